Background: an optimization exercise with open tools, aiming at small area. Do not read the settings as production practice. At most, simulation tests tie the RTL to the original design; equivalence was not proved. The runs stand in the order in which they began. Some may have run side by side, so a run need not build on the results above it, and the first need not be the original design. Not every run is shown, and edits may drop behaviour that the tests do not exercise. Only the layout flow was run in runs 3 and 4; the RTL was not checked for function there. Power and IR drop assume default switching activity.

## design.v

```verilog
`timescale 1ns/1ps
package pcie_tlp_pkg;
    typedef enum logic [3:0] {
        REQ_READ  = 4'd0,
        REQ_WRITE = 4'd1
    } tlp_req_e;
    typedef logic [255:0] beat_t;        
    typedef struct packed {
        tlp_req_e    req_type;
        logic [15:0] reg_addr;            
        logic [63:0] payload;
        logic [15:0] requester_id;
        logic [7:0]  tag;
        logic [2:0]  tc;
        logic [6:0]  lower_addr;
        logic [10:0] dw_count;
    } mmio_req_t;
    typedef struct packed {
        logic [15:0] requester_id;
        logic [7:0]  tag;
        logic [2:0]  tc;
        logic [6:0]  lower_addr;
        logic [10:0] dword_count;
        logic [2:0]  status;
    } cpl_hdr_t;
    typedef struct packed {
        tlp_req_e    req_type;
        logic        sop;
        logic        last;
        logic [63:0] addr;
        logic [10:0] dw_count;            
        logic [7:0]  tag;
        logic [2:0]  tc;
        beat_t       payload;
    } rq_req_t;
    typedef struct packed {
        beat_t payload;
        logic  last;
    } rc_beat_t;
    localparam logic [2:0] CPL_STATUS_SC = 3'd0;    
endpackage
`timescale 1ns/1ps
package user_regs_pkg;
    localparam logic [15:0] REG_SCRATCH     = 16'h00;
    localparam logic [15:0] REG_ID          = 16'h04;
    localparam logic [15:0] REG_INT_CTRL    = 16'h08;
    localparam logic [15:0] REG_STATUS      = 16'h0C;
    localparam logic [15:0] REG_DMA_ADDR    = 16'h10;    
    localparam logic [15:0] REG_DMA_CTRL    = 16'h18;
    localparam logic [15:0] REG_DMA_STATUS  = 16'h1C;
    localparam logic [15:0] REG_RT_SRC_ADDR = 16'h20;
    localparam logic [15:0] REG_RT_DST_ADDR = 16'h28;
    localparam logic [15:0] REG_RT_CTRL     = 16'h30;
    localparam logic [15:0] REG_RT_STATUS   = 16'h34;    
    typedef enum logic [1:0] {
        RT_MODE_OFF   = 2'd0,
        RT_MODE_SMALL = 2'd1,
        RT_MODE_LARGE = 2'd2
    } rt_mode_e;
    localparam logic [10:0] RT_SMALL_DWS   = 11'd4;     
    localparam logic [10:0] RT_LARGE_DWS   = 11'd12;    
    localparam logic [63:0] RT_STATUS_DONE = 64'd2;
endpackage
`timescale 1ns/1ps
module mmio_reg_file (
    input  logic                     user_clk,
    input  logic                     user_reset_p,
    input  logic                     cq_valid,
    input  pcie_tlp_pkg::mmio_req_t  cq_req,
    input  logic [15:0]              rd_addr,
    input  logic                     rt_done,
    output logic [63:0]              rd_data,
    output logic [63:0]              rt_src_addr,
    output logic [63:0]              rt_dst_addr,
    output logic [63:0]              rt_ctrl
);
    logic [63:0] scratch;
    logic [63:0] id_reg;
    logic [63:0] int_ctrl;
    logic [63:0] status;
    logic [63:0] dma_addr;
    logic [63:0] dma_ctrl;
    logic [63:0] dma_status;
    logic        wr_req;
    assign wr_req = cq_valid && (cq_req.req_type == pcie_tlp_pkg::REQ_WRITE);
    always_ff @(posedge user_clk or posedge user_reset_p) begin
        if (user_reset_p) begin
            scratch     <= '0;
            id_reg      <= '0;
            int_ctrl    <= '0;
            status      <= '0;
            dma_addr    <= '0;
            dma_ctrl    <= '0;
            dma_status  <= '0;
            rt_src_addr <= '0;
            rt_dst_addr <= '0;
            rt_ctrl     <= '0;
        end else if (wr_req) begin
            case (cq_req.reg_addr)
                user_regs_pkg::REG_SCRATCH:     scratch     <= cq_req.payload;
                user_regs_pkg::REG_ID:          id_reg      <= cq_req.payload;
                user_regs_pkg::REG_INT_CTRL:    int_ctrl    <= cq_req.payload;
                user_regs_pkg::REG_STATUS:      status      <= cq_req.payload;
                user_regs_pkg::REG_DMA_ADDR:    dma_addr    <= cq_req.payload;
                user_regs_pkg::REG_DMA_CTRL:    dma_ctrl    <= cq_req.payload;
                user_regs_pkg::REG_DMA_STATUS:  dma_status  <= cq_req.payload;
                user_regs_pkg::REG_RT_SRC_ADDR: rt_src_addr <= cq_req.payload;
                user_regs_pkg::REG_RT_DST_ADDR: rt_dst_addr <= cq_req.payload;
                user_regs_pkg::REG_RT_CTRL:     rt_ctrl     <= cq_req.payload;
                default: ;                   
            endcase
        end
    end
    always_comb begin
        case (rd_addr)
            user_regs_pkg::REG_SCRATCH:     rd_data = scratch;
            user_regs_pkg::REG_ID:          rd_data = id_reg;
            user_regs_pkg::REG_INT_CTRL:    rd_data = int_ctrl;
            user_regs_pkg::REG_STATUS:      rd_data = status;
            user_regs_pkg::REG_DMA_ADDR:    rd_data = dma_addr;
            user_regs_pkg::REG_DMA_CTRL:    rd_data = dma_ctrl;
            user_regs_pkg::REG_DMA_STATUS:  rd_data = dma_status;
            user_regs_pkg::REG_RT_SRC_ADDR: rd_data = rt_src_addr;
            user_regs_pkg::REG_RT_DST_ADDR: rd_data = rt_dst_addr;
            user_regs_pkg::REG_RT_CTRL:     rd_data = rt_ctrl;
            user_regs_pkg::REG_RT_STATUS:   rd_data = rt_done ? user_regs_pkg::RT_STATUS_DONE : '0;
            default:         rd_data = '0;       
        endcase
    end
endmodule
`timescale 1ns/1ps
module cpl_responder (
    input  logic                     user_clk,
    input  logic                     user_reset_p,
    input  logic                     cq_valid,
    input  pcie_tlp_pkg::mmio_req_t  cq_req,
    input  logic                     cc_ready,
    input  logic [63:0]              rd_data,
    output logic [15:0]              rd_addr,
    output logic                     cc_valid,
    output pcie_tlp_pkg::cpl_hdr_t   cc_hdr,
    output logic [63:0]              cc_data
);
    typedef enum logic {
        ST_IDLE,
        ST_PENDING
    } cc_state_e;
    cc_state_e state;
    pcie_tlp_pkg::cpl_hdr_t  pend_hdr;
    logic      rd_req;
    logic      take_req;
    logic      send_cpl;
    assign rd_req   = cq_valid && (cq_req.req_type == pcie_tlp_pkg::REQ_READ);
    assign take_req = (state == ST_IDLE) && rd_req;
    assign send_cpl = (state == ST_PENDING) && cc_ready;
    always_ff @(posedge user_clk or posedge user_reset_p) begin
        if (user_reset_p) begin
            state    <= ST_IDLE;
            cc_valid <= 1'b0;
        end else begin
            cc_valid <= send_cpl;            
            if (take_req)
                state <= ST_PENDING;
            else if (send_cpl)
                state <= ST_IDLE;
        end
    end
    always_ff @(posedge user_clk) begin
        if (take_req) begin
            rd_addr               <= cq_req.reg_addr;
            pend_hdr.requester_id <= cq_req.requester_id;
            pend_hdr.tag          <= cq_req.tag;
            pend_hdr.tc           <= cq_req.tc;
            pend_hdr.lower_addr   <= cq_req.lower_addr;
            pend_hdr.dword_count  <= cq_req.dw_count;
            pend_hdr.status       <= pcie_tlp_pkg::CPL_STATUS_SC;
        end
        if (send_cpl) begin
            cc_hdr  <= pend_hdr;
            cc_data <= rd_data;              
        end
    end
endmodule
`timescale 1ns/1ps
module rc_capture_buffer (
    input  logic                     user_clk,
    input  logic                     user_reset_p,
    input  logic                     rc_arm,
    input  logic                     rc_valid,
    input  pcie_tlp_pkg::rc_beat_t   rc,
    output pcie_tlp_pkg::beat_t      beat0,
    output pcie_tlp_pkg::beat_t      beat1,
    output logic                     rc_done
);
    logic slot;          
    logic capture;
    assign capture = rc_arm && rc_valid && !rc_done;
    always_ff @(posedge user_clk or posedge user_reset_p) begin
        if (user_reset_p) begin
            slot    <= 1'b0;
            rc_done <= 1'b0;
        end else if (!rc_arm) begin
            slot    <= 1'b0;
            rc_done <= 1'b0;
        end else if (capture) begin
            if (rc.last)
                rc_done <= 1'b1;
            else
                slot <= 1'b1;
        end
    end
    always_ff @(posedge user_clk) begin
        if (capture) begin
            if (!slot)
                beat0 <= rc.payload;
            else
                beat1 <= rc.payload;
        end
    end
endmodule
`timescale 1ns/1ps
module round_trip_engine #(
    parameter logic [7:0] rq_read_tag  = 8'd1,
    parameter logic [7:0] rq_write_tag = 8'd2
) (
    input  logic                     user_clk,
    input  logic                     user_reset_p,
    input  logic [63:0]              rt_src_addr,
    input  logic [63:0]              rt_dst_addr,
    input  logic [63:0]              rt_ctrl,
    input  logic                     rc_done,
    input  pcie_tlp_pkg::beat_t      beat0,
    input  pcie_tlp_pkg::beat_t      beat1,
    input  logic                     rq_ready,
    output logic                     rc_arm,
    output logic                     rt_done,
    output logic                     rq_valid,
    output pcie_tlp_pkg::rq_req_t    rq
);
    typedef enum logic [2:0] {
        ST_IDLE,
        ST_SEND_READ,
        ST_WAIT_DATA,
        ST_SEND_WRITE,
        ST_DONE
    } rt_state_e;
    rt_state_e state;
    user_regs_pkg::rt_mode_e  mode;             
    user_regs_pkg::rt_mode_e  start_mode;
    logic      start_req;
    logic      rq_accept;
    logic      load_read;
    logic      load_wr0;
    logic      load_wr1;
    function automatic logic [10:0] dws_for(input user_regs_pkg::rt_mode_e m);
        dws_for = (m == user_regs_pkg::RT_MODE_LARGE) ? user_regs_pkg::RT_LARGE_DWS : user_regs_pkg::RT_SMALL_DWS;
    endfunction
    assign start_mode = user_regs_pkg::rt_mode_e'(rt_ctrl[1:0]);
    assign start_req  = (rt_ctrl == 64'(user_regs_pkg::RT_MODE_SMALL)) || (rt_ctrl == 64'(user_regs_pkg::RT_MODE_LARGE));
    assign rq_accept  = rq_valid && rq_ready;
    assign load_read = (state == ST_IDLE) && start_req;
    assign load_wr0  = (state == ST_WAIT_DATA) && rc_done;
    assign load_wr1  = (state == ST_SEND_WRITE) && rq_accept && !rq.last;
    always_ff @(posedge user_clk or posedge user_reset_p) begin
        if (user_reset_p) begin
            state    <= ST_IDLE;
            mode     <= user_regs_pkg::RT_MODE_OFF;
            rq_valid <= 1'b0;
            rc_arm   <= 1'b0;
            rt_done  <= 1'b0;
        end else begin
            case (state)
                ST_IDLE: begin
                    if (start_req) begin
                        mode     <= start_mode;
                        rc_arm   <= 1'b1;        
                        rq_valid <= 1'b1;
                        state    <= ST_SEND_READ;
                    end
                end
                ST_SEND_READ: begin
                    if (rq_accept) begin
                        rq_valid <= 1'b0;
                        state    <= ST_WAIT_DATA;
                    end
                end
                ST_WAIT_DATA: begin
                    if (rc_done) begin
                        rq_valid <= 1'b1;
                        state    <= ST_SEND_WRITE;
                    end
                end
                ST_SEND_WRITE: begin
                    if (rq_accept && rq.last) begin
                        rq_valid <= 1'b0;
                        rt_done  <= 1'b1;
                        state    <= ST_DONE;
                    end
                end
                ST_DONE: begin
                    if (rt_ctrl == 64'(user_regs_pkg::RT_MODE_OFF)) begin    
                        rt_done <= 1'b0;
                        rc_arm  <= 1'b0;
                        state   <= ST_IDLE;
                    end
                end
                default: state <= ST_IDLE;
            endcase
        end
    end
    always_ff @(posedge user_clk) begin
        if (load_read) begin
            rq.req_type <= pcie_tlp_pkg::REQ_READ;
            rq.sop      <= 1'b1;
            rq.last     <= 1'b1;
            rq.addr     <= rt_src_addr;
            rq.dw_count <= dws_for(start_mode);
            rq.tag      <= rq_read_tag;
            rq.tc       <= 3'd0;
            rq.payload  <= '0;
        end else if (load_wr0) begin
            rq.req_type <= pcie_tlp_pkg::REQ_WRITE;
            rq.sop      <= 1'b1;
            rq.last     <= (mode == user_regs_pkg::RT_MODE_SMALL);    
            rq.addr     <= rt_dst_addr;
            rq.dw_count <= dws_for(mode);
            rq.tag      <= rq_write_tag;
            rq.tc       <= 3'd0;
            rq.payload  <= beat0;
        end else if (load_wr1) begin
            rq.sop     <= 1'b0;                        
            rq.last    <= 1'b1;
            rq.payload <= beat1;
        end
    end
endmodule
`timescale 1ns/1ps
module user_logic (
    input  logic                     user_clk,
    input  logic                     user_reset_p,
    input  logic                     cq_valid,
    input  pcie_tlp_pkg::mmio_req_t  cq_req,
    input  logic                     cc_ready,
    output logic                     cc_valid,
    output pcie_tlp_pkg::cpl_hdr_t   cc_hdr,
    output logic [63:0]              cc_data,
    input  logic                     rq_ready,
    output logic                     rq_valid,
    output pcie_tlp_pkg::rq_req_t    rq,
    input  logic                     rc_valid,
    input  pcie_tlp_pkg::rc_beat_t   rc
);
    logic [15:0] rd_addr;
    logic [63:0] rd_data;
    logic [63:0] rt_src_addr;
    logic [63:0] rt_dst_addr;
    logic [63:0] rt_ctrl;
    logic        rt_done;
    logic        rc_arm;
    logic        rc_done;
    pcie_tlp_pkg::beat_t       beat0;
    pcie_tlp_pkg::beat_t       beat1;
    mmio_reg_file mmio_reg_file_inst (
        .user_clk     (user_clk),
        .user_reset_p (user_reset_p),
        .cq_valid     (cq_valid),
        .cq_req       (cq_req),
        .rd_addr      (rd_addr),
        .rt_done      (rt_done),
        .rd_data      (rd_data),
        .rt_src_addr  (rt_src_addr),
        .rt_dst_addr  (rt_dst_addr),
        .rt_ctrl      (rt_ctrl)
    );
    cpl_responder cpl_responder_inst (
        .user_clk     (user_clk),
        .user_reset_p (user_reset_p),
        .cq_valid     (cq_valid),
        .cq_req       (cq_req),
        .cc_ready     (cc_ready),
        .rd_data      (rd_data),
        .rd_addr      (rd_addr),
        .cc_valid     (cc_valid),
        .cc_hdr       (cc_hdr),
        .cc_data      (cc_data)
    );
    round_trip_engine #(
        .rq_read_tag  (8'd1),
        .rq_write_tag (8'd2)
    ) round_trip_engine_inst (
        .user_clk     (user_clk),
        .user_reset_p (user_reset_p),
        .rt_src_addr  (rt_src_addr),
        .rt_dst_addr  (rt_dst_addr),
        .rt_ctrl      (rt_ctrl),
        .rc_done      (rc_done),
        .beat0        (beat0),
        .beat1        (beat1),
        .rq_ready     (rq_ready),
        .rc_arm       (rc_arm),
        .rt_done      (rt_done),
        .rq_valid     (rq_valid),
        .rq           (rq)
    );
    rc_capture_buffer rc_capture_buffer_inst (
        .user_clk     (user_clk),
        .user_reset_p (user_reset_p),
        .rc_arm       (rc_arm),
        .rc_valid     (rc_valid),
        .rc           (rc),
        .beat0        (beat0),
        .beat1        (beat1),
        .rc_done      (rc_done)
    );
endmodule
```

## run.sh

```bash
#!/bin/bash
# synth_recipe.tcl (not shown) runs the flow's synth.tcl, then flattens the netlist and writes it again
# the make line also repeats each setting of config.mk as NAME=value (left out here)
make -C /OpenROAD-flow-scripts/flow DESIGN_CONFIG=/design/flow/config.mk WORK_HOME=/design/flow/orfs CLKGATE_MAP_FILE= SYNTH_SCRIPT=/design/flow/synth_recipe.tcl finish
```

## config.mk

```make
export PLATFORM = sky130hd
export DESIGN_NAME = user_logic
export DESIGN_NICKNAME = user_logic
export VERILOG_FILES = /design/flow/design.v
export SDC_FILE = /design/flow/constraint.sdc
export NUM_CORES = 4
export LEC_CHECK = 0
export CAP_MARGIN = 20
export CORE_MARGIN = 2
export CORE_UTILIZATION = 40
export SLEW_MARGIN = 20
```

## constraint.sdc

```tcl
create_clock -name core_clock -period 4.0 [get_ports {user_clk}]
set_input_delay 0.8000 -clock core_clock [delete_from_list [all_inputs] [get_ports {user_clk}]]
set_output_delay 0.8000 -clock core_clock [all_outputs]
set_load 0.01 [all_outputs]
```

==> results of run 1 <==
## how the worst max path moves through the flow
stage / from / endpoint / slack, ns / cells after the start
6_report: cpl_responder_inst.rd_addr[9]$_DFFE_PP_ / cpl_responder_inst.cc_data[11]$_DFFE_PP_ / 0.81 / 6
2_1_floorplan: user_reset_p / cpl_responder_inst.cc_valid$_DFF_PP0_ / -5.71 / 1
5_1_grt: mmio_reg_file_inst.rt_ctrl[39]$_DFFE_PP0P_ / round_trip_engine_inst.rq[246]$_SDFFE_PP0P_ / 0.65 / 9
3_3_place_gp: cq_req[126] / mmio_reg_file_inst.rt_src_addr[3]$_DFFE_PP0P_ / 0.18 / 7
3_5_place_dp: cq_req[126] / mmio_reg_file_inst.rt_src_addr[37]$_DFFE_PP0P_ / 0.17 / 7
4_1_cts: mmio_reg_file_inst.rt_ctrl[39]$_DFFE_PP0P_ / round_trip_engine_inst.rq[246]$_SDFFE_PP0P_ / 0.73 / 9
## logic make-up (layout without fill, tap and decap cells)
family	Yosys count	count (layout)
flip-flops	1659	1659
other	2	34
XOR/XNOR	1	1
AO/OA/AOI/OAI	558	558
buffers and inverters	386	1315
multiplexers	707	707
AND/OR/NAND/NOR	955	955
## cells in the final DEF (no fill, tap or decap), drive strengths merged, types with 7 or more instances in the layout
cell type	Yosys	routed
nor4	37	37
a222oi	74	74
a311oi	256	256
nand4	18	18
clkbuf	179	255
nand3	59	59
clkinv	0	47
o21ai	7	7
diode	0	9
clkdlybuf4s50	0	828
inv	10	19
a21oi	9	9
nor3	10	10
edfxtp	747	747
a221oi	75	75
nand2	522	522
dfrtp	652	652
mux2	707	707
buf	197	153
dfxtp	260	260
bufinv	0	10
a22o	79	79
a22oi	48	48
conb	2	25
nor2	272	272
## layer usage
| metal | track usage | vias up | routed length [um] |
|---|---|---|---|
| met5 | 0 | - | 437 |
| met2 | 0.3714 | 1281 | 89110 |
| li1 | - | 17630 | - |
| met1 | 0.2934 | 20550 | 77370 |
| met3 | 0.06972 | 319 | 14270 |
| met4 | 0.06554 | 64 | 5476 |
## area by class of cell
type	instances	area (um^2)
Fill cell	13110	75950
Sequential cell	1659	43950
Multi-Input combinational cell	2246	17200
Timing Repair Buffer	981	10450
Clock buffer	255	5054
Tap cell	2058	2575
Clock inverter	69	775.7
Inverter	10	42.54
Antenna cell	9	22.52
## where the power goes
group | switching, mW | total [mW] | leakage (nW) | internal [mW]
sequential | 0.0111 | 17.8 | 17.9 | 17.8
clock | 6.84 | 16.3 | 2.86 | 9.47
combinational | 0.388 | 0.790 | 12.7 | 0.403
total | 7.23 | 34.9 | 33.4 | 27.7
==> load_flow_metrics.sql, run 1 <==
INSERT INTO impl_metrics (metric_group, metric, value, unit) VALUES
('outcome', 'run_status', 'complete, no violations', ''),
('synthesis', 'number_of_warnings_printed_during_yosys_synthesis', '4', ''),
('synthesis', 'synth_compound_area_frac', '0.07727', ''),
('final_layout', 'design.final.nets', '5463', ''),
('worst_setup_path', 'regToRegEndpoint', 'cpl_responder_inst.cc_data[11]$_DFFE_PP_', ''),
('drt', 'drt_first_pass_iters', '8', ''),
('clock_network', 'tritoncts', 'done', ''),
('floorplan', 'floorplan.io_pins', '854', ''),
('worst_setup_path', 'slowest_delay', '0.96', 'ns'),
('synthesis', 'count_of_different_cell_masters_after_synthesis', '56', ''),
('worst_setup_path', 'worstPathRequired', '4.62', 'ns'),
('drt', 'wire_per_inst', '25.62', 'um'),
('clock_network', 'cts.sinks', '1659', ''),
('grt', 'number_of_global_route_vias_before_repair', '39800', ''),
('worst_setup_path', 'crit_path_max_fanout', '29', ''),
('worst_setup_path', 'worstRegToRegCells', '6', ''),
('synthesis', 'syn_inst', '4268', ''),
('final_layout', 'biggestRegsByFlops', 'round_trip_engine_inst.rq x325, rc_capture_buffer_inst.beat0 x256, rc_capture_buffer_inst.beat1 x256', ''),
('synthesis', 'yosys.area_share.adder', '0', ''),
('drt', 'dr.first_iter.drc_count', '2845', ''),
('floorplan', 'initial_core_utilization', '0.4023', ''),
('drt', 'drtAntennaViolNets', '0', ''),
('grt', 'grt_total_ovfl', '0', ''),
('clock_network', 'cts.htree.levels', '4', ''),
('sta', 'final.period_utilization', '0.7981', ''),
('grt', 'grt_max_degree', '101', ''),
('floorplan', 'horizontal_extent_of_the_die', '400.1', 'um'),
('grt', 'grt_first_pass_wirelength', '270800', 'um'),
('placed_design', 'post_dp_cell_area', '0.07422', 'mm^2'),
('sta', 'timing.clock.skew', '0.04245', 'ns'),
('floorplan', 'std_cell_rows', '145', ''),
('worst_setup_path', 'cp_cell_sequence', 'or4_1 > buf_4 > nor4_2 > buf_4 > a22oi_1 > nand3_1', ''),
('synthesis', 'post_synth_main_area_contributors', 'sky130_fd_sc_hd__edfxtp_1 (36%), sky130_fd_sc_hd__dfrtp_1 (26%), sky130_fd_sc_hd__mux2_2 (11%)', ''),
('placed_design', 'globalplace.congestion', '0.8001', ''),
('floorplan', 'die-height', '400.1', 'um'),
('sta', 'finalSetupTns', '0', 'ns'),
('synthesis', 'synth_mux_area_frac', '0.1268', ''),
('sta', 'hold_fails_final_rpt', '0', ''),
('synthesis', 'synth_comb_area_leader', 'multiplexers', ''),
('hold_path', 'min_to', 'cpl_responder_inst.cc_hdr[46]$_DFFE_PP_', ''),
('synthesis', 'synth_commonest_cells', 'sky130_fd_sc_hd__edfxtp_1 (747), sky130_fd_sc_hd__dfrtp_1 (652), sky130_fd_sc_hd__mux2_2 (590)', ''),
('clock_network', 'max-clock-path-buffers', '3', ''),
('synthesis', 'mean_instance_size_in_the_synthesized_netlist', '14.71', 'um^2'),
('worst_setup_path', 'worstReg2RegStart', 'cpl_responder_inst.rd_addr[9]$_DFFE_PP_', ''),
('floorplan', 'fp.dieArea', '0.1601', 'mm^2'),
('worst_setup_path', 'critical_path.most_common_cell', 'sky130_fd_sc_hd__buf_4', ''),
('hold_path', 'worstHoldPathType', 'register to register', ''),
('clock_network', 'cts-resized-gates', '0', ''),
('placed_design', 'buffer_ports.inserted', '828', ''),
('worst_setup_path', 'path_delay_family', 'simple AND/OR/NAND/NOR gates', ''),
('clock_network', 'cts-hold-fix-buffers', '0', ''),
('placed_design', 'placedCellCount', '6954', ''),
('clock_network', 'clk_latency', '0.81', 'ns'),
('synthesis', 'synth_edf_count', '747', ''),
('final_layout', 'layout.cell_area.non_filler', '0.08007', 'mm^2'),
('drt', 'post-route-drc-count', '0', ''),
('floorplan', 'core_area', '0.1560', 'mm^2'),
('drt', 'finalWirelength', '186700', 'um'),
('synthesis', 'post-synth-top-count-cell', 'sky130_fd_sc_hd__edfxtp_1', ''),
('synthesis', 'yosys.area.top_type_share', '0.3574', ''),
('final_layout', 'largest_reg_flops', '325', ''),
('worst_setup_path', 'critPathCaptureType', 'register', ''),
('final_layout', 'final_instance_count_without_filler_cells', '7287', ''),
('final_layout', 'regMostFlops', 'round_trip_engine_inst.rq', ''),
('sta', 'fmax', '313.3', 'MHz'),
('hold_path', 'cell_depth_of_the_worst_hold_path', '0', ''),
('synthesis', 'yosys.area_share.simple', '0.06587', ''),
('sta', 'tightestPinTransition', '0.9714', 'ns'),
('synthesis', 'synth_area', '0.06276', 'mm^2'),
('synthesis', 'synthArstFlopShare', '0.3930', ''),
('clock_network', 'worst_setup_hold_path_clk_slew', '0.06', 'ns');
==> run 2, diff against run 1 <==
==> design.v (replaced) <==
`timescale 1ns/1ps
package pcie_tlp_pkg;
    typedef enum logic [3:0] {
        REQ_READ  = 4'd0,
        REQ_WRITE = 4'd1
    } tlp_req_e;
    typedef logic [255:0] beat_t;        
    typedef struct packed {
        tlp_req_e    req_type;
        logic [15:0] reg_addr;            
        logic [63:0] payload;
        logic [15:0] requester_id;
        logic [7:0]  tag;
        logic [2:0]  tc;
        logic [6:0]  lower_addr;
        logic [10:0] dw_count;
    } mmio_req_t;
    typedef struct packed {
        logic [15:0] requester_id;
        logic [7:0]  tag;
        logic [2:0]  tc;
        logic [6:0]  lower_addr;
        logic [10:0] dword_count;
        logic [2:0]  status;
    } cpl_hdr_t;
    typedef struct packed {
        tlp_req_e    req_type;
        logic        sop;
        logic        last;
        logic [63:0] addr;
        logic [10:0] dw_count;            
        logic [7:0]  tag;
        logic [2:0]  tc;
        beat_t       payload;
    } rq_req_t;
    typedef struct packed {
        beat_t payload;
        logic  last;
    } rc_beat_t;
    localparam logic [2:0] CPL_STATUS_SC = 3'd0;    
endpackage
`timescale 1ns/1ps
package user_regs_pkg;
    localparam logic [15:0] REG_SCRATCH     = 16'h00;
    localparam logic [15:0] REG_ID          = 16'h04;
    localparam logic [15:0] REG_INT_CTRL    = 16'h08;
    localparam logic [15:0] REG_STATUS      = 16'h0C;
    localparam logic [15:0] REG_DMA_ADDR    = 16'h10;    
    localparam logic [15:0] REG_DMA_CTRL    = 16'h18;
    localparam logic [15:0] REG_DMA_STATUS  = 16'h1C;
    localparam logic [15:0] REG_RT_SRC_ADDR = 16'h20;
    localparam logic [15:0] REG_RT_DST_ADDR = 16'h28;
    localparam logic [15:0] REG_RT_CTRL     = 16'h30;
    localparam logic [15:0] REG_RT_STATUS   = 16'h34;    
    typedef enum logic [1:0] {
        RT_MODE_OFF   = 2'd0,
        RT_MODE_SMALL = 2'd1,
        RT_MODE_LARGE = 2'd2
    } rt_mode_e;
    localparam logic [10:0] RT_SMALL_DWS   = 11'd4;     
    localparam logic [10:0] RT_LARGE_DWS   = 11'd12;    
    localparam logic [63:0] RT_STATUS_DONE = 64'd2;
endpackage
`timescale 1ns/1ps
`timescale 1ns/1ps
`timescale 1ns/1ps
`timescale 1ns/1ps
`timescale 1ns/1ps
module user_logic (
    input  logic                     user_clk,
    input  logic                     user_reset_p,
    input  logic                     cq_valid,
    input  pcie_tlp_pkg::mmio_req_t  cq_req,
    input  logic                     cc_ready,
    output logic                     cc_valid,
    output pcie_tlp_pkg::cpl_hdr_t   cc_hdr,
    output logic [63:0]              cc_data,
    input  logic                     rq_ready,
    output logic                     rq_valid,
    output pcie_tlp_pkg::rq_req_t    rq,
    input  logic                     rc_valid,
    input  pcie_tlp_pkg::rc_beat_t   rc
);
    localparam int NREG = 10;
    function automatic logic [3:0] IDX(input int i);
        case (i)
            0: IDX = 4'd0;   1: IDX = 4'd1;   2: IDX = 4'd2;  3: IDX = 4'd3;
            4: IDX = 4'd4;   5: IDX = 4'd6;   6: IDX = 4'd7;  7: IDX = 4'd8;
            8: IDX = 4'd10;  default: IDX = 4'd12;
        endcase
    endfunction
    localparam int R_SRC  = 7;
    localparam int R_DST  = 8;
    localparam int R_CTRL = 9;
    localparam logic [3:0] IDX_STATUS = 4'd13;
    localparam logic [3:0] IDX_NONE   = 4'd15;
    logic [63:0]     r    [NREG];
    logic [NREG-1:0] rv;
    logic [NREG-1:0] hit;
    logic            hit_status;
    logic            addr_ok;
    logic            wr_req;
    logic            rd_req;
    assign addr_ok    = (cq_req.reg_addr[15:6] == '0) && (cq_req.reg_addr[1:0] == 2'b00);
    assign wr_req     = cq_valid && (cq_req.req_type == pcie_tlp_pkg::REQ_WRITE);
    assign rd_req     = cq_valid && (cq_req.req_type == pcie_tlp_pkg::REQ_READ);
    assign hit_status = addr_ok && (cq_req.reg_addr[5:2] == IDX_STATUS);
    for (genvar i = 0; i < NREG; i++) begin : g_reg
        assign hit[i] = addr_ok && (cq_req.reg_addr[5:2] == IDX(i));
        always_ff @(posedge user_clk or posedge user_reset_p) begin
            if (user_reset_p)
                rv[i] <= 1'b0;
            else if (wr_req && hit[i])
                rv[i] <= 1'b1;
        end
        always_ff @(posedge user_clk) begin
            if (wr_req && hit[i])
                r[i] <= cq_req.payload;
        end
    end
    logic        pending;
    logic        take_req;
    logic        send_cpl;
    logic [3:0]  rd_idx;
    logic [44:0] pend_hdr;
    logic [63:0] rd_data;
    assign take_req = !pending && rd_req;
    assign send_cpl = pending && cc_ready;
    always_ff @(posedge user_clk or posedge user_reset_p) begin
        if (user_reset_p) begin
            pending  <= 1'b0;
            cc_valid <= 1'b0;
        end else begin
            cc_valid <= send_cpl;
            if (take_req)
                pending <= 1'b1;
            else if (send_cpl)
                pending <= 1'b0;
        end
    end
    always_ff @(posedge user_clk) begin
        if (take_req) begin
            rd_idx   <= (hit != '0 || hit_status) ? cq_req.reg_addr[5:2] : IDX_NONE;
            pend_hdr <= cq_req[44:0];
        end
    end
    assign cc_hdr = {pend_hdr, pcie_tlp_pkg::CPL_STATUS_SC};
    logic rt_done;
    always_comb begin
        rd_data = '0;
        for (int i = 0; i < NREG; i++)
            if (rd_idx == IDX(i) && rv[i])
                rd_data = r[i];
        if (rd_idx == IDX_STATUS && rt_done)
            rd_data = user_regs_pkg::RT_STATUS_DONE;
    end
    always_ff @(posedge user_clk)
        cc_data <= rd_data;
    logic ctrl_small, ctrl_large, ctrl_off;
    assign ctrl_small = rv[R_CTRL] && (r[R_CTRL] == 64'd1);
    assign ctrl_large = rv[R_CTRL] && (r[R_CTRL] == 64'd2);
    assign ctrl_off   = !rv[R_CTRL] || (r[R_CTRL] == 64'd0);
    logic busy;          
    logic is_write;      
    logic second;        
    logic big;
    logic wait_data;     
    logic slot;
    logic rc_done;
    logic rq_accept;
    logic load_read, load_wr0, load_wr1, wr_last;
    logic capture;
    logic [63:0]  addr_q;
    logic [255:0] beat0, beat1;
    assign rq_accept = rq_valid && rq_ready;
    assign wr_last   = !big || second;
    assign load_read = !busy && (ctrl_small || ctrl_large);
    assign load_wr0  = wait_data && rc_done;
    assign load_wr1  = rq_accept && is_write && !wr_last;
    assign capture   = busy && rc_valid && !rc_done;
    always_ff @(posedge user_clk or posedge user_reset_p) begin
        if (user_reset_p) begin
            busy      <= 1'b0;
            rq_valid  <= 1'b0;
            rt_done   <= 1'b0;
            wait_data <= 1'b0;
            is_write  <= 1'b0;
            second    <= 1'b0;
            big     <= 1'b0;
            slot      <= 1'b0;
            rc_done   <= 1'b0;
        end else begin
            if (load_read) begin
                busy     <= 1'b1;
                rq_valid <= 1'b1;
                is_write <= 1'b0;
                second   <= 1'b0;
                big    <= ctrl_large;
            end
            if (rq_accept && !is_write) begin
                rq_valid  <= 1'b0;
                wait_data <= 1'b1;
            end
            if (load_wr0) begin
                wait_data <= 1'b0;
                rq_valid  <= 1'b1;
                is_write  <= 1'b1;
            end
            if (load_wr1)
                second <= 1'b1;
            if (rq_accept && is_write && wr_last) begin
                rq_valid <= 1'b0;
                rt_done  <= 1'b1;
            end
            if (rt_done && ctrl_off) begin
                rt_done <= 1'b0;
                busy    <= 1'b0;
            end
            if (!busy) begin
                slot    <= 1'b0;
                rc_done <= 1'b0;
            end else if (capture) begin
                if (rc.last)
                    rc_done <= 1'b1;
                else
                    slot <= 1'b1;
            end
        end
    end
    always_ff @(posedge user_clk) begin
        if (load_read || load_wr0)
            addr_q <= load_read ? (rv[R_SRC] ? r[R_SRC] : '0)
                                : (rv[R_DST] ? r[R_DST] : '0);
        if (capture && !slot)
            beat0 <= rc.payload;
        if (capture && slot)
            beat1 <= rc.payload;
    end
    always_comb begin
        rq.req_type = is_write ? pcie_tlp_pkg::REQ_WRITE : pcie_tlp_pkg::REQ_READ;
        rq.sop      = !second;
        rq.last     = !is_write || wr_last;
        rq.addr     = addr_q;
        rq.dw_count = big ? user_regs_pkg::RT_LARGE_DWS : user_regs_pkg::RT_SMALL_DWS;
        rq.tag      = is_write ? 8'd2 : 8'd1;
        rq.tc       = 3'd0;
        rq.payload  = !is_write ? '0 : second ? beat1 : beat0;
    end
endmodule
==> run 2 against run 1 <==
  * Die area down 21%
  * Largest cell class unchanged
  * Hold slack improved by 0.035 ns
  * Power down 18%
  * Utilization increased by 1.4 points
  * Synthesized area down 21%
  * Sequential power is 13% lower
  * Cell count is 24% lower
  * Count of clock-buffer cells in the layout is 57 lower
  * Combinational power is 22% lower
  * Non-clock buffer count fell by 51
  * Worst setup slack got worse by 0.74 ns
  * Via count shrank 24%
==> load_flow_metrics.sql, run 2 <==
INSERT INTO impl_metrics (metric_group, metric, value, unit) VALUES
('clock_network', 'cts.htree.levels', '4', ''),
('grt', 'grt_max_degree', '132', ''),
('grt', 'grt_first_pass_wirelength', '224300', 'um'),
('clock_network', 'cts.sinks', '1350', ''),
('synthesis', 'post-synth-top-count-cell', 'sky130_fd_sc_hd__edfxtp_1', ''),
('worst_setup_path', 'crit_path_max_fanout', '18', ''),
('final_layout', 'design.final.nets', '4176', ''),
('synthesis', 'synth-seq-area-share', '0.8029', ''),
('sta', 'hold_slack', '0.4505', 'ns'),
('worst_setup_path', 'critical_path.startpoint', 'second$_DFFE_PP0P_', ''),
('synthesis', 'yosys_reg_bits', '1350', ''),
('drt', 'drtAntennaViolNets', '0', ''),
('clock_network', 'max-clock-path-buffers', '3', ''),
('synthesis', 'syn_inst', '2881', ''),
('sta', 'unrepaired_setup_endpoints_after_global_routing', 'false', ''),
('grt', 'number_of_global_route_vias_before_repair', '29270', ''),
('final_layout', 'largest_reg_flops', '640', ''),
('synthesis', 'count_of_different_cell_masters_after_synthesis', '60', ''),
('grt', 'antenna_found_initial', '41', ''),
('flow_run', 'max_cap_viol_count', '0', ''),
('power_and_ir_drop', 'power_density', '442.4', 'mW/mm^2'),
('sta', 'fmax', '254.5', 'MHz'),
('power_and_ir_drop', 'power.share.sequential', '0.536', ''),
('power_and_ir_drop', 'share_clk_of_total_power', '0.442', ''),
('synthesis', 'synth_top_area_cell', 'sky130_fd_sc_hd__edfxtp_1', ''),
('final_layout', 'layout.core_utilization', '0.5273', ''),
('synthesis', 'post_synth_main_area_contributors', 'sky130_fd_sc_hd__edfxtp_1 (77%), sky130_fd_sc_hd__mux2i_1 (5.2%), sky130_fd_sc_hd__dfxtp_1 (2.6%)', ''),
('worst_setup_path', 'worstPathRequired', '3.20', 'ns'),
('placed_design', 'globalplace.congestion', '0.8894', ''),
('worst_setup_path', 'timing.critical_path.arrival', '3.13', 'ns'),
('outcome', 'run_status', 'complete, no violations', ''),
('drt', 'via_per_inst', '5.477', ''),
('floorplan', 'horizontal_extent_of_the_die', '356.0', 'um'),
('power_and_ir_drop', 'total_power', '28.77', 'mW'),
('worst_setup_path', 'critPathCaptureType', 'output pin', ''),
('sta', 'slew_violations', '0', ''),
('final_layout', 'area.growth.synth_to_final', '31.21', '%'),
('synthesis', 'synth_edf_count', '1265', ''),
('synthesis', 'synth_ff_type', 'sky130_fd_sc_hd__edfxtp_1', ''),
('drt', 'dr.first_iter.drc_count', '3420', ''),
('floorplan', 'std_cell_rows', '129', ''),
('clock_network', 'clock_tree.root_cell', 'sky130_fd_sc_hd__clkbuf_16', ''),
('hold_path', 'worstHoldPathType', 'input pin to asynchronous set/reset pin', ''),
('worst_setup_path', 'worst-r2r-setup-slack', '0.68', 'ns'),
('power_and_ir_drop', 'p_switching', '5.769', 'mW'),
('final_layout', 'regMostFlops', 'r', ''),
('synthesis', 'number_of_warnings_printed_during_yosys_synthesis', '2', ''),
('drt', 'finalWirelength', '164300', 'um'),
('worst_setup_path', 'critical_path.endpoint', 'rq[63]', ''),
('final_layout', 'most-common-layout-cells', 'sky130_fd_sc_hd__edfxtp_1 (1265), sky130_fd_sc_hd__clkdlybuf4s50_1 (828), sky130_fd_sc_hd__nor2_1 (284), sky130_fd_sc_hd__mux2i_1 (256), sky130_fd_sc_hd__nand2_1 (165)', ''),
('worst_setup_path', 'path_class', 'register to output pin', ''),
('synthesis', 'synthArstFlopShare', '0.01556', ''),
('grt', 'grt_total_ovfl', '0', ''),
('sta', 'relSlewSlack', '0.2140', ''),
('sta', 'timing.clock.skew', '0.02672', 'ns'),
('sta', 'period_needed', '3.929', 'ns'),
('final_layout', 'mostFrequentLayoutCell', 'sky130_fd_sc_hd__edfxtp_1', ''),
('sta', 'final-setup-viol-count', '0', ''),
('clock_network', 'tritoncts', 'done', ''),
('synthesis', 'yosys.area.top_type_share', '0.7665', ''),
('sta', 'final.period_utilization', '0.9824', ''),
('drt', 'wire_per_inst', '29.58', 'um'),
('worst_setup_path', 'regToRegEndpoint', 'addr_q[32]$_DFFE_PP_', ''),
('worst_setup_path', 'startpoint_type', 'register', ''),
('power_and_ir_drop', 'power.static_leakage', '22.72', 'nW'),
('floorplan', 'die-height', '356.0', 'um'),
('worst_setup_path', 'worstRegToRegCells', '9', ''),
('synthesis', 'mean_instance_size_in_the_synthesized_netlist', '17.20', 'um^2'),
('final_layout', 'fraction_of_final_layout_cells_sized_beyond_drive_strength_1', '0.1018', ''),
('floorplan', 'core_area', '0.1233', 'mm^2'),
('grt', 'globalRouteTotalUtil', '0.2525', ''),
('power_and_ir_drop', 'power.switching_fraction', '0.2005', ''),
('power_and_ir_drop', 'p_comb_frac', '0.022', ''),
('final_layout', 'nFillCells', '10010', ''),
('final_layout', 'biggestRegsByFlops', 'r x640, beat0 x256, beat1 x256', ''),
('placed_design', 'dp_slack', '0.09273', 'ns'),
('drt', 'post-route-drc-count', '0', ''),
('sta', 'tightestPinTransition', '1.168', 'ns'),
('placed_design', 'buffer_ports.inserted', '828', ''),
('placed_design', 'final_hpwl_dp', '117800', 'um'),
('drt', 'drt_first_pass_iters', '6', ''),
('synthesis', 'synth_commonest_cells', 'sky130_fd_sc_hd__edfxtp_1 (1265), sky130_fd_sc_hd__nor2_1 (291), sky130_fd_sc_hd__mux2i_1 (257)', ''),
('synthesis', 'synth_area', '0.04956', 'mm^2'),
('drt', 'total_via_count_after_detailed_routing', '30430', ''),
('clock_network', 'worst_setup_hold_path_clk_slew', '0.06', 'ns'),
('sta', 'setup_slack', '0.07054', 'ns'),
('sta', 'hold_fails_final_rpt', '0', ''),
('clock_network', 'cts-hold-fix-buffers', '0', ''),
('floorplan', 'initial_core_utilization', '0.4019', ''),
('power_and_ir_drop', 'power.internal', '23.00', 'mW'),
('worst_setup_path', 'worstReg2RegStart', 'r[9][20]$_DFFE_PP_', ''),
('clock_network', 'cts_made_buffers', '142', ''),
('floorplan', 'floorplan.io_pins', '854', ''),
('clock_network', 'clk_latency', '0.77', 'ns'),
('floorplan', 'fp.dieArea', '0.1267', 'mm^2'),
('power_and_ir_drop', 'peakVddDrop', '0.3884', 'mV');
==> run 2: power groups by stage <==
stage,Clock (mW),Sequential [mW],Combinational [mW]
after floorplan,0,15.7,0.0518
after global placement,0,15.7,0.596
after detailed placement,0,15.7,0.611
after CTS,12.9,15.4,0.612
after global routing,13.4,15.4,0.649
final,12.7,15.4,0.619
==> run 2: critical path, stage by stage (launching register included) <==
cell and delay [ns]:
sky130_fd_sc_hd__dfrtp_4 0.70, sky130_fd_sc_hd__buf_4 0.31, sky130_fd_sc_hd__mux2i_1 0.10, sky130_fd_sc_hd__nor2_1 0.57, sky130_fd_sc_hd__clkdlybuf4s50_1 0.67
==> run 2: metrics by stage <==
stage,setup TNS (ns),std cells,area [um^2]
after floorplan,-439.65,2904,49730
after global placement,0,5276,60440
after detailed placement,0,5276,60440
after CTS,0,5538,64970
after global routing,0,5552,65020
final,0,5555,65030
==> run 2: how the worst min path moves through the flow <==
stage	from	endpoint
2_1_floorplan	rv[0]$_DFFE_PP0P_	rv[0]$_DFFE_PP0P_
3_3_place_gp	rv[0]$_DFFE_PP0P_	rv[0]$_DFFE_PP0P_
3_5_place_dp	rv[1]$_DFFE_PP0P_	rv[1]$_DFFE_PP0P_
4_1_cts	user_reset_p	rq_valid$_DFFE_PP0P_
5_1_grt	user_reset_p	wait_data$_DFFE_PP0P_
6_report	user_reset_p	rq_valid$_DFFE_PP0P_
==> run 2: cells by family after synthesis <==
group,count (synthesis),share of synthesized area
flip-flops,1350,0.8029
AND/OR/NAND/NOR,652,0.05723
AO/OA/AOI/OAI,419,0.06718
multiplexers,257,0.05191
buffers and inverters,200,0.02042
other,2,0.0001515
XOR/XNOR,1,0.0001768
==> run 2: repair_timing <==
| action | 4_1_cts | 5_1_grt |
|---|---|---|
| gates resized for setup | 1 | 2 |
| endpoints found under the setup margin | 14 | 3 |
| endpoints found under the hold margin | 0 | 0 |
| setup buffers | 1 | 0 |
==> run 2: metal layers <==
layer	vias up	part of all wire	GRT usage
li1	13080	-	-
met1	15570	0.40	0.3354
met2	1478	0.48	0.4055
met3	279	0.081	0.05936
met4	16	0.037	0.09241
met5	-	0.00063	0
==> run 2: area by class of cell <==
cell class	count	area [um^2]	share of cell area
inverter	6	48.80	0.0007504
sequential	1350	39800	0.6120
tap	1637	2048	0.03150
clock buffer	198	3990	0.06136
clock inverter	63	508.0	0.007812
multi-input combinational	1354	9017	0.1387
timing repair buffer	930	9574	0.1472
antenna	17	42.54	0.0006542
==> run 3, diff against run 2 <==
--- a/design.v
+++ b/design.v
@@ -164,4 +164,6 @@
     logic is_write;      
     logic second;        
+    logic out_b0;        
+    logic out_b1;        
     logic big;
     logic wait_data;     
@@ -187,4 +189,6 @@
             is_write  <= 1'b0;
             second    <= 1'b0;
+            out_b0    <= 1'b0;
+            out_b1    <= 1'b0;
             big     <= 1'b0;
             slot      <= 1'b0;
@@ -196,4 +200,6 @@
                 is_write <= 1'b0;
                 second   <= 1'b0;
+                out_b0   <= 1'b0;
+                out_b1   <= 1'b0;
                 big    <= ctrl_large;
             end
@@ -206,7 +212,11 @@
                 rq_valid  <= 1'b1;
                 is_write  <= 1'b1;
-            end
-            if (load_wr1)
+                out_b0    <= 1'b1;
+            end
+            if (load_wr1) begin
                 second <= 1'b1;
+                out_b0 <= 1'b0;
+                out_b1 <= 1'b1;
+            end
             if (rq_accept && is_write && wr_last) begin
                 rq_valid <= 1'b0;
@@ -245,5 +255,5 @@
         rq.tag      = is_write ? 8'd2 : 8'd1;
         rq.tc       = 3'd0;
-        rq.payload  = !is_write ? '0 : second ? beat1 : beat0;
+        rq.payload  = (beat0 & {256{out_b0}}) | (beat1 & {256{out_b1}});
     end
 endmodule
==> flow/run.sh (new file) <==
#!/bin/bash
# Standard ORFS layout, with the port buffers made from the smallest buffer cell.
set -euo pipefail
export BUFFER_PORTS_ARGS="-buffer_cell sky130_fd_sc_hd__buf_1"
bash standard.sh > flow_make.log 2>&1
==> standard.sh (new file) <==
#!/bin/bash
# synth_recipe.tcl (not shown) runs the flow's synth.tcl, then flattens the netlist and writes it again
# the make line also repeats each setting of config.mk as NAME=value (left out here)
make -C /OpenROAD-flow-scripts/flow DESIGN_CONFIG=/design/flow/config.mk WORK_HOME=/design/flow/orfs CLKGATE_MAP_FILE= SYNTH_SCRIPT=/design/flow/synth_recipe.tcl "${@:-finish}"
--- a/config.mk
+++ b/config.mk
@@ -9,3 +9,4 @@
 export CORE_MARGIN = 2
 export CORE_UTILIZATION = 40
+export CTS_BUF_LIST = sky130_fd_sc_hd__clkbuf_8
 export SLEW_MARGIN = 20
removed: run.sh
==> run 3 against run 2 <==
  * Register-to-register slack better by 0.12 ns
  * Combinational power down 12%
  * Critical path type unchanged
  * Maximum frequency up 12%
  * Largest power group unchanged
==> load_flow_metrics.sql, run 3 <==
INSERT INTO impl_metrics (metric_group, metric, value, unit) VALUES
('synthesis', 'synth_xor_xnor_area_share', '0.0003540', ''),
('clock_network', 'cts_made_buffers', '214', ''),
('floorplan', 'horizontal_extent_of_the_die', '355.7', 'um'),
('synthesis', 'synth_ff_type', 'sky130_fd_sc_hd__edfxtp_1', ''),
('floorplan', 'die-height', '355.7', 'um'),
('worst_setup_path', 'worstRegToRegCells', '6', ''),
('floorplan', 'initial_core_utilization', '0.4018', ''),
('synthesis', 'synth_area', '0.04948', 'mm^2'),
('final_layout', 'biggestRegsByFlops', 'r x640, beat0 x256, beat1 x256', ''),
('drt', 'wire_per_inst', '25.20', 'um'),
('synthesis', 'yosys.area_share.adder', '0', ''),
('placed_design', 'placedCellCount', '5275', ''),
('worst_setup_path', 'path_class', 'register to output pin', ''),
('sta', 'timing.clock.skew', '0.03497', 'ns'),
('sta', 'fmax', '283.8', 'MHz'),
('outcome', 'run_status', 'complete, no violations', ''),
('power_and_ir_drop', 'power_density', '443.8', 'mW/mm^2'),
('synthesis', 'synth_comb_area_leader', 'compound AO/OA/AOI/OAI gates', ''),
('worst_setup_path', 'timing.critical_path.arrival', '2.72', 'ns'),
('worst_setup_path', 'critPathBufInv', '2', ''),
('sta', 'finalSetupTns', '0', 'ns'),
('synthesis', 'synth_mux_area_frac', '0.01315', ''),
('floorplan', 'floorplan.io_pins', '854', ''),
('sta', 'tightestPinTransition', '0.9772', 'ns'),
('power_and_ir_drop', 'total_power', '27.36', 'mW'),
('placed_design', 'final_hpwl_dp', '96880', 'um'),
('placed_design', 'globalplace.congestion', '0.8220', ''),
('synthesis', 'number_of_warnings_printed_during_yosys_synthesis', '2', ''),
('final_layout', 'area.growth.synth_to_final', '24.60', '%'),
('synthesis', 'mean_instance_size_in_the_synthesized_netlist', '16.93', 'um^2'),
('clock_network', 'clock_tree.root_cell', 'sky130_fd_sc_hd__clkbuf_8', ''),
('hold_path', 'cell_depth_of_the_worst_hold_path', '1', ''),
('final_layout', 'layout.core_utilization', '0.5007', ''),
('synthesis', 'yosys_reg_bits', '1351', ''),
('floorplan', 'std_cell_rows', '129', ''),
('grt', 'grt_first_pass_wirelength', '213400', 'um'),
('grt', 'grt_max_degree', '115', ''),
('drt', 'finalWirelength', '149500', 'um'),
('grt', 'met2_usage', '0.3889', ''),
('grt', 'gr-usage-met3', '0.06008', ''),
('synthesis', 'synth_top_area_cell', 'sky130_fd_sc_hd__edfxtp_1', ''),
('sta', 'final-setup-viol-count', '0', ''),
('worst_setup_path', 'critPathCaptureType', 'output pin', ''),
('final_layout', 'mostFrequentLayoutCell', 'sky130_fd_sc_hd__edfxtp_1', ''),
('sta', 'slew_violations', '0', ''),
('sta', 'period_needed', '3.524', 'ns'),
('floorplan', 'fp.dieArea', '0.1265', 'mm^2'),
('final_layout', 'most-common-layout-cells', 'sky130_fd_sc_hd__edfxtp_1 (1265), sky130_fd_sc_hd__buf_1 (828), sky130_fd_sc_hd__a22o_1 (256), sky130_fd_sc_hd__dlygate4sd3_1 (251), sky130_fd_sc_hd__clkbuf_8 (235)', ''),
('power_and_ir_drop', 'power.static_leakage', '20.75', 'nW'),
('synthesis', 'synth_edf_count', '1265', ''),
('synthesis', 'post_synth_main_area_contributors', 'sky130_fd_sc_hd__edfxtp_1 (77%), sky130_fd_sc_hd__a22o_1 (4.5%), sky130_fd_sc_hd__dfxtp_1 (2.6%)', ''),
('final_layout', 'layout.cell_area.non_filler', '0.06166', 'mm^2'),
('synthesis', 'yosys.area_share.simple', '0.04491', ''),
('sta', 'relSlewSlack', '0.3485', ''),
('final_layout', 'regMostFlops', 'r', ''),
('worst_setup_path', 'startpoint_type', 'register', ''),
('worst_setup_path', 'worstPathRequired', '3.20', 'ns'),
('final_layout', 'nFillCells', '10440', ''),
('clock_network', 'max-clock-path-buffers', '3', ''),
('placed_design', 'post_dp_cell_area', '0.05496', 'mm^2'),
('drt', 'post-route-drc-count', '0', ''),
('final_layout', 'design.final.nets', '4497', ''),
('synthesis', 'syn_inst', '2923', ''),
('clock_network', 'tritoncts', 'done', ''),
('synthesis', 'synthArstFlopShare', '0.01628', ''),
('worst_setup_path', 'crit_path_max_fanout', '52', ''),
('final_layout', 'largest_reg_flops', '640', ''),
('floorplan', 'core_area', '0.1232', 'mm^2'),
('placed_design', 'dp_slack', '0.5980', 'ns'),
('final_layout', 'final_instance_count_without_filler_cells', '5931', ''),
('sta', 'final.period_utilization', '0.8810', ''),
('synthesis', 'synth_compound_area_frac', '0.1166', ''),
('clock_network', 'cts.htree.levels', '4', ''),
('grt', 'top_usage_layer', 'met2', ''),
('power_and_ir_drop', 'peakVddDrop', '0.3440', 'mV'),
('clock_network', 'cts-resized-gates', '0', ''),
('grt', 'antenna_found_initial', '24', ''),
('drt', 'total_via_count_after_detailed_routing', '31600', ''),
('drt', 'drt_first_pass_iters', '6', ''),
('clock_network', 'clk_latency', '0.93', 'ns'),
('flow_run', 'max_cap_viol_count', '0', ''),
('drt', 'dr.first_iter.drc_count', '3224', ''),
('grt', 'number_of_global_route_vias_before_repair', '31920', ''),
('drt', 'via_per_inst', '5.327', ''),
('worst_setup_path', 'timing.critical_path.depth', '3', ''),
('drt', 'drtAntennaViolNets', '0', ''),
('hold_path', 'worstHoldPathType', 'input pin to register', ''),
('synthesis', 'synth-seq-area-share', '0.8047', ''),
('clock_network', 'cts.sinks', '1351', ''),
('grt', 'globalRouteTotalUtil', '0.2291', ''),
('sta', 'unrepaired_setup_endpoints_after_global_routing', 'false', ''),
('worst_setup_path', 'path_delay_family', 'flip-flops', ''),
('sta', 'setup_slack', '0.4761', 'ns'),
('worst_setup_path', 'cell_with_the_biggest_individual_delay_on_the_critical_path', 'sky130_fd_sc_hd__dfrtp_4', ''),
('sta', 'hold_slack', '0.1271', 'ns'),
('worst_setup_path', 'cp_cell_sequence', 'buf_4 > a22o_1 > buf_1', ''),
('placed_design', 'buffer_ports.inserted', '828', ''),
('synthesis', 'post-synth-top-count-cell', 'sky130_fd_sc_hd__edfxtp_1', ''),
('sta', 'hold_fails_final_rpt', '0', ''),
('synthesis', 'yosys.area.top_type_share', '0.7677', ''),
('grt', 'grt_use_met1', '0.2788', ''),
('clock_network', 'worst_setup_hold_path_clk_slew', '0.06', 'ns'),
('synthesis', 'synth_commonest_cells', 'sky130_fd_sc_hd__edfxtp_1 (1265), sky130_fd_sc_hd__a22o_1 (256), sky130_fd_sc_hd__clkbuf_1 (167)', ''),
('final_layout', 'fraction_of_final_layout_cells_sized_beyond_drive_strength_1', '0.09549', ''),
('worst_setup_path', 'slowest_delay', '0.96', 'ns'),
('grt', 'grt_total_ovfl', '0', ''),
('synthesis', 'count_of_different_cell_masters_after_synthesis', '56', '');
[run 3: cell families after synthesis]
family | after synthesis
AND/OR/NAND/NOR | 488
multiplexers | 65
other | 2
XOR/XNOR | 2
buffers and inverters | 226
flip-flops | 1351
AO/OA/AOI/OAI | 789
[run 3: repair_timing]
item / in CTS / in global routing
setup endpoints to repair: 0 / 0
setup buffers: 0 / 0
hold endpoints to repair: 470 / 0
hold buffers: 251 / 0
[run 3: metal layers]
metal | share of wire | vias to the layer above
met5 | 0.00088 | -
met4 | 0.034 | 20
met3 | 0.076 | 251
met2 | 0.50 | 1284
met1 | 0.39 | 15970
li1 | - | 14070
[run 3: where the power goes]
part	switching [mW]	internal, mW
clock	5.50	5.88
combinational	0.295	0.252
sequential	0.00399	15.4
[run 3: cell type report]
class	instances	area, um^2	share of cell area
tap	1637	2048	0.03322
inverter	8	30.03	0.0004870
clock buffer	235	3234	0.05246
multi-input combinational	1369	8916	0.1446
antenna	11	27.53	0.0004464
sequential	1351	39830	0.6459
clock inverter	159	925.9	0.01502
timing repair buffer	1161	6649	0.1078
[run 3: path summary, 6_finish.rpt]
kind	from	endpoint	slack, ns
setup / recovery	out_b0$_DFFE_PP0P_	rq[221]	0.48
hold / removal	rc[168]	beat1[167]$_DFFE_PP_	0.13
setup reg to reg	r[9][60]$_DFFE_PP_	addr_q[38]$_DFFE_PP_	0.80
hold reg to reg	rv[6]$_DFFE_PP0P_	rv[6]$_DFFE_PP0P_	0.46
max in group asynchronous	user_reset_p	out_b0$_DFFE_PP0P_	3.15
min in group asynchronous	user_reset_p	cc_valid$_DFF_PP0_	0.50
[run 3: worst register-to-register path, delay by kind of cell, from the launching register on]
family | cells | cell delay, ns
buffers and inverters | 1 | 0.37
and+or+nand+nor | 5 | 2.04
DFF | 1 | 0.38
==> run 4, diff against run 3 <==
--- a/config.mk
+++ b/config.mk
@@ -9,4 +9,4 @@
 export CORE_MARGIN = 2
 export CORE_UTILIZATION = 40
-export CTS_BUF_LIST = sky130_fd_sc_hd__clkbuf_8
+export CTS_BUF_LIST = sky130_fd_sc_hd__clkbuf_4
 export SLEW_MARGIN = 20
==> run 4 against run 3 <==
  * Clock power increased by 6%
  * Count of clock-buffer cells in the layout increased by 310
  * Register-to-register slack lost 0.06 ns
  * Sequential share of layout area fell by 1.7 points
  * Maximum frequency fell by 5.3%
  * Sequential cell count stayed put
  * Utilization increased by 1.4 points
  * Via count up 5.5%
  * Sequential power hardly changed
  * Highest routed layer unchanged
  * Synthesized area did not move
==> load_flow_metrics.sql, run 4 <==
INSERT INTO impl_metrics (metric_group, metric, value, unit) VALUES
('outcome', 'run_status', 'complete, no violations', ''),
('hold_path', 'worstHoldPathType', 'input pin to register', ''),
('hold_path', 'startpoint_of_the_worst_hold_path', 'cq_req[127]', ''),
('worst_setup_path', 'crit_path_max_fanout', '93', ''),
('worst_setup_path', 'cell_with_the_biggest_individual_delay_on_the_critical_path', 'sky130_fd_sc_hd__dfrtp_4', ''),
('sta', 'unrepaired_setup_endpoints_after_global_routing', 'false', ''),
('final_layout', 'area.growth.synth_to_final', '28.01', '%'),
('synthesis', 'post_synth_main_area_contributors', 'sky130_fd_sc_hd__edfxtp_1 (77%), sky130_fd_sc_hd__a22o_1 (4.5%), sky130_fd_sc_hd__dfxtp_1 (2.6%)', ''),
('sta', 'relSlewSlack', '0.3612', ''),
('grt', 'grt_max_degree', '115', ''),
('worst_setup_path', 'startpoint_type', 'register', ''),
('floorplan', 'die-height', '355.7', 'um'),
('final_layout', 'layout.cell_area.non_filler', '0.06334', 'mm^2'),
('placed_design', 'dp_slack', '0.5980', 'ns'),
('synthesis', 'yosys.area.top_type_share', '0.7677', ''),
('worst_setup_path', 'slowest_delay', '0.63', 'ns'),
('drt', 'post-route-drc-count', '0', ''),
('grt', 'grt_total_ovfl', '0', ''),
('grt', 'number_of_global_route_vias_before_repair', '33750', ''),
('placed_design', 'post_dp_cell_area', '0.05496', 'mm^2'),
('clock_network', 'cts.sinks', '1351', ''),
('sta', 'hold_slack', '0.2028', 'ns'),
('final_layout', 'fraction_of_final_layout_cells_sized_beyond_drive_strength_1', '0.1491', ''),
('drt', 'finalWirelength', '152000', 'um'),
('synthesis', 'synth_top_area_cell', 'sky130_fd_sc_hd__edfxtp_1', ''),
('worst_setup_path', 'path_class', 'register to output pin', ''),
('floorplan', 'std_cell_rows', '129', ''),
('synthesis', 'synth_commonest_cells', 'sky130_fd_sc_hd__edfxtp_1 (1265), sky130_fd_sc_hd__a22o_1 (256), sky130_fd_sc_hd__clkbuf_1 (167)', ''),
('floorplan', 'floorplan.io_pins', '854', ''),
('clock_network', 'worst_setup_hold_path_clk_slew', '0.07', 'ns'),
('synthesis', 'yosys_reg_bits', '1351', ''),
('final_layout', 'regMostFlops', 'r', ''),
('worst_setup_path', 'worstPathRequired', '3.20', 'ns'),
('synthesis', 'post-synth-top-count-cell', 'sky130_fd_sc_hd__edfxtp_1', ''),
('worst_setup_path', 'critPathCaptureType', 'output pin', ''),
('worst_setup_path', 'worst-r2r-setup-slack', '0.74', 'ns'),
('synthesis', 'synth_ff_type', 'sky130_fd_sc_hd__edfxtp_1', ''),
('placed_design', 'buffer_ports.inserted', '828', ''),
('drt', 'total_via_count_after_detailed_routing', '33330', ''),
('worst_setup_path', 'worstRegToRegCells', '6', ''),
('drt', 'wire_per_inst', '24.17', 'um'),
('drt', 'dr.first_iter.drc_count', '3255', ''),
('clock_network', 'tritoncts', 'done', ''),
('sta', 'finalSetupTns', '0', 'ns'),
('drt', 'drtAntennaViolNets', '0', ''),
('synthesis', 'yosys.area_share.simple', '0.04491', ''),
('hold_path', 'min_to', 'rd_idx[2]$_SDFFCE_PN1P_', ''),
('sta', 'final-setup-viol-count', '0', ''),
('final_layout', 'largest_reg_flops', '640', ''),
('final_layout', 'mostFrequentLayoutCell', 'sky130_fd_sc_hd__edfxtp_1', ''),
('worst_setup_path', 'path_delay_family', 'buffers and inverters', ''),
('synthesis', 'synth_edf_count', '1265', ''),
('sta', 'slew_violations', '0', ''),
('worst_setup_path', 'cp_cell_sequence', 'buf_12 > a22o_1 > buf_1', ''),
('worst_setup_path', 'timing.critical_path.arrival', '2.92', 'ns'),
('drt', 'via_per_inst', '5.297', ''),
('clock_network', 'cts.htree.levels', '5', ''),
('hold_path', 'cell_depth_of_the_worst_hold_path', '4', ''),
('power_and_ir_drop', 'power_density', '444.7', 'mW/mm^2'),
('final_layout', 'layout.core_utilization', '0.5144', ''),
('power_and_ir_drop', 'peakVddDrop', '0.2906', 'mV'),
('synthesis', 'number_of_warnings_printed_during_yosys_synthesis', '2', ''),
('final_layout', 'design.final.nets', '4776', ''),
('synthesis', 'synth_comb_area_leader', 'compound AO/OA/AOI/OAI gates', ''),
('floorplan', 'core_area', '0.1232', 'mm^2'),
('worst_setup_path', 'regToRegEndpoint', 'addr_q[38]$_DFFE_PP_', ''),
('synthesis', 'mean_instance_size_in_the_synthesized_netlist', '16.93', 'um^2'),
('synthesis', 'yosys.area_share.adder', '0', ''),
('worst_setup_path', 'worstReg2RegStart', 'r[9][60]$_DFFE_PP_', ''),
('synthesis', 'synth_mux_area_frac', '0.01315', ''),
('clock_network', 'clock_tree.root_cell', 'sky130_fd_sc_hd__clkbuf_4', ''),
('sta', 'timing.clock.skew', '0.07807', 'ns'),
('placed_design', 'globalplace.congestion', '0.8220', ''),
('grt', 'antenna_found_initial', '16', ''),
('synthesis', 'synth_area', '0.04948', 'mm^2'),
('floorplan', 'initial_core_utilization', '0.4018', ''),
('placed_design', 'final_hpwl_dp', '96880', 'um'),
('synthesis', 'syn_inst', '2923', ''),
('grt', 'globalRouteTotalUtil', '0.2335', ''),
('clock_network', 'max-clock-path-buffers', '4', ''),
('floorplan', 'horizontal_extent_of_the_die', '355.7', 'um'),
('sta', 'final.period_utilization', '0.9305', ''),
('sta', 'tightestPinTransition', '0.9494', 'ns'),
('sta', 'fmax', '268.7', 'MHz'),
('synthesis', 'synth-seq-area-share', '0.8047', ''),
('synthesis', 'count_of_different_cell_masters_after_synthesis', '56', ''),
('grt', 'grt_first_pass_wirelength', '218800', 'um'),
('sta', 'period_needed', '3.722', 'ns'),
('worst_setup_path', 'critPathBufInv', '2', ''),
('floorplan', 'fp.dieArea', '0.1265', 'mm^2'),
('power_and_ir_drop', 'power.static_leakage', '21.55', 'nW'),
('final_layout', 'biggestRegsByFlops', 'r x640, beat0 x256, beat1 x256', ''),
('clock_network', 'clk_latency', '1.26', 'ns'),
('synthesis', 'synthArstFlopShare', '0.01628', ''),
('drt', 'drt_first_pass_iters', '5', ''),
('final_layout', 'most-common-layout-cells', 'sky130_fd_sc_hd__edfxtp_1 (1265), sky130_fd_sc_hd__buf_1 (828), sky130_fd_sc_hd__clkbuf_4 (545), sky130_fd_sc_hd__dlygate4sd3_1 (380), sky130_fd_sc_hd__a22o_1 (256)', ''),
('sta', 'setup_slack', '0.2781', 'ns'),
('clock_network', 'cts_made_buffers', '363', ''),
('synthesis', 'synth_xor_xnor_area_share', '0.0003540', ''),
('flow_run', 'max_cap_viol_count', '0', ''),
('synthesis', 'synth_compound_area_frac', '0.1166', ''),
('sta', 'hold_fails_final_rpt', '0', '');
==> run 4: cell counts after synthesis <==
No cell type changed its count.
==> run 4: final cells by class <==
class | count | area (um^2)
Antenna cell | 13 | 32.53
Clock buffer | 545 | 4091
Clock inverter | 77 | 432.9
Fill cell | 10360 | 59810
Inverter | 8 | 30.03
Multi-Input combinational cell | 1369 | 8916
Sequential cell | 1351 | 39830
Tap cell | 1637 | 2048
Timing Repair Buffer | 1291 | 7964
==> run 4: metal layers <==
layer | vias up | GRT usage | share of wire
li1 | 14840 | - | -
met1 | 16740 | 0.2845 | 0.39
met2 | 1505 | 0.3987 | 0.51
met3 | 232 | 0.06059 | 0.075
met4 | 10 | 0.08729 | 0.030
met5 | - | 0 | 0.00045
==> run 4: repair_timing <==
action,CTS,global route
hold buffers,380,0
setup buffers,1,0
resized for setup,1,0
setup endpoints to repair,46,0
endpoints found under the hold margin,1233,0
==> run 4: metrics by stage <==
stage	std cells	power, mW
3_5_place_dp	5275	16.06
4_1_cts	6278	28.50
5_1_grt	6287	29.29
3_3_place_gp	5275	16.04
2_1_floorplan	2946	15.79
6_report	6291	28.17
==> run 4: report_power, final <==
| group | total, mW | internal [mW] | switching, mW |
|---|---|---|---|
| registers | 15.4 | 15.4 | 0.00403 |
| logic | 0.661 | 0.333 | 0.328 |
| clock network | 12.1 | 6.50 | 5.58 |
==> run 4: cells by family (layout without fill, tap and decap cells) <==
kind of cell           Yosys count  after routing
multiplexers                    65             65
flip-flops                    1351           1351
AO/OA/AOI/OAI                  789            789
other                            2             38
XOR/XNOR                         2              2
AND/OR/NAND/NOR                488            488
buffers and inverters          226           1921
==> run 4: worst max path at each step <==
stage	startpoint	endpoint	slack (ns)	cells past startpoint
after global routing	second$_DFFE_PP0P_	rq[9]	0.04	3
after CTS	second$_DFFE_PP0P_	rq[9]	0.03	3
after detailed placement	cq_req[116]	r[6][26]$_DFFE_PP_	0.60	6
after floorplan	rc_valid	beat0[0]$_DFFE_PP_	-1.24	3
after global placement	cq_req[116]	r[1][37]$_DFFE_PP_	0.65	6
final	second$_DFFE_PP0P_	rq[36]	0.28	3
==> run 4: worst reg2reg max path, stage by stage (launching register included) <==
cell,delay [ns]
sky130_fd_sc_hd__edfxtp_1,0.39
sky130_fd_sc_hd__nor4_1,0.83
sky130_fd_sc_hd__nand4_1,0.20
sky130_fd_sc_hd__or3_1,0.54
sky130_fd_sc_hd__nor3_4,0.29
sky130_fd_sc_hd__or2_4,0.18
sky130_fd_sc_hd__buf_12,0.37
==> run 5, diff against run 4 <==
--- a/design.v
+++ b/design.v
@@ -147,11 +147,13 @@
     assign cc_hdr = {pend_hdr, pcie_tlp_pkg::CPL_STATUS_SC};
     logic rt_done;
+    logic [NREG-1:0] rsel;
+    for (genvar i = 0; i < NREG; i++) begin : g_rsel
+        assign rsel[i] = (rd_idx == IDX(i)) && rv[i];
+    end
     always_comb begin
         rd_data = '0;
         for (int i = 0; i < NREG; i++)
-            if (rd_idx == IDX(i) && rv[i])
-                rd_data = r[i];
-        if (rd_idx == IDX_STATUS && rt_done)
-            rd_data = user_regs_pkg::RT_STATUS_DONE;
+            rd_data = rd_data | (r[i] & {64{rsel[i]}});
+        rd_data[1] = rd_data[1] | ((rd_idx == IDX_STATUS) && rt_done);
     end
     always_ff @(posedge user_clk)
--- a/config.mk
+++ b/config.mk
@@ -9,4 +9,5 @@
 export CORE_MARGIN = 2
 export CORE_UTILIZATION = 40
-export CTS_BUF_LIST = sky130_fd_sc_hd__clkbuf_4
+export CTS_CLUSTER_DIAMETER = 100
+export CTS_CLUSTER_SIZE = 30
 export SLEW_MARGIN = 20
==> run 5 against run 4 <==
  * Combinational power decreased by 47%
  * Still clean
  * Utilization decreased by 5.0 points
  * Non-clock buffer count decreased by 382
  * Clock power decreased by 42%
  * Global-route usage decreased by 1.0 points
  * Critical path type unchanged
  * Count of clock-buffer cells in the layout decreased by 462
  * Die area decreased by 4.4%
  * Cell count decreased by 24%
  * Synthesized cell count decreased by 19%
  * Largest cell class unchanged
==> load_flow_metrics.sql, run 5 <==
INSERT INTO impl_metrics (metric_group, metric, value, unit) VALUES
('worst_setup_path', 'critPathCaptureType', 'output pin', ''),
('sta', 'timing.clock.skew', '0.06048', 'ns'),
('floorplan', 'horizontal_extent_of_the_die', '347.9', 'um'),
('final_layout', 'fraction_of_final_layout_cells_sized_beyond_drive_strength_1', '0.05981', ''),
('grt', 'globalRouteTotalUtil', '0.2234', ''),
('drt', 'wire_per_inst', '29.32', 'um'),
('synthesis', 'count_of_different_cell_masters_after_synthesis', '44', ''),
('floorplan', 'die-height', '347.9', 'um'),
('clock_network', 'clock_tree.root_cell', 'sky130_fd_sc_hd__clkbuf_16', ''),
('placed_design', 'buffer_ports.inserted', '828', ''),
('grt', 'antenna_found_initial', '37', ''),
('final_layout', 'layout.cell_area.non_filler', '0.05463', 'mm^2'),
('worst_setup_path', 'startpoint_type', 'register', ''),
('grt', 'grt_first_pass_wirelength', '194400', 'um'),
('drt', 'via_per_inst', '5.631', ''),
('placed_design', 'dp_slack', '0.7171', 'ns'),
('clock_network', 'cts-resized-gates', '0', ''),
('grt', 'number_of_global_route_vias_before_repair', '26080', ''),
('clock_network', 'cts-hold-fix-buffers', '0', ''),
('placed_design', 'post_dp_cell_area', '0.05287', 'mm^2'),
('clock_network', 'cts.sinks', '1351', ''),
('sta', 'unrepaired_setup_endpoints_after_global_routing', 'false', ''),
('synthesis', 'post-synth-top-count-cell', 'sky130_fd_sc_hd__edfxtp_1', ''),
('worst_setup_path', 'regToRegEndpoint', 'addr_q[16]$_DFFE_PP_', ''),
('synthesis', 'synth_commonest_cells', 'sky130_fd_sc_hd__edfxtp_1 (1265), sky130_fd_sc_hd__a22o_1 (373), sky130_fd_sc_hd__a22oi_1 (214)', ''),
('placed_design', 'final_hpwl_dp', '98150', 'um'),
('floorplan', 'core_area', '0.1176', 'mm^2'),
('sta', 'final-setup-viol-count', '0', ''),
('sta', 'relSlewSlack', '0.4854', ''),
('worst_setup_path', 'timing.critical_path.arrival', '2.58', 'ns'),
('clock_network', 'worst_setup_hold_path_clk_slew', '0.12', 'ns'),
('placed_design', 'globalplace.congestion', '0.9080', ''),
('floorplan', 'initial_core_utilization', '0.4022', ''),
('worst_setup_path', 'cp_cell_sequence', 'buf_4 > a22o_1 > buf_1', ''),
('worst_setup_path', 'crit_path_max_fanout', '41', ''),
('drt', 'finalWirelength', '140200', 'um'),
('floorplan', 'floorplan.io_pins', '854', ''),
('worst_setup_path', 'worst-r2r-setup-slack', '1.01', 'ns'),
('worst_setup_path', 'cell_with_the_biggest_individual_delay_on_the_critical_path', 'sky130_fd_sc_hd__dfrtp_4', ''),
('drt', 'dr.first_iter.drc_count', '2958', ''),
('clock_network', 'max-clock-path-buffers', '3', ''),
('worst_setup_path', 'worstRegToRegCells', '6', ''),
('synthesis', 'yosys.area.top_type_share', '0.8031', ''),
('final_layout', 'regMostFlops', 'r', ''),
('worst_setup_path', 'worstPathRequired', '3.20', 'ns'),
('sta', 'slew_violations', '0', ''),
('synthesis', 'syn_inst', '2371', ''),
('final_layout', 'most-common-layout-cells', 'sky130_fd_sc_hd__edfxtp_1 (1265), sky130_fd_sc_hd__buf_1 (828), sky130_fd_sc_hd__a22o_1 (373), sky130_fd_sc_hd__a22oi_1 (214), sky130_fd_sc_hd__dfxtp_1 (64)', ''),
('floorplan', 'std_cell_rows', '126', ''),
('sta', 'final.period_utilization', '0.8451', ''),
('hold_path', 'worstHoldPathType', 'input pin to asynchronous set/reset pin', ''),
('synthesis', 'number_of_warnings_printed_during_yosys_synthesis', '2', ''),
('drt', 'drt_first_pass_iters', '8', ''),
('synthesis', 'post_synth_main_area_contributors', 'sky130_fd_sc_hd__edfxtp_1 (80%), sky130_fd_sc_hd__a22o_1 (6.9%), sky130_fd_sc_hd__a22oi_1 (3.4%)', ''),
('synthesis', 'synthArstFlopShare', '0.01628', ''),
('power_and_ir_drop', 'peakVddDrop', '0.4053', 'mV'),
('sta', 'setup_slack', '0.6194', 'ns'),
('grt', 'grt_total_ovfl', '0', ''),
('floorplan', 'fp.dieArea', '0.1210', 'mm^2'),
('final_layout', 'area.growth.synth_to_final', '15.50', '%'),
('power_and_ir_drop', 'power.static_leakage', '16.68', 'nW'),
('flow_run', 'max_cap_viol_count', '0', ''),
('drt', 'total_via_count_after_detailed_routing', '26920', ''),
('outcome', 'run_status', 'complete, no violations', ''),
('clock_network', 'post_cts.repair.setup_buffers', '0', ''),
('sta', 'period_needed', '3.381', 'ns'),
('clock_network', 'cts.htree.levels', '2', ''),
('worst_setup_path', 'worstReg2RegStart', 'r[9][53]$_DFFE_PP_', ''),
('worst_setup_path', 'slowest_delay', '0.82', 'ns'),
('final_layout', 'biggestRegsByFlops', 'r x640, beat0 x256, beat1 x256', ''),
('sta', 'fmax', '295.8', 'MHz'),
('synthesis', 'mean_instance_size_in_the_synthesized_netlist', '19.95', 'um^2'),
('worst_setup_path', 'path_class', 'register to output pin', ''),
('synthesis', 'synth-seq-area-share', '0.8419', ''),
('sta', 'hold_fails_final_rpt', '0', ''),
('drt', 'drtAntennaViolNets', '0', ''),
('sta', 'tightestPinTransition', '0.7718', 'ns'),
('grt', 'grt_max_degree', '86', ''),
('synthesis', 'yosys_reg_bits', '1351', ''),
('clock_network', 'clk_latency', '0.70', 'ns'),
('synthesis', 'synth_ff_type', 'sky130_fd_sc_hd__edfxtp_1', ''),
('synthesis', 'synth_top_area_cell', 'sky130_fd_sc_hd__edfxtp_1', ''),
('drt', 'post-route-drc-count', '0', ''),
('synthesis', 'synth_edf_count', '1265', ''),
('final_layout', 'mostFrequentLayoutCell', 'sky130_fd_sc_hd__edfxtp_1', ''),
('final_layout', 'largest_reg_flops', '640', ''),
('clock_network', 'cts_made_buffers', '54', ''),
('synthesis', 'synth_area', '0.04730', 'mm^2'),
('power_and_ir_drop', 'power_density', '418.1', 'mW/mm^2'),
('final_layout', 'design.final.nets', '3581', ''),
('clock_network', 'tritoncts', 'done', '');
## run 5: cell type report
type | instances | area (um^2)
flip-flops and latches | 1351 | 39830
diodes | 18 | 45.04
fillers | 10120 | 62980
multi-input cells | 865 | 6909
well taps | 1536 | 1922
repair buffers | 909 | 4194
inverters | 8 | 30.03
clock inverters | 11 | 222.7
clock buffers | 83 | 1481
## run 5: cells by family after synthesis
kind of cell / synth area share
simple gates: 0.02357
flops: 0.8419
xor+xnor: 0.0001852
other cells: 0.0001588
compound gates: 0.1155
buf+inv: 0.01876
## run 5: how the worst max path moves through the flow
stage,startpoint,endpoint,slack [ns],cells past startpoint
after floorplan,rc_valid,beat0[0]$_DFFE_PP_,-5.43,1
after global placement,cq_valid,r[2][58]$_DFFE_PP_,0.71,7
after detailed placement,cq_valid,r[2][49]$_DFFE_PP_,0.72,7
after CTS,out_b0$_DFFE_PP0P_,rq[124],0.56,3
after global routing,out_b0$_DFFE_PP0P_,rq[124],0.54,3
final,out_b0$_DFFE_PP0P_,rq[142],0.62,3
## run 5: per-layer routing
metal,part of all wire,wire length (um),GRT usage,vias to the layer above
li1,-,-,-,11520
met1,0.37,52390,0.2771,13830
met3,0.095,13290,0.06797,213
met5,0.0016,227,0,-
met4,0.032,4430,0.06776,36
met2,0.50,69840,0.3762,1321
## run 5: through the flow
stage	cells	hold WS (ns)	power, mW	util	TNS (ns)
after CTS	4762	0.2043	22.98	0.4640	0
after global routing	4772	0.02182	23.45	0.4643	0
final	4781	0.02000	22.84	0.4645	0
after detailed placement	4668	0.4446	16.08	0.4495	0
after floorplan	2394	0.4302	15.79	-	-1551.71
after global placement	4667	0.4451	16.07	0.4493	0
## run 5: power by group
group / total [mW] / internal, mW / switching [mW]
Sequential: 15.4 / 15.4 / 0.00365
Combinational: 0.353 / 0.0945 / 0.258
Clock: 7.07 / 2.80 / 4.28
## run 5: critical path: cells and delay by family (launching register included)
kind	cells	cell delay, ns
flops	1	0.82
buf+inv	2	0.62
compound gates	1	0.37
==> run 6, diff against run 5 <==
--- a/config.mk
+++ b/config.mk
@@ -9,5 +9,3 @@
 export CORE_MARGIN = 2
 export CORE_UTILIZATION = 40
-export CTS_CLUSTER_DIAMETER = 100
-export CTS_CLUSTER_SIZE = 30
 export SLEW_MARGIN = 20
==> run 6 against run 5 <==
  * Cell count grew 3.3%
  * First-iteration DRC count grew 2.1%
  * Sequential cell count is the same
  * Maximum frequency grew 0.37%
  * Critical endpoint is now rq[4]
  * Still clean
  * Utilization grew 2.4 points
  * Clock power grew about 80%
  * Count of clock-buffer cells in the layout grew 112
  * Hold slack gained 0.22 ns
  * Critical path depth is the same
==> load_flow_metrics.sql, run 6 <==
INSERT INTO impl_metrics (metric_group, metric, value, unit) VALUES
('clock_network', 'clock_tree.root_cell', 'sky130_fd_sc_hd__clkbuf_16', ''),
('synthesis', 'yosys.area.top_type_share', '0.8031', ''),
('grt', 'number_of_global_route_vias_before_repair', '26940', ''),
('synthesis', 'synth-seq-area-share', '0.8419', ''),
('clock_network', 'cts.sinks', '1351', ''),
('synthesis', 'post_synth_main_area_contributors', 'sky130_fd_sc_hd__edfxtp_1 (80%), sky130_fd_sc_hd__a22o_1 (6.9%), sky130_fd_sc_hd__a22oi_1 (3.4%)', ''),
('outcome', 'run_status', 'complete, no violations', ''),
('sta', 'tightestPinTransition', '0.7817', 'ns'),
('drt', 'total_via_count_after_detailed_routing', '27550', ''),
('floorplan', 'initial_core_utilization', '0.4022', ''),
('placed_design', 'globalplace.congestion', '0.9080', ''),
('grt', 'antenna_found_initial', '37', ''),
('sta', 'period_needed', '3.368', 'ns'),
('sta', 'timing.clock.skew', '0.04336', 'ns'),
('clock_network', 'cts-resized-gates', '0', ''),
('synthesis', 'synth_top_area_cell', 'sky130_fd_sc_hd__edfxtp_1', ''),
('final_layout', 'layout.core_utilization', '0.4885', ''),
('floorplan', 'core_area', '0.1176', 'mm^2'),
('drt', 'dr.first_iter.drc_count', '3021', ''),
('drt', 'via_per_inst', '5.579', ''),
('synthesis', 'post-synth-top-count-cell', 'sky130_fd_sc_hd__edfxtp_1', ''),
('worst_setup_path', 'path_class', 'register to output pin', ''),
('synthesis', 'synth_edf_count', '1265', ''),
('sta', 'setup_slack', '0.6318', 'ns'),
('final_layout', 'biggestRegsByFlops', 'r x640, beat0 x256, beat1 x256', ''),
('flow_run', 'max_cap_viol_count', '0', ''),
('floorplan', 'floorplan.io_pins', '854', ''),
('drt', 'drt_first_pass_iters', '5', ''),
('final_layout', 'regMostFlops', 'r', ''),
('clock_network', 'tritoncts', 'done', ''),
('drt', 'post-route-drc-count', '0', ''),
('final_layout', 'nFillCells', '9841', ''),
('worst_setup_path', 'critPathCaptureType', 'output pin', ''),
('drt', 'finalWirelength', '142200', 'um'),
('sta', 'hold_fails_final_rpt', '0', ''),
('final_layout', 'design.final.nets', '3668', ''),
('power_and_ir_drop', 'power_density', '496.7', 'mW/mm^2'),
('synthesis', 'synthArstFlopShare', '0.01628', ''),
('synthesis', 'syn_inst', '2371', ''),
('grt', 'globalRouteTotalUtil', '0.2286', ''),
('synthesis', 'mean_instance_size_in_the_synthesized_netlist', '19.95', 'um^2'),
('sta', 'relSlewSlack', '0.4788', ''),
('placed_design', 'placedCellCount', '4668', ''),
('floorplan', 'die-height', '347.9', 'um'),
('worst_setup_path', 'timing.critical_path.arrival', '2.57', 'ns'),
('clock_network', 'post_cts.repair.setup_buffers', '0', ''),
('sta', 'hold_slack', '0.2357', 'ns'),
('grt', 'grt_first_pass_wirelength', '198000', 'um'),
('final_layout', 'mostFrequentLayoutCell', 'sky130_fd_sc_hd__edfxtp_1', ''),
('synthesis', 'synth_ff_type', 'sky130_fd_sc_hd__edfxtp_1', ''),
('grt', 'grt_total_ovfl', '0', ''),
('drt', 'wire_per_inst', '28.79', 'um'),
('sta', 'final.period_utilization', '0.8421', ''),
('worst_setup_path', 'crit_path_max_fanout', '85', ''),
('worst_setup_path', 'worst-r2r-setup-slack', '1.06', 'ns'),
('placed_design', 'final_hpwl_dp', '98150', 'um'),
('power_and_ir_drop', 'power.static_leakage', '18.06', 'nW'),
('floorplan', 'fp.dieArea', '0.1210', 'mm^2'),
('floorplan', 'horizontal_extent_of_the_die', '347.9', 'um'),
('sta', 'unrepaired_setup_endpoints_after_global_routing', 'false', ''),
('clock_network', 'clk_latency', '0.73', 'ns'),
('placed_design', 'buffer_ports.inserted', '828', ''),
('grt', 'grt_max_degree', '86', ''),
('clock_network', 'cts.htree.levels', '4', ''),
('final_layout', 'final_instance_count_without_filler_cells', '4938', ''),
('floorplan', 'std_cell_rows', '126', ''),
('synthesis', 'count_of_different_cell_masters_after_synthesis', '44', ''),
('sta', 'fmax', '296.9', 'MHz'),
('final_layout', 'fraction_of_final_layout_cells_sized_beyond_drive_strength_1', '0.09542', ''),
('synthesis', 'yosys_reg_bits', '1351', ''),
('hold_path', 'cell_depth_of_the_worst_hold_path', '1', ''),
('hold_path', 'worstHoldPathType', 'input pin to register', ''),
('clock_network', 'cts_made_buffers', '140', ''),
('final_layout', 'most-common-layout-cells', 'sky130_fd_sc_hd__edfxtp_1 (1265), sky130_fd_sc_hd__buf_1 (828), sky130_fd_sc_hd__a22o_1 (373), sky130_fd_sc_hd__a22oi_1 (214), sky130_fd_sc_hd__clkbuf_16 (145)', ''),
('final_layout', 'area.growth.synth_to_final', '21.48', '%'),
('worst_setup_path', 'worstPathRequired', '3.20', 'ns'),
('synthesis', 'synth_commonest_cells', 'sky130_fd_sc_hd__edfxtp_1 (1265), sky130_fd_sc_hd__a22o_1 (373), sky130_fd_sc_hd__a22oi_1 (214)', ''),
('sta', 'slew_violations', '0', ''),
('final_layout', 'area.sequential', '0.03983', 'mm^2'),
('drt', 'drtAntennaViolNets', '0', ''),
('synthesis', 'synth_area', '0.04730', 'mm^2'),
('worst_setup_path', 'startpoint_type', 'register', ''),
('final_layout', 'largest_reg_flops', '640', ''),
('sta', 'final-setup-viol-count', '0', ''),
('synthesis', 'number_of_warnings_printed_during_yosys_synthesis', '2', ''),
('worst_setup_path', 'worstRegToRegCells', '6', ''),
('power_and_ir_drop', 'peakVddDrop', '0.4008', 'mV'),
('placed_design', 'dp_slack', '0.7171', 'ns'),
('final_layout', 'multi_input_comb_area', '0.006909', 'mm^2'),
('clock_network', 'worst_setup_hold_path_clk_slew', '0.06', 'ns'),
('clock_network', 'max-clock-path-buffers', '3', '');
[run 6: cell types whose count changed in the layout (fill, tap and decap cells not counted)]
cell,change
sky130_fd_sc_hd__clkinv_8,+2
sky130_fd_sc_hd__clkinv_2,+12
sky130_fd_sc_hd__clkbuf_8,+15
sky130_fd_sc_hd__dlygate4sd3_1,+1
sky130_fd_sc_hd__inv_6,+4
sky130_fd_sc_hd__inv_12,-1
sky130_fd_sc_hd__clkbuf_16,+90
sky130_fd_sc_hd__clkbuf_1,+7
sky130_fd_sc_hd__clkinv_1,+20
sky130_fd_sc_hd__bufinv_16,+4
sky130_fd_sc_hd__clkinvlp_4,+5
sky130_fd_sc_hd__diode_2,-1
sky130_fd_sc_hd__inv_8,-1
[run 6: per-layer routing]
metal	GRT usage	wire length, um	vias up
li1	-	-	11770
met1	0.2820	53150	14120
met2	0.3757	70300	1364
met3	0.07571	14000	263
met4	0.08296	4548	32
met5	0	188	-
[run 6: repair_timing]
item,CTS,global route
endpoints found under the hold margin,0,5
hold buffers,0,1
endpoints found under the setup margin,0,0
[run 6: area by class of cell]
type,count,area share
tap,1536,0.03345
inverter,8,0.0005226
timing repair buffer,910,0.07317
clock inverter,56,0.009669
clock buffer,195,0.06903
multi-input combinational,865,0.1203
sequential,1351,0.6932
antenna,17,0.0007404
[run 6: through the flow]
step / cell area (um^2) / total power [mW] / setup TNS [ns]
4_1_cts: 57390 / 28.75 / 0
3_5_place_dp: 52870 / 16.08 / 0
6_report: 57460 / 28.54 / 0
3_3_place_gp: 52840 / 16.07 / 0
2_1_floorplan: 47560 / 15.79 / -1551.71
5_1_grt: 57440 / 29.31 / 0
[run 6: logic make-up after synthesis]
kind of cell | count (synthesis) | share of synthesized area
buf+inv | 178 | 0.01876
simple gates | 181 | 0.02357
xor+xnor | 1 | 0.0001852
other cells | 2 | 0.0001588
flops | 1351 | 0.8419
compound gates | 658 | 0.1155
[run 6: report_power, final]
group	leakage (nW)	internal [mW]	total (mW)	switching, mW
Clock	2.18	7.35	12.7	5.40
Combinational	3.82	0.0951	0.352	0.257
Sequential	12.1	15.4	15.4	0.00367
[run 6: worst paths after layout]
kind,start,end
worst max-delay path,second$_DFFE_PP0P_,rq[4]
worst min-delay path,cq_req[35],pend_hdr[35]$_DFFE_PP_
worst max register to register,r[9][52]$_DFFE_PP_,addr_q[25]$_DFFE_PP_
worst min register to register,rv[1]$_DFFE_PP0P_,rv[1]$_DFFE_PP0P_
max in group asynchronous,user_reset_p,rv[2]$_DFFE_PP0P_
min in group asynchronous,user_reset_p,pending$_DFFE_PP0P_
[run 6: worst max-delay path, cell delays in order, from the launching register on]
cell                      delay [ns]
sky130_fd_sc_hd__dfrtp_4        0.80
sky130_fd_sc_hd__buf_12         0.39
sky130_fd_sc_hd__a22o_1         0.20
sky130_fd_sc_hd__buf_1          0.27
==> run 7, diff against run 6 <==
--- a/config.mk
+++ b/config.mk
@@ -8,4 +8,6 @@
 export CAP_MARGIN = 20
 export CORE_MARGIN = 2
-export CORE_UTILIZATION = 40
+export CORE_UTILIZATION = 65
+export CTS_CLUSTER_DIAMETER = 100
+export CTS_CLUSTER_SIZE = 30
 export SLEW_MARGIN = 20
==> run 7 against run 6 <==
  * Critical path type unchanged
  * Still clean on timing, DRC and antenna
  * Critical endpoint is now rq[62]
  * Synthesized area did not move
  * Clock power fell by 49%
  * Power fell by 22%
  * First-iteration DRC count rose by 27%
  * Synthesized cell count did not move
  * Register-to-register slack got worse by 0.30 ns
  * Via count rose by 0.92%
  * Cell count fell by 15%
==> load_flow_metrics.sql, run 7 <==
INSERT INTO impl_metrics (metric_group, metric, value, unit) VALUES
('outcome', 'run_status', 'complete, no violations', ''),
('final_layout', 'biggestRegsByFlops', 'r x640, beat0 x256, beat1 x256', ''),
('drt', 'post-route-drc-count', '0', ''),
('synthesis', 'synth_area', '0.04730', 'mm^2'),
('clock_network', 'clk_latency', '0.67', 'ns'),
('final_layout', 'nFillCells', '4396', ''),
('power_and_ir_drop', 'p_comb_frac', '0.015', ''),
('sta', 'fmax', '287.0', 'MHz'),
('synthesis', 'number_of_warnings_printed_during_yosys_synthesis', '2', ''),
('grt', 'grt_first_pass_wirelength', '188000', 'um'),
('placed_design', 'buffer_ports.inserted', '828', ''),
('clock_network', 'cts.htree.levels', '2', ''),
('clock_network', 'tritoncts', 'done', ''),
('floorplan', 'floorplan.io_pins', '854', ''),
('clock_network', 'cts.sinks', '1351', ''),
('worst_setup_path', 'startpoint_type', 'register', ''),
('worst_setup_path', 'worstPathRequired', '3.20', 'ns'),
('synthesis', 'post-synth-top-count-cell', 'sky130_fd_sc_hd__edfxtp_1', ''),
('sta', 'timing.clock.skew', '0.03290', 'ns'),
('worst_setup_path', 'worstRegToRegCells', '6', ''),
('synthesis', 'synth_edf_count', '1265', ''),
('synthesis', 'synth_top_area_cell', 'sky130_fd_sc_hd__edfxtp_1', ''),
('power_and_ir_drop', 'power.switching_fraction', '0.1901', ''),
('synthesis', 'yosys_reg_bits', '1351', ''),
('clock_network', 'cts_made_buffers', '51', ''),
('clock_network', 'cts-hold-fix-buffers', '0', ''),
('worst_setup_path', 'crit_path_max_fanout', '51', ''),
('drt', 'total_via_count_after_detailed_routing', '27800', ''),
('sta', 'hold_slack', '0.3067', 'ns'),
('final_layout', 'layout.cell_area.non_filler', '0.05350', 'mm^2'),
('synthesis', 'count_of_different_cell_masters_after_synthesis', '44', ''),
('drt', 'finalWirelength', '136500', 'um'),
('floorplan', 'die-height', '273.8', 'um'),
('final_layout', 'regMostFlops', 'r', ''),
('grt', 'globalRouteTotalUtil', '0.3555', ''),
('grt', 'grt_max_degree', '79', ''),
('final_layout', 'most-common-layout-cells', 'sky130_fd_sc_hd__edfxtp_1 (1265), sky130_fd_sc_hd__buf_1 (828), sky130_fd_sc_hd__a22o_1 (373), sky130_fd_sc_hd__a22oi_1 (214), sky130_fd_sc_hd__dfxtp_1 (64)', ''),
('sta', 'tightestPinTransition', '1.008', 'ns'),
('sta', 'slew_violations', '0', ''),
('grt', 'antenna_found_initial', '28', ''),
('floorplan', 'horizontal_extent_of_the_die', '273.8', 'um'),
('floorplan', 'initial_core_utilization', '0.6594', ''),
('drt', 'via_per_inst', '6.641', ''),
('synthesis', 'synth-seq-area-share', '0.8419', ''),
('power_and_ir_drop', 'peakVddDrop', '0.4905', 'mV'),
('hold_path', 'worstHoldPathType', 'input pin to register', ''),
('final_layout', 'largest_reg_flops', '640', ''),
('sta', 'finalSetupTns', '0', 'ns'),
('power_and_ir_drop', 'total_power', '22.26', 'mW'),
('drt', 'dr.first_iter.drc_count', '3825', ''),
('sta', 'relSlewSlack', '0.3279', ''),
('power_and_ir_drop', 'share_clk_of_total_power', '0.292', ''),
('placed_design', 'post_dp_cell_area', '0.05194', 'mm^2'),
('final_layout', 'area.growth.synth_to_final', '13.12', '%'),
('power_and_ir_drop', 'p_switching', '4.231', 'mW'),
('sta', 'period_needed', '3.484', 'ns'),
('drt', 'drtAntennaViolNets', '0', ''),
('worst_setup_path', 'timing.critical_path.arrival', '2.68', 'ns'),
('sta', 'unrepaired_setup_endpoints_after_global_routing', 'false', ''),
('final_layout', 'area.sequential', '0.03983', 'mm^2'),
('synthesis', 'yosys.area.top_type_share', '0.8031', ''),
('worst_setup_path', 'path_class', 'register to output pin', ''),
('power_and_ir_drop', 'power.internal', '18.03', 'mW'),
('sta', 'hold_fails_final_rpt', '0', ''),
('synthesis', 'post_synth_main_area_contributors', 'sky130_fd_sc_hd__edfxtp_1 (80%), sky130_fd_sc_hd__a22o_1 (6.9%), sky130_fd_sc_hd__a22oi_1 (3.4%)', ''),
('sta', 'final-setup-viol-count', '0', ''),
('grt', 'grt_total_ovfl', '0', ''),
('power_and_ir_drop', 'power.static_leakage', '16.49', 'nW'),
('synthesis', 'syn_inst', '2371', ''),
('clock_network', 'post_cts.repair.setup_buffers', '0', ''),
('clock_network', 'cts-resized-gates', '0', ''),
('clock_network', 'clock_tree.root_cell', 'sky130_fd_sc_hd__clkbuf_16', ''),
('final_layout', 'design.final.nets', '3565', ''),
('drt', 'drt_first_pass_iters', '6', ''),
('synthesis', 'mean_instance_size_in_the_synthesized_netlist', '19.95', 'um^2'),
('clock_network', 'max-clock-path-buffers', '3', ''),
('floorplan', 'std_cell_rows', '98', ''),
('worst_setup_path', 'critPathCaptureType', 'output pin', ''),
('flow_run', 'max_cap_viol_count', '0', ''),
('clock_network', 'worst_setup_hold_path_clk_slew', '0.11', 'ns'),
('final_layout', 'mostFrequentLayoutCell', 'sky130_fd_sc_hd__edfxtp_1', ''),
('power_and_ir_drop', 'power.share.sequential', '0.692', ''),
('placed_design', 'final_hpwl_dp', '94490', 'um'),
('final_layout', 'fraction_of_final_layout_cells_sized_beyond_drive_strength_1', '0.05255', ''),
('floorplan', 'core_area', '0.07173', 'mm^2'),
('hold_path', 'cell_depth_of_the_worst_hold_path', '1', ''),
('drt', 'wire_per_inst', '32.62', 'um'),
('placed_design', 'globalplace.congestion', '0.9757', ''),
('floorplan', 'fp.dieArea', '0.07494', 'mm^2'),
('power_and_ir_drop', 'power_density', '416.1', 'mW/mm^2'),
('grt', 'number_of_global_route_vias_before_repair', '26310', ''),
('synthesis', 'synthArstFlopShare', '0.01628', ''),
('sta', 'final.period_utilization', '0.8709', ''),
('synthesis', 'synth_ff_type', 'sky130_fd_sc_hd__edfxtp_1', ''),
('final_layout', 'multi_input_comb_area', '0.006909', 'mm^2'),
('synthesis', 'synth_commonest_cells', 'sky130_fd_sc_hd__edfxtp_1 (1265), sky130_fd_sc_hd__a22o_1 (373), sky130_fd_sc_hd__a22oi_1 (214)', '');
## run 7: cell counts after synthesis
Identical to the previous run, type by type.
## run 7: stage by stage
step | setup WS (ns) | util | std cells
6_report | 0.5163 | 0.7459 | 4186
5_1_grt | 0.4288 | 0.7456 | 4177
4_1_cts | 0.5780 | 0.7452 | 4166
3_5_place_dp | 0.5834 | 0.7241 | 4070
3_3_place_gp | 0.6474 | 0.7237 | 4069
2_1_floorplan | -5.435 | - | 2394
## run 7: path summary, 6_finish.rpt
kind	start	to	slack [ns]
worst max-delay path	second$_DFFE_PP0P_	rq[62]	0.52
max in group asynchronous	user_reset_p	second$_DFFE_PP0P_	2.99
worst min register to register	r[3][17]$_DFFE_PP_	cc_data[17]$_DFF_P_	0.48
worst min-delay path	cq_req[13]	pend_hdr[13]$_DFFE_PP_	0.31
min in group asynchronous	user_reset_p	rq_valid$_DFFE_PP0P_	0.32
worst max register to register	r[9][21]$_DFFE_PP_	addr_q[61]$_DFFE_PP_	0.76
## run 7: layer usage
| metal | vias to the layer above | GRT usage | wire (um) |
|---|---|---|---|
| met5 | - | 0 | 130 |
| met4 | 18 | 0.1025 | 3803 |
| met3 | 198 | 0.1023 | 18300 |
| met2 | 1867 | 0.5562 | 65910 |
| met1 | 14240 | 0.4967 | 48390 |
| li1 | 11480 | - | - |
## run 7: worst max-delay path, stage by stage (launching register included)
cell and delay, ns:
sky130_fd_sc_hd__dfrtp_4 0.96, sky130_fd_sc_hd__buf_4 0.46, sky130_fd_sc_hd__a22o_1 0.36, sky130_fd_sc_hd__buf_1 0.22
## run 7: logic make-up (layout without fill, tap and decap cells)
group	after synthesis	count (layout)	share of synthesized area
AND/OR/NAND/NOR	181	181	0.02357
XOR/XNOR	1	1	0.0001852
flip-flops	1351	1351	0.8419
AO/OA/AOI/OAI	658	658	0.1155
buffers and inverters	178	1000	0.01876
other	2	45	0.0001588
## run 7: final cells by class
| type | instances | area share |
|---|---|---|
| Sequential cell | 1351 | 0.7444 |
| Multi-Input combinational cell | 865 | 0.1291 |
| Timing Repair Buffer | 896 | 0.07455 |
| Clock buffer | 93 | 0.02720 |
| Tap cell | 950 | 0.02222 |
| Clock inverter | 3 | 0.001029 |
| Antenna cell | 20 | 0.0009354 |
| Inverter | 8 | 0.0005613 |
## run 7: power by group through the flow
stage / Sequential, mW / Combinational (mW) / Clock [mW]
2_1_floorplan: 15.7 / 0.0474 / 0
3_3_place_gp: 15.7 / 0.302 / 0
3_5_place_dp: 15.7 / 0.327 / 0
4_1_cts: 15.4 / 0.329 / 6.53
5_1_grt: 15.4 / 0.365 / 6.98
6_report: 15.4 / 0.338 / 6.51
==> run 8, diff against run 7 <==
--- a/config.mk
+++ b/config.mk
@@ -6,8 +6,8 @@
 export NUM_CORES = 4
 export LEC_CHECK = 0
-export CAP_MARGIN = 20
+export CAP_MARGIN = 5
 export CORE_MARGIN = 2
 export CORE_UTILIZATION = 65
 export CTS_CLUSTER_DIAMETER = 100
 export CTS_CLUSTER_SIZE = 30
-export SLEW_MARGIN = 20
+export SLEW_MARGIN = 5
==> run 8 against run 7 <==
  * Via count is 0.24% higher
  * Cell count hardly changed
  * Die area stayed put
  * Register-to-register slack worse by 0.12 ns
  * Synthesized area stayed put
  * Routed wire length hardly changed
  * Critical path type unchanged
==> load_flow_metrics.sql, run 8 <==
INSERT INTO impl_metrics (metric_group, metric, value, unit) VALUES
('outcome', 'run_status', 'complete, no violations', ''),
('synthesis', 'synth_commonest_cells', 'sky130_fd_sc_hd__edfxtp_1 (1265), sky130_fd_sc_hd__a22o_1 (373), sky130_fd_sc_hd__a22oi_1 (214)', ''),
('clock_network', 'clock_tree.root_cell', 'sky130_fd_sc_hd__clkbuf_16', ''),
('sta', 'final-setup-viol-count', '0', ''),
('hold_path', 'min_to', 'pend_hdr[29]$_DFFE_PP_', ''),
('synthesis', 'post-synth-top-count-cell', 'sky130_fd_sc_hd__edfxtp_1', ''),
('floorplan', 'core_area', '0.07173', 'mm^2'),
('floorplan', 'horizontal_extent_of_the_die', '273.8', 'um'),
('grt', 'antenna_found_initial', '38', ''),
('grt', 'grt_first_pass_wirelength', '188200', 'um'),
('final_layout', 'mostFrequentLayoutCell', 'sky130_fd_sc_hd__edfxtp_1', ''),
('power_and_ir_drop', 'power.static_leakage', '16.48', 'nW'),
('worst_setup_path', 'cell_with_the_biggest_individual_delay_on_the_critical_path', 'sky130_fd_sc_hd__dfrtp_4', ''),
('synthesis', 'count_of_different_cell_masters_after_synthesis', '44', ''),
('placed_design', 'final_hpwl_dp', '94360', 'um'),
('clock_network', 'cts.htree.levels', '2', ''),
('clock_network', 'cts.sinks', '1351', ''),
('drt', 'wire_per_inst', '32.66', 'um'),
('floorplan', 'die-height', '273.8', 'um'),
('floorplan', 'floorplan.io_pins', '854', ''),
('floorplan', 'initial_core_utilization', '0.6594', ''),
('clock_network', 'worst_setup_hold_path_clk_slew', '0.11', 'ns'),
('grt', 'globalRouteTotalUtil', '0.3559', ''),
('worst_setup_path', 'slowest_delay', '0.94', 'ns'),
('flow_run', 'max_cap_viol_count', '0', ''),
('synthesis', 'yosys_reg_bits', '1351', ''),
('sta', 'period_needed', '3.467', 'ns'),
('final_layout', 'most-common-layout-cells', 'sky130_fd_sc_hd__edfxtp_1 (1265), sky130_fd_sc_hd__buf_1 (828), sky130_fd_sc_hd__a22o_1 (373), sky130_fd_sc_hd__a22oi_1 (214), sky130_fd_sc_hd__dfxtp_1 (64)', ''),
('clock_network', 'post_cts.repair.setup_buffers', '0', ''),
('hold_path', 'cell_depth_of_the_worst_hold_path', '1', ''),
('power_and_ir_drop', 'power_density', '416.1', 'mW/mm^2'),
('power_and_ir_drop', 'peakVddDrop', '0.5282', 'mV'),
('worst_setup_path', 'worstPathRequired', '3.20', 'ns'),
('final_layout', 'largest_reg_flops', '640', ''),
('worst_setup_path', 'worstReg2RegStart', 'r[9][21]$_DFFE_PP_', ''),
('worst_setup_path', 'worst-r2r-setup-slack', '0.64', 'ns'),
('placed_design', 'buffer_ports.inserted', '828', ''),
('worst_setup_path', 'startpoint_type', 'register', ''),
('placed_design', 'globalplace.congestion', '0.9757', ''),
('power_and_ir_drop', 'power.internal', '18.00', 'mW'),
('worst_setup_path', 'worstRegToRegCells', '6', ''),
('synthesis', 'number_of_warnings_printed_during_yosys_synthesis', '2', ''),
('power_and_ir_drop', 'share_clk_of_total_power', '0.292', ''),
('final_layout', 'regMostFlops', 'r', ''),
('synthesis', 'synth_area', '0.04730', 'mm^2'),
('grt', 'grt_total_ovfl', '0', ''),
('synthesis', 'syn_inst', '2371', ''),
('worst_setup_path', 'path_delay_family', 'flip-flops', ''),
('worst_setup_path', 'crit_path_max_fanout', '51', ''),
('sta', 'tightestPinTransition', '1.182', 'ns'),
('synthesis', 'synth_edf_count', '1265', ''),
('synthesis', 'synth-seq-area-share', '0.8419', ''),
('sta', 'timing.clock.skew', '0.05030', 'ns'),
('sta', 'unrepaired_setup_endpoints_after_global_routing', 'false', ''),
('worst_setup_path', 'regToRegEndpoint', 'addr_q[61]$_DFFE_PP_', ''),
('clock_network', 'cts_made_buffers', '51', ''),
('final_layout', 'fraction_of_final_layout_cells_sized_beyond_drive_strength_1', '0.05226', ''),
('drt', 'post-route-drc-count', '0', ''),
('floorplan', 'fp.dieArea', '0.07494', 'mm^2'),
('worst_setup_path', 'timing.critical_path.arrival', '2.67', 'ns'),
('power_and_ir_drop', 'power.share.sequential', '0.693', ''),
('clock_network', 'clk_latency', '0.69', 'ns'),
('synthesis', 'yosys.area.top_type_share', '0.8031', ''),
('power_and_ir_drop', 'total_power', '22.25', 'mW'),
('sta', 'slew_violations', '0', ''),
('power_and_ir_drop', 'power.switching_fraction', '0.1909', ''),
('final_layout', 'layout.core_utilization', '0.7454', ''),
('sta', 'fmax', '288.4', 'MHz'),
('drt', 'drt_first_pass_iters', '6', ''),
('sta', 'setup_slack', '0.5326', 'ns'),
('drt', 'dr.first_iter.drc_count', '3941', ''),
('clock_network', 'cts-resized-gates', '0', ''),
('floorplan', 'std_cell_rows', '98', ''),
('drt', 'drtAntennaViolNets', '0', ''),
('grt', 'grt_max_degree', '79', ''),
('sta', 'relSlewSlack', '0.2103', ''),
('synthesis', 'mean_instance_size_in_the_synthesized_netlist', '19.95', 'um^2'),
('worst_setup_path', 'critPathCaptureType', 'output pin', ''),
('grt', 'number_of_global_route_vias_before_repair', '26370', ''),
('sta', 'final.period_utilization', '0.8669', ''),
('sta', 'hold_fails_final_rpt', '0', ''),
('synthesis', 'synthArstFlopShare', '0.01628', ''),
('power_and_ir_drop', 'p_comb_frac', '0.015', ''),
('clock_network', 'max-clock-path-buffers', '3', ''),
('worst_setup_path', 'cp_cell_sequence', 'buf_4 > a22o_1 > buf_1', ''),
('drt', 'finalWirelength', '136600', 'um'),
('worst_setup_path', 'critPathBufInv', '2', ''),
('final_layout', 'area.growth.synth_to_final', '13.05', '%'),
('drt', 'total_via_count_after_detailed_routing', '27870', ''),
('drt', 'via_per_inst', '6.664', ''),
('synthesis', 'synth_ff_type', 'sky130_fd_sc_hd__edfxtp_1', ''),
('clock_network', 'cts-hold-fix-buffers', '0', ''),
('synthesis', 'synth_top_area_cell', 'sky130_fd_sc_hd__edfxtp_1', ''),
('hold_path', 'worstHoldPathType', 'input pin to register', ''),
('clock_network', 'tritoncts', 'done', ''),
('final_layout', 'design.final.nets', '3564', ''),
('placed_design', 'dp_slack', '0.5492', 'ns'),
('power_and_ir_drop', 'p_switching', '4.247', 'mW'),
('synthesis', 'post_synth_main_area_contributors', 'sky130_fd_sc_hd__edfxtp_1 (80%), sky130_fd_sc_hd__a22o_1 (6.9%), sky130_fd_sc_hd__a22oi_1 (3.4%)', ''),
('hold_path', 'startpoint_of_the_worst_hold_path', 'cq_req[29]', ''),
('worst_setup_path', 'path_class', 'register to output pin', ''),
('final_layout', 'biggestRegsByFlops', 'r x640, beat0 x256, beat1 x256', '');
-- run 8: cell counts after synthesis --
No cell type changed its count.
-- run 8: per-stage QoR --
step | setup TNS [ns] | cells | hold slack (ns) | instance area [um^2]
floorplan | -1551.71 | 2394 | 0.4302 | 47560
global placement | 0 | 4069 | 0.4453 | 51910
detailed placement | 0 | 4069 | 0.4497 | 51910
CTS | 0 | 4165 | 0.2650 | 53430
global route | 0 | 4177 | 0.2744 | 53460
finish | 0 | 4182 | 0.2865 | 53470
-- run 8: layout make-up --
class	instances	area, um^2
timing repair buffer	895	3961
clock inverter	4	82.58
multi-input combinational	865	6909
antenna	17	42.54
inverter	8	30.03
sequential	1351	39830
fill	4394	18260
tap	950	1189
clock buffer	92	1430
-- run 8: worst max path at each step --
| stage | slack [ns] | from | end | cells past startpoint |
|---|---|---|---|---|
| 2_1_floorplan | -5.43 | rc_valid | beat0[0]$_DFFE_PP_ | 1 |
| 3_3_place_gp | 0.65 | cq_valid | r[8][22]$_DFFE_PP_ | 7 |
| 3_5_place_dp | 0.55 | cq_valid | r[8][22]$_DFFE_PP_ | 7 |
| 4_1_cts | 0.57 | second$_DFFE_PP0P_ | rq[37] | 3 |
| 5_1_grt | 0.41 | second$_DFFE_PP0P_ | rq[45] | 3 |
| 6_report | 0.53 | second$_DFFE_PP0P_ | rq[37] | 3 |
-- run 8: power groups by stage --
stage	Combinational, mW	Clock (mW)	Sequential (mW)
after floorplan	0.0474	0	15.7
after global placement	0.302	0	15.7
after detailed placement	0.328	0	15.7
after CTS	0.330	6.55	15.4
after global routing	0.366	6.99	15.4
final	0.338	6.50	15.4
-- run 8: per-layer routing --
metal	global-route usage	wire, um	vias up
met3	0.1151	18230	209
met5	0	211	-
li1	-	-	11470
met4	0.1106	4243	32
met1	0.4837	48390	14310
met2	0.5572	65490	1848
-- run 8: logic make-up (layout without fill, tap and decap cells) --
kind of cell | after synthesis | after routing | synth area share
other cells | 2 | 42 | 0.0001588
xor+xnor | 1 | 1 | 0.0001852
simple gates | 181 | 181 | 0.02357
buf+inv | 178 | 999 | 0.01876
flops | 1351 | 1351 | 0.8419
compound gates | 658 | 658 | 0.1155
==> run 9, diff against run 8 <==
--- a/config.mk
+++ b/config.mk
@@ -6,8 +6,8 @@
 export NUM_CORES = 4
 export LEC_CHECK = 0
-export CAP_MARGIN = 5
+export CAP_MARGIN = 20
 export CORE_MARGIN = 2
-export CORE_UTILIZATION = 65
+export CORE_UTILIZATION = 75
 export CTS_CLUSTER_DIAMETER = 100
 export CTS_CLUSTER_SIZE = 30
-export SLEW_MARGIN = 5
+export SLEW_MARGIN = 20
==> run 9 against run 8 <==
  * First-iteration DRC count up 12%
  * Clock power about the same
  * Critical endpoint is now rq[66]
  * Sequential power hardly changed
  * Register-to-register slack improved by 0.22 ns
  * Critical path type unchanged
  * Non-clock buffer count is 5 lower
  * Sequential cell count unchanged
  * Maximum frequency is essentially flat
  * Count of clock-buffer cells in the layout is 1 higher
  * Cell area down 0.35%
  * Largest power group unchanged
  * Die area decreased by 13%
  * Synthesized cell count stayed put
  * Highest routed layer unchanged
==> load_flow_metrics.sql, run 9 <==
INSERT INTO impl_metrics (metric_group, metric, value, unit) VALUES
('outcome', 'run_status', 'complete, no violations', ''),
('flow_run', 'max_cap_viol_count', '0', ''),
('synthesis', 'synth_commonest_cells', 'sky130_fd_sc_hd__edfxtp_1 (1265), sky130_fd_sc_hd__a22o_1 (373), sky130_fd_sc_hd__a22oi_1 (214)', ''),
('clock_network', 'clock_tree.root_cell', 'sky130_fd_sc_hd__clkbuf_16', ''),
('worst_setup_path', 'worst-r2r-setup-slack', '0.86', 'ns'),
('floorplan', 'horizontal_extent_of_the_die', '255.1', 'um'),
('synthesis', 'post-synth-top-count-cell', 'sky130_fd_sc_hd__edfxtp_1', ''),
('grt', 'grt_first_pass_wirelength', '191700', 'um'),
('worst_setup_path', 'startpoint_type', 'register', ''),
('drt', 'wire_per_inst', '34.81', 'um'),
('grt', 'antenna_found_initial', '46', ''),
('synthesis', 'synth_top_area_cell', 'sky130_fd_sc_hd__edfxtp_1', ''),
('clock_network', 'cts_made_buffers', '51', ''),
('clock_network', 'cts-resized-gates', '0', ''),
('clock_network', 'cts.sinks', '1351', ''),
('final_layout', 'regMostFlops', 'r', ''),
('power_and_ir_drop', 'total_power', '22.31', 'mW'),
('floorplan', 'initial_core_utilization', '0.7539', ''),
('drt', 'finalWirelength', '142500', 'um'),
('grt', 'grt_total_ovfl', '0', ''),
('grt', 'globalRouteTotalUtil', '0.4291', ''),
('placed_design', 'final_hpwl_dp', '97500', 'um'),
('worst_setup_path', 'path_class', 'register to output pin', ''),
('sta', 'relSlewSlack', '0.3289', ''),
('drt', 'post-route-drc-count', '0', ''),
('synthesis', 'mean_instance_size_in_the_synthesized_netlist', '19.95', 'um^2'),
('synthesis', 'synth-seq-area-share', '0.8419', ''),
('sta', 'slew_violations', '0', ''),
('synthesis', 'synth_edf_count', '1265', ''),
('sta', 'timing.clock.skew', '0.03169', 'ns'),
('grt', 'grt_max_degree', '110', ''),
('drt', 'via_per_inst', '7.074', ''),
('drt', 'total_via_count_after_detailed_routing', '28950', ''),
('drt', 'dr.first_iter.drc_count', '4414', ''),
('synthesis', 'yosys_reg_bits', '1351', ''),
('synthesis', 'number_of_warnings_printed_during_yosys_synthesis', '2', ''),
('floorplan', 'floorplan.io_pins', '854', ''),
('final_layout', 'fraction_of_final_layout_cells_sized_beyond_drive_strength_1', '0.05078', ''),
('worst_setup_path', 'slowest_delay', '0.83', 'ns'),
('floorplan', 'core_area', '0.06274', 'mm^2'),
('grt', 'number_of_global_route_vias_before_repair', '26960', ''),
('worst_setup_path', 'worstPathRequired', '3.20', 'ns'),
('clock_network', 'clk_latency', '0.69', 'ns'),
('synthesis', 'synth_ff_type', 'sky130_fd_sc_hd__edfxtp_1', ''),
('worst_setup_path', 'critPathBufInv', '2', ''),
('hold_path', 'worstHoldPathType', 'input pin to register', ''),
('floorplan', 'std_cell_rows', '92', ''),
('final_layout', 'area.growth.synth_to_final', '12.65', '%'),
('power_and_ir_drop', 'power.static_leakage', '16.44', 'nW'),
('final_layout', 'mostFrequentLayoutCell', 'sky130_fd_sc_hd__edfxtp_1', ''),
('final_layout', 'layout.core_utilization', '0.8493', ''),
('sta', 'fmax', '288.4', 'MHz'),
('power_and_ir_drop', 'power_density', '418.7', 'mW/mm^2'),
('sta', 'hold_fails_final_rpt', '0', ''),
('worst_setup_path', 'critPathCaptureType', 'output pin', ''),
('final_layout', 'nFillCells', '2810', ''),
('clock_network', 'cts.htree.levels', '2', ''),
('worst_setup_path', 'timing.critical_path.arrival', '2.67', 'ns'),
('clock_network', 'tritoncts', 'done', ''),
('placed_design', 'globalplace.congestion', '0.9903', ''),
('worst_setup_path', 'crit_path_max_fanout', '46', ''),
('drt', 'drt_first_pass_iters', '6', ''),
('clock_network', 'worst_setup_hold_path_clk_slew', '0.12', 'ns'),
('sta', 'tightestPinTransition', '1.007', 'ns'),
('placed_design', 'buffer_ports.inserted', '828', ''),
('floorplan', 'fp.dieArea', '0.06509', 'mm^2'),
('clock_network', 'max-clock-path-buffers', '3', ''),
('clock_network', 'post_cts.repair.setup_buffers', '0', ''),
('final_layout', 'design.final.nets', '3559', ''),
('synthesis', 'yosys.area.top_type_share', '0.8031', ''),
('final_layout', 'largest_reg_flops', '640', ''),
('synthesis', 'synth_area', '0.04730', 'mm^2'),
('synthesis', 'post_synth_main_area_contributors', 'sky130_fd_sc_hd__edfxtp_1 (80%), sky130_fd_sc_hd__a22o_1 (6.9%), sky130_fd_sc_hd__a22oi_1 (3.4%)', ''),
('worst_setup_path', 'cell_with_the_biggest_individual_delay_on_the_critical_path', 'sky130_fd_sc_hd__dfrtp_4', ''),
('worst_setup_path', 'cp_cell_sequence', 'buf_4 > a22o_1 > buf_1', ''),
('clock_network', 'cts-hold-fix-buffers', '0', ''),
('drt', 'drtAntennaViolNets', '0', ''),
('final_layout', 'biggestRegsByFlops', 'r x640, beat0 x256, beat1 x256', ''),
('sta', 'finalSetupTns', '0', 'ns'),
('synthesis', 'syn_inst', '2371', ''),
('sta', 'unrepaired_setup_endpoints_after_global_routing', 'false', ''),
('synthesis', 'synthArstFlopShare', '0.01628', ''),
('final_layout', 'most-common-layout-cells', 'sky130_fd_sc_hd__edfxtp_1 (1265), sky130_fd_sc_hd__buf_1 (828), sky130_fd_sc_hd__a22o_1 (373), sky130_fd_sc_hd__a22oi_1 (214), sky130_fd_sc_hd__dfxtp_1 (64)', ''),
('sta', 'period_needed', '3.467', 'ns'),
('sta', 'final.period_utilization', '0.8668', ''),
('power_and_ir_drop', 'peakVddDrop', '0.5274', 'mV'),
('sta', 'final-setup-viol-count', '0', ''),
('floorplan', 'die-height', '255.1', 'um'),
('synthesis', 'count_of_different_cell_masters_after_synthesis', '44', ''),
('worst_setup_path', 'path_delay_family', 'flip-flops', '');
==> run 9: worst reg2reg max path: cells and delay by family (launching register included) <==
family,cells,cell delay [ns]
DFF,1,0.43
and+or+nand+nor,3,1.47
AOI/OAI and AO/OA,2,0.61
buffers and inverters,1,0.41
==> run 9: kinds of logic after synthesis <==
| group | Yosys count | synth area share |
|---|---|---|
| AOI/OAI and AO/OA | 658 | 0.1155 |
| DFF | 1351 | 0.8419 |
| buffers and inverters | 178 | 0.01876 |
| and+or+nand+nor | 181 | 0.02357 |
| xor gates and xnor gates | 1 | 0.0001852 |
| other | 2 | 0.0001588 |
==> run 9: final timing paths <==
path | startpoint | end | cells after the start
setup / recovery | second$_DFFE_PP0P_ | rq[66] | 3
max in group asynchronous | user_reset_p | second$_DFFE_PP0P_ | 2
min in group asynchronous | user_reset_p | cc_valid$_DFF_PP0_ | 2
hold / removal | cq_req[26] | pend_hdr[26]$_DFFE_PP_ | 1
hold reg to reg | rv[5]$_DFFE_PP0P_ | rv[5]$_DFFE_PP0P_ | 1
setup reg to reg | r[9][20]$_DFFE_PP_ | addr_q[12]$_DFFE_PP_ | 6
==> run 9: through the flow <==
stage          hold WS, ns  worst slack (ns)  area [um^2]  instances
2_1_floorplan       0.4302            -5.435        47560       2394
4_1_cts             0.2899            0.6477        53190       4056
5_1_grt             0.2746            0.5007        53240       4078
3_5_place_dp        0.4460            0.5475        51680       3960
6_report            0.2779            0.5327        53280       4093
3_3_place_gp        0.4448            0.8639        51680       3960
==> run 9: power by group <==
| group | leakage, nW | switching, mW | internal, mW |
|---|---|---|---|
| clock | 0.712 | 4.00 | 2.53 |
| sequential | 12.1 | 0.00423 | 15.4 |
| combinational | 3.67 | 0.270 | 0.0933 |
==> run 9: final cells by class <==
class / instances / area (um^2) / area share
Sequential cell: 1351 / 39830 / 0.7474
Multi-Input combinational cell: 865 / 6904 / 0.1296
Timing Repair Buffer: 890 / 3861 / 0.07247
Clock buffer: 93 / 1455 / 0.02731
Tap cell: 846 / 1059 / 0.01987
Antenna cell: 37 / 92.59 / 0.001738
Clock inverter: 3 / 55.05 / 0.001033
Inverter: 8 / 30.03 / 0.0005636
==> run 9: layer usage <==
layer,global-route usage,routed length [um]
met5,0,141
met4,0.3014,11410
met3,0.1510,20830
met2,0.6408,66100
met1,0.5327,44010
==> run 10, diff against run 9 <==
--- a/config.mk
+++ b/config.mk
@@ -8,6 +8,7 @@
 export CAP_MARGIN = 20
 export CORE_MARGIN = 2
-export CORE_UTILIZATION = 75
+export CORE_UTILIZATION = 65
 export CTS_CLUSTER_DIAMETER = 100
 export CTS_CLUSTER_SIZE = 30
+export GPL_TIMING_DRIVEN = 0
 export SLEW_MARGIN = 20
==> run 10 against run 9 <==
  * Now fails the layout checks on negative setup slack
  * Die area rose by 15%
  * Maximum frequency fell by 15%
  * Global-route usage decreased by 3.2 points
  * Critical path depth up 2
  * Largest cell class unchanged
==> load_flow_metrics.sql, run 10 <==
INSERT INTO impl_metrics (metric_group, metric, value, unit) VALUES
('outcome', 'run_status', 'finished with violations', ''),
('outcome', 'so_faults', 'negative setup slack', ''),
('sta', 'unrepaired_setup_endpoints_after_global_routing', 'true', ''),
('worst_setup_path', 'critPathBufInv', '4', ''),
('worst_setup_path', 'critPathCaptureType', 'output pin', ''),
('floorplan', 'std_cell_rows', '98', ''),
('sta', 'finalSetupTns', '-0.2804', 'ns'),
('synthesis', 'mean_instance_size_in_the_synthesized_netlist', '19.95', 'um^2'),
('grt', 'grt_first_pass_wirelength', '204700', 'um'),
('final_layout', 'layout.core_utilization', '0.7632', ''),
('clock_network', 'clk_latency', '0.66', 'ns'),
('sta', 'period_needed', '4.078', 'ns'),
('drt', 'total_via_count_after_detailed_routing', '29400', ''),
('synthesis', 'synth_top_area_cell', 'sky130_fd_sc_hd__edfxtp_1', ''),
('drt', 'post-route-drc-count', '0', ''),
('worst_setup_path', 'slowest_delay', '0.51', 'ns'),
('final_layout', 'mostFrequentLayoutCell', 'sky130_fd_sc_hd__edfxtp_1', ''),
('grt', 'grt_max_degree', '48', ''),
('sta', 'final.period_utilization', '1.020', ''),
('worst_setup_path', 'path_class', 'register to output pin', ''),
('worst_setup_path', 'timing.critical_path.arrival', '3.28', 'ns'),
('final_layout', 'regMostFlops', 'r', ''),
('synthesis', 'yosys_reg_bits', '1351', ''),
('power_and_ir_drop', 'peakVddDrop', '0.3902', 'mV'),
('power_and_ir_drop', 'power.static_leakage', '17.17', 'nW'),
('floorplan', 'core_area', '0.07173', 'mm^2'),
('hold_path', 'worstHoldPathType', 'input pin to asynchronous set/reset pin', ''),
('final_layout', 'area.sequential', '0.03982', 'mm^2'),
('placed_design', 'buffer_ports.inserted', '828', ''),
('final_layout', 'largest_reg_flops', '640', ''),
('worst_setup_path', 'cell_with_the_biggest_individual_delay_on_the_critical_path', 'sky130_fd_sc_hd__clkbuf_1', ''),
('clock_network', 'cts.sinks', '1351', ''),
('grt', 'antenna_found_initial', '29', ''),
('final_layout', 'design.final.nets', '3763', ''),
('grt', 'globalRouteTotalUtil', '0.3968', ''),
('floorplan', 'floorplan.io_pins', '854', ''),
('synthesis', 'syn_inst', '2371', ''),
('clock_network', 'cts_made_buffers', '51', ''),
('synthesis', 'synth_ff_type', 'sky130_fd_sc_hd__edfxtp_1', ''),
('final_layout', 'area.growth.synth_to_final', '15.74', '%'),
('synthesis', 'synth_area', '0.04730', 'mm^2'),
('clock_network', 'clock_tree.root_cell', 'sky130_fd_sc_hd__clkbuf_16', ''),
('worst_setup_path', 'path_delay_family', 'buffers and inverters', ''),
('final_layout', 'fraction_of_final_layout_cells_sized_beyond_drive_strength_1', '0.07147', ''),
('synthesis', 'yosys.area.top_type_share', '0.8031', ''),
('sta', 'relSlewSlack', '0.1749', ''),
('synthesis', 'synthArstFlopShare', '0.01628', ''),
('clock_network', 'worst_setup_hold_path_clk_slew', '0.12', 'ns'),
('synthesis', 'count_of_different_cell_masters_after_synthesis', '44', ''),
('synthesis', 'synth_commonest_cells', 'sky130_fd_sc_hd__edfxtp_1 (1265), sky130_fd_sc_hd__a22o_1 (373), sky130_fd_sc_hd__a22oi_1 (214)', ''),
('grt', 'grt_total_ovfl', '0', ''),
('placed_design', 'globalplace.congestion', '0.9749', ''),
('sta', 'slew_violations', '0', ''),
('worst_setup_path', 'critical_path.most_common_cell', 'sky130_fd_sc_hd__clkbuf_1', ''),
('final_layout', 'biggestRegsByFlops', 'r x640, beat0 x256, beat1 x256', ''),
('flow_run', 'max_cap_viol_count', '0', ''),
('synthesis', 'synth-seq-area-share', '0.8419', ''),
('drt', 'finalWirelength', '152000', 'um'),
('sta', 'fmax', '245.2', 'MHz'),
('worst_setup_path', 'crit_path_max_fanout', '10', ''),
('clock_network', 'tritoncts', 'done', ''),
('drt', 'drt_first_pass_iters', '6', ''),
('worst_setup_path', 'worstPathRequired', '3.20', 'ns'),
('final_layout', 'nFillCells', '4251', ''),
('sta', 'timing.clock.skew', '0.02767', 'ns'),
('synthesis', 'post-synth-top-count-cell', 'sky130_fd_sc_hd__edfxtp_1', ''),
('placed_design', 'final_hpwl_dp', '113100', 'um'),
('grt', 'number_of_global_route_vias_before_repair', '27740', ''),
('sta', 'tightestPinTransition', '1.238', 'ns'),
('final_layout', 'multi_input_comb_area', '0.006884', 'mm^2'),
('sta', 'hold_slack', '0.04224', 'ns'),
('worst_setup_path', 'cp_cell_sequence', 'clkbuf_1 > clkbuf_1 > clkbuf_1 > a22o_1 > buf_1', ''),
('drt', 'via_per_inst', '6.718', ''),
('final_layout', 'most-common-layout-cells', 'sky130_fd_sc_hd__edfxtp_1 (1265), sky130_fd_sc_hd__buf_1 (854), sky130_fd_sc_hd__a22o_1 (373), sky130_fd_sc_hd__a22oi_1 (214), sky130_fd_sc_hd__clkbuf_1 (124)', ''),
('clock_network', 'cts.htree.levels', '2', ''),
('sta', 'hold_fails_final_rpt', '0', ''),
('sta', 'final-setup-viol-count', '6', ''),
('synthesis', 'synth_edf_count', '1265', ''),
('floorplan', 'initial_core_utilization', '0.6594', ''),
('floorplan', 'fp.dieArea', '0.07494', 'mm^2'),
('drt', 'dr.first_iter.drc_count', '4586', ''),
('floorplan', 'horizontal_extent_of_the_die', '273.8', 'um'),
('synthesis', 'number_of_warnings_printed_during_yosys_synthesis', '2', ''),
('drt', 'drtAntennaViolNets', '0', ''),
('power_and_ir_drop', 'power_density', '407.3', 'mW/mm^2'),
('sta', 'setup_slack', '-0.07828', 'ns'),
('clock_network', 'max-clock-path-buffers', '3', ''),
('synthesis', 'post_synth_main_area_contributors', 'sky130_fd_sc_hd__edfxtp_1 (80%), sky130_fd_sc_hd__a22o_1 (6.9%), sky130_fd_sc_hd__a22oi_1 (3.4%)', ''),
('worst_setup_path', 'startpoint_type', 'register', ''),
('drt', 'wire_per_inst', '34.72', 'um'),
('floorplan', 'die-height', '273.8', 'um');
## run 10: cell counts after synthesis
No cell type changed its count.
## run 10: kinds of logic after synthesis
logic type	share of synthesized area
flip-flops	0.8419
AO/OA/AOI/OAI	0.1155
AND/OR/NAND/NOR	0.02357
buffers and inverters	0.01876
other	0.0001588
XOR/XNOR	0.0001852
## run 10: metal layers
layer	global-route usage	part of all wire	up-vias
li1	-	-	11880
met3	0.1586	0.16	347
met1	0.5097	0.33	14780
met5	0	0.0011	-
met4	0.1493	0.042	26
met2	0.6167	0.47	2365
## run 10: worst register-to-register path, delay by kind of cell (launching register included)
kind / cells / cell delay, ns
compound gates: 1 / 0.22
buf+inv: 3 / 2.20
flops: 1 / 0.47
simple gates: 3 / 0.76
## run 10: layout make-up
cell class                 instances  share of cell area
multi-input combinational        865              0.1258
clock inverter                     3            0.001006
timing repair buffer             925             0.08070
sequential                      1351              0.7274
antenna                           13           0.0005942
clock buffer                      93             0.02658
tap                              950             0.02171
inverter                           8           0.0005485
buffer                           169             0.01575
## run 10: through the flow
stage	instances	cell area, um^2	setup WS [ns]	power [mW]
2_1_floorplan	2394	47560	-5.435	15.79
3_3_place_gp	4172	51850	-9.321	16.02
3_5_place_dp	4266	53160	-0.6103	16.06
4_1_cts	4362	54680	0.05103	22.27
5_1_grt	4372	54730	-0.03211	22.76
6_report	4377	54740	-0.07828	22.30
## run 10: final timing paths
kind | startpoint | cells past startpoint | to | slack, ns
worst max register to register | rd_idx[0]$_SDFFCE_PN1P_ | 7 | cc_data[26]$_DFF_P_ | 0.24
max in group asynchronous | user_reset_p | 3 | pending$_DFFE_PP0P_ | 3.52
worst max-delay path | out_b0$_DFFE_PP0P_ | 5 | rq[63] | -0.08
worst min-delay path | user_reset_p | 2 | rv[2]$_DFFE_PP0P_ | 0.04
min in group core_clock | cq_req[20] | 1 | pend_hdr[20]$_DFFE_PP_ | 0.30
worst min register to register | rv[2]$_DFFE_PP0P_ | 1 | rv[2]$_DFFE_PP0P_ | 0.48
## run 10: report_power, final
part	total, mW	switching, mW	internal, mW
clock	6.55	4.02	2.53
combinational	0.335	0.224	0.111
sequential	15.4	0.00424	15.4
## run 10: repair_timing
| item | 4_1_cts | 5_1_grt |
|---|---|---|
| hold buffers | 0 | 0 |
| resized for setup | 3 | 4 |
| setup buffers | 1 | 0 |
| cloned | 0 | 0 |
| pin swaps | 1 | 0 |
| setup endpoints to repair | 21 | 12 |

-- static timing again, ports no longer ideal --
How much do the figures lean on ideal ports? The routed layouts below were timed once more, with nothing changed but the port constraints.
Step 1: set_driving_cell puts a clkbuf_16 on user_clk and a buf_2 on each other input, an assumption about the parent block.
Step 2 adds t to the input delays and takes it off the output delays; t is the mean of the earliest and latest rising clock arrival at the registers after step 1. Input paths then give back, and output paths get back, about the clock's delay inside the block.
a / b / c = ideal ports / drivers / drivers and shift; a / b = the first two.
run	t (ns)	slack for setup (ns)	hold slack, ns	worst data-port slew with drivers (ns)
run 1	0.871	0.808 / 0.808 / 0.116	0.415 / 0.415 / 0.415	0.23
run 2	0.824	0.071 / 0.000 / 0.077	0.451 / 0.451 / 0.470	0.19
run 3	0.968	0.476 / 0.405 / 0.567	0.127 / 0.084 / 0.464	0.18
run 4	1.284	0.278 / 0.209 / 0.388	0.203 / 0.170 / 0.465	0.12
run 5	0.752	0.619 / 0.538 / 0.733	0.020 / -0.033 / 0.469	0.25
run 6	0.800	0.632 / 0.549 / 0.709	0.236 / 0.180 / 0.459	0.27
run 7	0.715	0.516 / 0.451 / 0.495	0.307 / 0.270 / 0.479	0.20
run 8	0.730	0.533 / 0.466 / 0.478	0.286 / 0.254 / 0.478	0.19
run 9	0.738	0.533 / 0.465 / 0.549	0.278 / 0.242 / 0.482	0.26
run 10	0.714	-0.078 / -0.146 / -0.473	0.042 / 0.001 / 0.479	0.18
For run 1, which loses most, drivers alone change the setup slack by 0.000 ns; drivers and shift together by -0.692 ns.
